Source: an optimization exercise on an open RTL-to-GDS flow (aim: small area and few clock cycles). Production flows keep margins and buffers that such runs may drop.
Where RTL was checked, it was by simulation tests only, not by an equivalence proof against the original.
The runs stand in the order in which they began. Some may have run side by side, so a run need not build on the results above it, and the first need not be the original design.
The series may have gaps, and a smaller design here may also do less where the tests do not look.
The RTL of runs 5 and 6 was laid out without a check of its function. The flow treats the clock pin as an ideal source, which a real chip does not have.

## design/flow/config.mk

```make
export PLATFORM = sky130hd
export DESIGN_NAME = tcore_fmac_tx
export DESIGN_NICKNAME = tcore_fmac_tx
export VERILOG_FILES = /design/flow/design.v
export SDC_FILE = /design/flow/constraint.sdc
export NUM_CORES = 4
export LEC_CHECK = 0
export CAP_MARGIN = 20
export CORE_MARGIN = 2
export CORE_UTILIZATION = 40
export SLEW_MARGIN = 20
```

## design/flow/constraint.sdc

```tcl
create_clock -name core_clock -period 6.4 [get_ports {usr_clk}]
set_input_delay 1.2800 -clock core_clock [delete_from_list [all_inputs] [get_ports {usr_clk}]]
set_output_delay 1.2800 -clock core_clock [all_outputs]
set_load 0.01 [all_outputs]
```

## design/flow/design.v

```verilog
module tx_ingress (
	input wire usr_clk,
	input wire usr_rst_,
	input wire beat_valid,	 
	input wire [71:0] beat,
	output reg wr_en,	 
	output reg [71:0] wr_beat,
	output reg drop_credit,	 
	output reg [31:0] frame_err_cnt
);
	reg pkt_open;	 
	wire beat_ok;	 
	wire beat_good;
	wire beat_bad;
	assign beat_ok = beat[7] ^ pkt_open;
	assign beat_good = beat_valid & beat_ok;
	assign beat_bad = beat_valid & ~beat_ok;
	always @(posedge usr_clk)
	begin
		if (!usr_rst_)
		begin
			pkt_open <= 1'b0;
			wr_en <= 1'b0;
			drop_credit <= 1'b0;
			frame_err_cnt <= 32'd0;
		end
		else
		begin
			wr_en <= beat_good;
			drop_credit <= beat_bad;	 
			if (beat_good)
			begin
				pkt_open <= ~beat[6];	 
			end
			if (beat_bad)
			begin
				frame_err_cnt <= frame_err_cnt + 32'd1;	 
			end
		end
	end
	always @(posedge usr_clk)
	begin
		if (beat_good)
		begin
			wr_beat[71:3] <= beat[71:3];
			wr_beat[2:0] <= 3'b000;	 
		end
	end
endmodule
module tx_pkt_fifo (
	input wire usr_clk,
	input wire usr_rst_,
	input wire wr_en,	 
	input wire [71:0] wr_beat,
	input wire pop,	 
	output wire [71:0] head,
	output wire pkt_ready,	 
	output reg pop_credit	 
);
	localparam DEPTH = 16;	 
	localparam AW = 4;	 
	reg [71:0] mem [0:DEPTH-1];	 
	reg [AW-1:0] wr_ptr;
	reg [AW-1:0] rd_ptr;
	reg [AW:0] pkt_cnt;	 
	wire pkt_in;	 
	wire pkt_out;	 
	assign head = mem[rd_ptr];	 
	assign pkt_ready = (pkt_cnt != {(AW+1){1'b0}});
	assign pkt_in = wr_en & wr_beat[6];
	assign pkt_out = pop & head[6];
	always @(posedge usr_clk)
	begin
		if (wr_en)
		begin
			mem[wr_ptr] <= wr_beat;
		end
	end
	always @(posedge usr_clk)
	begin
		if (!usr_rst_)
		begin
			wr_ptr <= {AW{1'b0}};
			rd_ptr <= {AW{1'b0}};
			pkt_cnt <= {(AW+1){1'b0}};
			pop_credit <= 1'b0;
		end
		else
		begin
			if (wr_en)
			begin
				wr_ptr <= wr_ptr + 1'b1;	 
			end
			if (pop)
			begin
				rd_ptr <= rd_ptr + 1'b1;
			end
			pop_credit <= pop;	 
			case ({pkt_in, pkt_out})
				2'b10: pkt_cnt <= pkt_cnt + 1'b1;
				2'b01: pkt_cnt <= pkt_cnt - 1'b1;
				default: pkt_cnt <= pkt_cnt;	 
			endcase
		end
	end
endmodule
module xgmii_tx_encap (
	input wire usr_clk,
	input wire usr_rst_,
	input wire pkt_ready,	 
	input wire [71:0] head,
	output wire pop,
	output reg [71:0] xgmii,	 
	output reg [31:0] tx_pkt_cnt,
	output reg [31:0] tx_byte_cnt
);
	localparam [7:0] XGMII_IDLE = 8'h07;	 
	localparam [7:0] XGMII_START = 8'hFB;	 
	localparam [7:0] XGMII_TERM = 8'hFD;	 
	localparam [7:0] XGMII_PREAMBLE = 8'h55;	 
	localparam [7:0] XGMII_SFD = 8'hD5;	 
	localparam [2:0] ST_IDLE = 3'd0;	 
	localparam [2:0] ST_START = 3'd1;	 
	localparam [2:0] ST_DATA = 3'd2;	 
	localparam [2:0] ST_TERM = 3'd3;	 
	localparam [2:0] ST_GAP = 3'd4;	 
	wire [63:0] head_data;
	wire head_eop;
	wire [2:0] head_lb;
	reg [2:0] state_q;
	reg [2:0] state_d;
	reg [63:0] txd_d;	 
	reg [7:0] txc_d;
	reg sent_eop;	 
	reg sent_full;	 
	wire tail;	 
	wire [3:0] beat_bytes;	 
	reg [31:0] frame_bytes;	 
	integer i;
	assign head_data = head[71:8];
	assign head_eop = head[6];
	assign head_lb = head[5:3];
	assign tail = head_eop & (head_lb != 3'd0);
	assign beat_bytes = tail ? {1'b0, head_lb} : 4'd8;
	assign pop = (state_d == ST_DATA);	 
	always @(*)
	begin
		state_d = state_q;
		case (state_q)
			ST_IDLE: if (pkt_ready) state_d = ST_START;
			ST_START: state_d = ST_DATA;
			ST_DATA: if (sent_eop) state_d = sent_full ? ST_TERM : ST_GAP;
			ST_TERM: state_d = ST_GAP;
			ST_GAP: state_d = pkt_ready ? ST_START : ST_IDLE;	 
			default: state_d = ST_IDLE;
		endcase
	end
	always @(*)
	begin
		txd_d = {8{XGMII_IDLE}};	 
		txc_d = 8'hFF;
		case (state_d)
			ST_START:
			begin
				txd_d = {XGMII_SFD, {6{XGMII_PREAMBLE}}, XGMII_START};
				txc_d = 8'h01;	 
			end
			ST_DATA:
			begin
				for (i = 0; i < 8; i = i + 1)
				begin
					if (!tail || (i < head_lb))
					begin
						txd_d[i*8 +: 8] = head_data[i*8 +: 8];
						txc_d[i] = 1'b0;
					end
					else if (i == head_lb)
					begin
						txd_d[i*8 +: 8] = XGMII_TERM;	 
					end
				end
			end
			ST_TERM: txd_d[7:0] = XGMII_TERM;
			default: ;	 
		endcase
	end
	always @(posedge usr_clk)
	begin
		if (!usr_rst_)
		begin
			state_q <= ST_IDLE;
			xgmii <= {{8{XGMII_IDLE}}, 8'hFF};	 
			sent_eop <= 1'b0;
			sent_full <= 1'b0;
			frame_bytes <= 32'd0;
			tx_pkt_cnt <= 32'd0;
			tx_byte_cnt <= 32'd0;
		end
		else
		begin
			state_q <= state_d;
			xgmii <= {txd_d, txc_d};
			if (pop)
			begin
				sent_eop <= head_eop;
				sent_full <= head_eop & ~tail;
				if (head_eop)
				begin
					tx_pkt_cnt <= tx_pkt_cnt + 32'd1;
					tx_byte_cnt <= tx_byte_cnt + frame_bytes + {28'd0, beat_bytes};
					frame_bytes <= 32'd0;
				end
				else
				begin
					frame_bytes <= frame_bytes + 32'd8;
				end
			end
		end
	end
endmodule
module tcore_fmac_tx (
	input wire usr_clk,
	input wire usr_rst_,
	input wire beat_valid,
	input wire [71:0] beat,
	output wire [1:0] credit_ret,	 
	output wire [71:0] xgmii,
	output wire [31:0] tx_pkt_cnt,
	output wire [31:0] tx_byte_cnt,
	output wire [31:0] frame_err_cnt
);
	wire wr_en;	 
	wire [71:0] wr_beat;
	wire drop_credit;	 
	wire pop;	 
	wire [71:0] head;
	wire pkt_ready;
	wire pop_credit;	 
	assign credit_ret = {1'b0, drop_credit} + {1'b0, pop_credit};
	tx_ingress u_ingress (
		.usr_clk(usr_clk),
		.usr_rst_(usr_rst_),
		.beat_valid(beat_valid),
		.beat(beat),
		.wr_en(wr_en),
		.wr_beat(wr_beat),
		.drop_credit(drop_credit),
		.frame_err_cnt(frame_err_cnt)
	);
	tx_pkt_fifo u_fifo (
		.usr_clk(usr_clk),
		.usr_rst_(usr_rst_),
		.wr_en(wr_en),
		.wr_beat(wr_beat),
		.pop(pop),
		.head(head),
		.pkt_ready(pkt_ready),
		.pop_credit(pop_credit)
	);
	xgmii_tx_encap u_encap (
		.usr_clk(usr_clk),
		.usr_rst_(usr_rst_),
		.pkt_ready(pkt_ready),
		.head(head),
		.pop(pop),
		.xgmii(xgmii),
		.tx_pkt_cnt(tx_pkt_cnt),
		.tx_byte_cnt(tx_byte_cnt)
	);
endmodule
```

## design/flow/run.sh

```bash
#!/bin/bash
# synth_recipe.tcl (not shown) runs the flow's synth.tcl, then flattens the netlist and writes it again
# the make line also repeats each setting of config.mk as NAME=value (left out here)
make -C /OpenROAD-flow-scripts/flow DESIGN_CONFIG=/design/flow/config.mk WORK_HOME=/design/flow/orfs CLKGATE_MAP_FILE= SYNTH_SCRIPT=/design/flow/synth_recipe.tcl finish
```

==> results of run 1 <==
==> logic make-up after synthesis <==
family	count (synthesis)	share of synthesized area, %
DFF	1379	73.8
and+or+nand+nor	502	4.51
muxes	345	14.5
AOI/OAI and AO/OA	233	2.62
buffers and inverters	145	1.05
xor gates and xnor gates	103	1.70
adders and majority gates	76	1.83
==> cell type report <==
class	count	area, um2	area share, %
diodes	1	2.50	0.00401
clock buffers	196	4060	6.50
clock inverters	70	774	1.24
inverters	22	85.1	0.136
multi-input cells	1259	13400	21.5
flip-flops and latches	1379	39200	62.7
well taps	1755	2200	3.52
repair buffers	280	2730	4.37
==> cell usage after synthesis, types with 6 or more instances <==
master       n  area, um2
a211oi_1     9       67.6
a21o_1      21        158
a21oi_1     87        435
and2_1      29        181
and3_1      28        175
and4_1       8       70.1
buf_1       43        161
clkbuf_1    74        278
dfxtp_1    223       4460
edfxtp_1  1156      34700
ha_1        73        913
inv_1       20       75.1
mux4_2     340       7660
nand2_1    142        533
nand3_1     40        200
nand4_1     22        138
nor2_1     152        571
nor2b_1      6       37.5
nor3_1       8       40.0
o211ai_1     8       60.1
o21a_1      14        105
o21ai_0     59        295
o21bai_1     7       52.6
or3_1       38        238
xnor2_1     35        307
xor2_1      68        596
==> sequential cells by signal (all words and copies together) (netlist names), named ones only <==
name                     count
u_encap.sent_full            1
u_fifo.pkt_cnt               5
u_encap.frame_bytes         29
u_encap.tx_byte_cnt         32
u_ingress.wr_beat           68
u_encap.tx_pkt_cnt          32
u_ingress.pkt_open           1
u_fifo.wr_ptr                4
u_fifo.mem                1088
u_encap.xgmii               72
u_fifo.rd_ptr                4
u_encap.state_q              3
u_ingress.wr_en              1
u_ingress.frame_err_cnt     32
u_encap.sent_eop             1
u_ingress.drop_credit        1
u_fifo.pop_credit            1
==> per-layer routing <==
metal  share of wire, %  wire length [um]  up-vias  track usage, %
li1                   -                 -    11800               -
met1                 43             55200    14300            26.1
met2                 49             62200      955            30.7
met3                6.4              8210      198            3.41
met4                2.0              2630        0            5.31
met5                  0                 0        -               0
==> per-stage QoR <==
| stage | cell area, um2 | util, % |
|---|---|---|
| after floorplan | 53100 | - |
| after global placement | 57600 | 43.8 |
| after detailed placement | 57600 | 43.8 |
| after CTS | 62500 | 47.4 |
| after global routing | 62500 | 47.5 |
| final | 62500 | 47.5 |
==> worst max-delay path by stage <==
| stage | cells past startpoint | slack (ns) | from | endpoint |
|---|---|---|---|---|
| floorplan | 3 | 1.53 | beat[7] | u_ingress.pkt_open |
| global placement | 14 | 1.01 | register | u_encap.tx_byte_cnt[26] |
| detailed placement | 14 | 1.01 | register | u_encap.tx_byte_cnt[26] |
| CTS | 14 | 0.99 | register | u_encap.tx_byte_cnt[26] |
| global route | 14 | 0.70 | register | u_encap.tx_byte_cnt[26] |
| finish | 14 | 0.99 | register | u_encap.tx_byte_cnt[26] |
==> critical path, delay by kind of cell (launching register included) <==
| kind | cells | cell delay, ns |
|---|---|---|
| AO/OA/AOI/OAI | 5 | 1.57 |
| multiplexers | 2 | 1.13 |
| AND/OR/NAND/NOR | 4 | 1.09 |
| adder cells (fa/ha/maj) | 2 | 0.79 |
| flip-flops | 1 | 0.64 |
| buffers and inverters | 1 | 0.10 |
==> results.cfg, run 1 <==
[outcome]
status = no timing/DRC/antenna violations

[clock_network]
path_clk_slew_ns = 0.06
cts_buffers = 145
insertion_delay_ns = 0.77
post_cts_buffers = 0
cts_max_path_buffers = 3
cts_resized = 0
h-tree-depth = 4
cts-root-buf = clkbuf_16
cts_tree = done
hold_buffers = 0
cts.sinks = 1379

[logic_synthesis]
synth_ff_type = edfxtp_1
syn_nets = 2934
synth_area_um2 = 53100
synth_edf_count = 1156
synth_cell_types = 56
synthCells = 2783
synth.avg_cell_area_um2 = 19.1
yosysSeqAreaShare_pct = 73.8
ys_async_sr_fraction_pct = 0
yosysWarnings = 3
ys_seq_elements = 1379

[sta]
fmax_ghz = 0.185
whs_ns = 0.480
rsz0062_at_grt = no
slew_violations = 0
finalHoldViolCount = 0
clock_skew_ns = 0.0270
slew_headroom_pct = 23.9
period_minus_slack_ns = 5.41
setup_viol = 0
tightest_slew_ns = 1.14
setup-tns-final_ns = 0
final.setup.worst_slack_ns = 0.990
post-route-period-util_pct = 84.5

[detailed_routing]
wl_per_cell_um = 25.8
routed_wl_um = 128000
first_pass_iters = 5
viasPerCell = 5.48
drcViolationCount = 0
vias = 27200
ant_nets = 0
drtIter0Drc = 2973

[setup_path]
r2r_end = u_encap.tx_byte_cnt[26]
r2r_cells = 14
end_kind = register
worstPathMaxFanout = 23
crit_chain = mux4_2 > mux4_2 > or3_1 > and2_1 > inv_2 > fa_1 > ha_1 > o21a_1 > a211oi_1 > or4_1 > nand4_1 > a21boi_0 > o21ai_0 > o311ai_0
crit_arrival_ns = 6.07
slowest_stage = dfxtp_4
critPathKind = register to register
cp_common_cell = mux4_2
r2r_slack_ns = 0.99
critical-path-max-stage-delay_ns = 0.64
worstSetupStartpointType = register
critical_path_required_ns = 7.06

[finish]
syn2layout_area_growth_pct = 17.6
final_cell_mix = edfxtp_1 (1156), mux4_2 (340), clkdlybuf4s50_1 (241), dfxtp_1 (219), clkbuf_16 (152)
fillCellCount = 10800
final_cells = 4962
drive_gt1_share_pct = 19.2
mostFrequentLayoutCell = edfxtp_1
nets = 3238

[placement]
port-buffer-count = 241
dp_slack_ns = 1.01
finalWeightedCongestion = 0.846
dp_hpwl_um = 71600
dp.cells = 4695

[run]
maxCapViolations = 0

[min_path]
whs_endpoint = u_encap.sent_full
hold_start = u_encap.sent_full
hp-class = register to register
whs_path_depth = 2

[global_route]
globalRouteOverflowTotal = 0
grt_pass1_wl_um = 187000
grt_usage_pct = 18.9
grt_max_degree = 113
antenna_found_initial = 6
grt_pass1_vias = 28200

[die]
coreArea_um2 = 132000
io_pins = 245
start_util_pct = 40.3
std_cell_rows = 133
fp.dieW_um = 368
dieArea_um2 = 136000
die_y_um = 368
Testbench counts, summed over its fixed seeds: cycles 13,823.
Power of run 1 is not shown: the default activity estimate is doubtful for this run.
==> inputs of run 2 (changes only) <==
==> design/flow/design.v (replaced) <==
module tx_ingress (
	input wire usr_clk,
	input wire usr_rst_,
	input wire beat_valid,	 
	input wire [71:0] beat,
	output wire wr_en,	 
	output wire [65:0] wr_ent,
	output reg drop_credit,	 
	output reg [31:0] frame_err_cnt
);
	reg pkt_open;	 
	wire beat_ok;	 
	wire beat_bad;
	wire tail;
	assign beat_ok = beat[7] ^ pkt_open;
	assign wr_en = beat_valid & beat_ok;
	assign beat_bad = beat_valid & ~beat_ok;
	assign tail = beat[6] & (beat[5:3] != 3'd0);
	assign wr_ent = {tail ? beat[5:3] : beat[71:69], beat[68:8], beat[6], tail};
	always @(posedge usr_clk)
	begin
		if (!usr_rst_)
		begin
			pkt_open <= 1'b0;
			drop_credit <= 1'b0;
			frame_err_cnt <= 32'd0;
		end
		else
		begin
			drop_credit <= beat_bad;
			if (wr_en)
				pkt_open <= ~beat[6];
			if (beat_bad)
				frame_err_cnt <= frame_err_cnt + 32'd1;
		end
	end
endmodule
module tx_pkt_fifo (
	input wire usr_clk,
	input wire usr_rst_,
	input wire wr_en,	 
	input wire [65:0] wr_ent,
	input wire pop,	 
	output wire [65:0] head,
	output wire next_eop,	 
	output wire pkt_ready	 
);
	localparam DEPTH = 16;
	reg [63:0] dat [0:DEPTH-1];
	reg [1:0] meta [0:DEPTH-1];
	wire [DEPTH:0] acc;	 
	wire [DEPTH-1:0] full;	 
	wire [DEPTH-1:0] eop;
	wire [DEPTH:0] run;	 
	genvar g;
	assign acc[DEPTH] = pop;
	assign run[DEPTH] = 1'b1;
	generate
		for (g = 0; g < DEPTH; g = g + 1)
		begin : st
			assign full[g] = meta[g][1] | ~meta[g][0];
			assign eop[g] = meta[g][1];
			assign acc[g] = ~full[g] | acc[g+1];
			assign run[g] = run[g+1] & full[g];
		end
	endgenerate
	assign head = {dat[DEPTH-1], meta[DEPTH-1]};
	assign next_eop = eop[DEPTH-2];
	assign pkt_ready = (|(eop & run[DEPTH-1:0])) | (wr_en & wr_ent[1] & run[1]);
	integer i;
	always @(posedge usr_clk)
	begin
		if (acc[0])
			dat[0] <= wr_ent[65:2];
		for (i = 1; i < DEPTH; i = i + 1)
			if (acc[i])
				dat[i] <= dat[i-1];
	end
	always @(posedge usr_clk)
	begin
		if (!usr_rst_)
		begin
			for (i = 0; i < DEPTH; i = i + 1)
				meta[i] <= 2'b01;
		end
		else
		begin
			if (acc[0])
				meta[0] <= wr_en ? wr_ent[1:0] : 2'b01;
			for (i = 1; i < DEPTH; i = i + 1)
				if (acc[i])
					meta[i] <= meta[i-1];
		end
	end
endmodule
module xgmii_tx_encap (
	input wire usr_clk,
	input wire usr_rst_,
	input wire pkt_ready,	 
	input wire [65:0] head,	 
	input wire next_eop,	 
	output wire pop,	 
	output reg pop_credit,	 
	output reg [71:0] xgmii,
	output reg [31:0] tx_pkt_cnt,
	output reg [31:0] tx_byte_cnt
);
	localparam [7:0] XGMII_IDLE = 8'h07;
	localparam [7:0] XGMII_START = 8'hFB;
	localparam [7:0] XGMII_TERM = 8'hFD;
	localparam [7:0] XGMII_PREAMBLE = 8'h55;
	localparam [7:0] XGMII_SFD = 8'hD5;
	localparam [1:0] ST_IDLE = 2'd0;
	localparam [1:0] ST_START = 2'd1;
	localparam [1:0] ST_DATA = 2'd2;
	localparam [1:0] ST_TERM = 2'd3;
	reg [1:0] state_q;
	reg [1:0] state_d;
	wire [63:0] hd;
	wire h_eop;
	wire h_tail;
	wire [2:0] h_lb;
	integer i;
	assign hd = head[65:2];
	assign h_eop = head[1];
	assign h_tail = head[0];
	assign h_lb = hd[63:61];
	assign pop = (state_q == ST_DATA);
	always @(*)
	begin
		case (state_q)
			ST_IDLE: state_d = pkt_ready ? ST_START : ST_IDLE;
			ST_START: state_d = ST_DATA;
			ST_DATA: state_d = h_eop ? (h_tail ? ST_IDLE : ST_TERM) : ST_DATA;
			default: state_d = ST_IDLE;
		endcase
	end
	always @(*)
	begin
		xgmii = {{8{XGMII_IDLE}}, 8'hFF};
		case (state_q)
			ST_START: xgmii = {XGMII_SFD, {6{XGMII_PREAMBLE}}, XGMII_START, 8'h01};
			ST_TERM: xgmii[15:8] = XGMII_TERM;
			ST_DATA:
			begin
				for (i = 0; i < 8; i = i + 1)
				begin
					if (!h_tail || (i < h_lb))
					begin
						xgmii[i*8+8 +: 8] = hd[i*8 +: 8];
						xgmii[i] = 1'b0;
					end
					else if (i == h_lb)
						xgmii[i*8+8 +: 8] = XGMII_TERM;
				end
			end
			default: ;
		endcase
	end
	always @(posedge usr_clk)
	begin
		if (!usr_rst_)
		begin
			state_q <= ST_IDLE;
			pop_credit <= 1'b0;
			tx_pkt_cnt <= 32'd0;
			tx_byte_cnt <= 32'd0;
		end
		else
		begin
			state_q <= state_d;
			case (state_q)
				ST_IDLE: pop_credit <= pkt_ready;
				ST_START: pop_credit <= ~h_eop;
				ST_DATA: pop_credit <= ~h_eop & ~next_eop;
				default: pop_credit <= 1'b0;
			endcase
			if (pop)
			begin
				tx_byte_cnt <= tx_byte_cnt + (h_tail ? {29'd0, h_lb} : 32'd8);
				if (h_eop)
					tx_pkt_cnt <= tx_pkt_cnt + 32'd1;
			end
		end
	end
endmodule
module tcore_fmac_tx (
	input wire usr_clk,
	input wire usr_rst_,
	input wire beat_valid,
	input wire [71:0] beat,
	output wire [1:0] credit_ret,	 
	output wire [71:0] xgmii,
	output wire [31:0] tx_pkt_cnt,
	output wire [31:0] tx_byte_cnt,
	output wire [31:0] frame_err_cnt
);
	wire wr_en;	 
	wire [65:0] wr_ent;	 
	wire drop_credit;	 
	wire pop;	 
	wire [65:0] head;
	wire next_eop;
	wire pkt_ready;
	wire pop_credit;	 
	assign credit_ret = {drop_credit & pop_credit, drop_credit ^ pop_credit};
	tx_ingress u_ingress (
		.usr_clk(usr_clk),
		.usr_rst_(usr_rst_),
		.beat_valid(beat_valid),
		.beat(beat),
		.wr_en(wr_en),
		.wr_ent(wr_ent),
		.drop_credit(drop_credit),
		.frame_err_cnt(frame_err_cnt)
	);
	tx_pkt_fifo u_fifo (
		.usr_clk(usr_clk),
		.usr_rst_(usr_rst_),
		.wr_en(wr_en),
		.wr_ent(wr_ent),
		.pop(pop),
		.head(head),
		.next_eop(next_eop),
		.pkt_ready(pkt_ready)
	);
	xgmii_tx_encap u_encap (
		.usr_clk(usr_clk),
		.usr_rst_(usr_rst_),
		.pkt_ready(pkt_ready),
		.head(head),
		.next_eop(next_eop),
		.pop(pop),
		.pop_credit(pop_credit),
		.xgmii(xgmii),
		.tx_pkt_cnt(tx_pkt_cnt),
		.tx_byte_cnt(tx_byte_cnt)
	);
endmodule
==> results.cfg, run 2 <==
[detailed_routing]
ant_nets = 0
routed_wl_um = 55000
first_pass_iters = 5
drcViolationCount = 0
wl_per_cell_um = 15.2
vias = 16500
drtIter0Drc = 1361
viasPerCell = 4.56

[sta]
slew_headroom_pct = 25.7
fmax_ghz = 0.196
tightest_slew_ns = 1.11
rsz0062_at_grt = no
period_minus_slack_ns = 5.09
post-route-period-util_pct = 79.6
setup-tns-final_ns = 0
setup_viol = 0
finalHoldViolCount = 0
slew_violations = 0
clock_skew_ns = 0.0295

[finish]
mostFrequentLayoutCell = edfxtp_1
final_cell_area_um2 = 45500
diodes = 0
max_flop_register = u_fifo.dat
drive_gt1_share_pct = 8.95
nets = 2368
syn2layout_area_growth_pct = 20.1
final_cell_mix = edfxtp_1 (1024), clkdlybuf4s50_1 (241), nor2_1 (154), dfxtp_1 (133), clkbuf_16 (111)
largest_reg_flops = 1024

[setup_path]
slowest_stage = ha_2
crit_arrival_ns = 3.81
critical-path-max-stage-delay_ns = 0.64
crit_chain = inv_1 > ha_2 > inv_1 > nor2_1 > nand2_1 > o21ai_0 > clkdlybuf4s50_1
worstPathMaxFanout = 40
cp_common_cell = inv_1
critical_path_required_ns = 5.12
worstSetupStartpointType = register
end_kind = output pin
critPathKind = register to output pin

[outcome]
status = no timing/DRC/antenna violations

[global_route]
grt_pass1_vias = 16700
grt_max_degree = 109
antenna_found_initial = 0
globalRouteOverflowTotal = 0
grt_usage_pct = 11.4
grt_pass1_wl_um = 90000

[logic_synthesis]
synth_area_um2 = 37900
yosysMostFrequentCell = edfxtp_1
yosys.area.top_type = edfxtp_1
synth_ff_type = edfxtp_1
synthCells = 1945
yosysSeqAreaShare_pct = 88.2
synth_top_area_share_pct = 81.2
syn_nets = 2033
synth.avg_cell_area_um2 = 19.5
ys_async_sr_fraction_pct = 0
synth_common_cells = edfxtp_1 (1024), nor2_1 (154), dfxtp_1 (133), nand2_1 (91), o21ai_0 (69)
synth_cell_types = 61
synth_area_leaders = edfxtp_1 (81%), dfxtp_1 (7.0%), nor2_1 (1.5%), xor2_1 (1.2%), o21ai_0 (0.91%)
synth_edf_count = 1024
ys_seq_elements = 1157
yosysWarnings = 5

[placement]
finalWeightedCongestion = 0.817
port-buffer-count = 241
placed_area_um2 = 41900
dp_hpwl_um = 35800

[clock_network]
hold_buffers = 0
post_cts_buffers = 0
path_clk_slew_ns = 0.06
cts_resized = 0
cts_tree = done
cts.sinks = 1157
h-tree-depth = 3
cts_max_path_buffers = 3
cts_buffers = 111
insertion_delay_ns = 0.68
cts-root-buf = clkbuf_16

[die]
dieArea_um2 = 97200
std_cell_rows = 112
io_pins = 245
start_util_pct = 40.5
coreArea_um2 = 93600
die_y_um = 312
fp.dieW_um = 312

[min_path]
hp-class = register to register

[run]
maxCapViolations = 0
## run 2: cell count changes in the layout (fill, tap and decap cells not counted), sizes merged, moves of 18 or more
cell    previous run  this run
or3               38         6
clkbuf           196       127
mux4             340         0
nand2            142        91
a21oi             87        46
dfxtp            223       133
a21o              21         3
edfxtp          1156      1024
ha                73        12
## run 2: worst max-delay path: cells and delay by family, from the launching register on
kind | cells | cell delay, ns
buffers and inverters | 3 | 1.02
and+or+nand+nor | 2 | 0.79
adders and majority gates | 1 | 0.64
DFF | 1 | 0.34
AOI/OAI and AO/OA | 1 | 0.33
## run 2: metal layers
layer / wire length (um) / part of all wire [%] / global-route usage, % / up-vias
li1: - / - / - / 8089
met1: 23800 / 43 / 14.9 / 7800
met2: 25900 / 47 / 18.0 / 505
met3: 3220 / 5.9 / 2.58 / 136
met4: 2100 / 3.8 / 5.78 / 0
met5: 0 / 0 / 0 / -
## run 2: path summary, 6_finish.rpt
check / slack, ns / start / cells past startpoint / end
worst min register to register: 0.40 / u_fifo.dat[12][4] / 0 / u_fifo.dat[13][4]
worst min-delay path: 0.40 / u_fifo.dat[12][4] / 0 / u_fifo.dat[13][4]
worst max register to register: 2.36 / u_encap.state_q[0] / 9 / u_fifo.dat[0][43]
worst max-delay path: 1.31 / u_encap.state_q[0] / 7 / xgmii[20]
## run 2: logic make-up (layout without fill, tap and decap cells)
family | count (synthesis) | after routing | synth area share [%]
XOR/XNOR | 88 | 88 | 2.04
AO/OA/AOI/OAI | 171 | 171 | 2.69
flip-flops | 1157 | 1157 | 88.2
adder cells (fa/ha/maj) | 13 | 13 | 0.449
multiplexers | 2 | 2 | 0.0529
buffers and inverters | 74 | 499 | 0.776
AND/OR/NAND/NOR | 440 | 440 | 5.77
## run 2: per-stage QoR
step | instances | utilization, % | worst slack [ns] | hold slack, ns
finish | 3624 | 48.6 | 1.31 | 0.404
global route | 3624 | 48.6 | 1.09 | 0.407
CTS | 3624 | 48.6 | 1.24 | 0.403
detailed placement | 3421 | 44.8 | 2.01 | 0.405
global placement | 3421 | 44.8 | 2.05 | 0.401
floorplan | 1945 | - | 1.05 | 0.400
## run 2: area by class of cell
type	count	area [um2]
Clock buffer	127	2840
Clock inverter	76	751
Fill cell	7681	48100
Inverter	33	125
Multi-Input combinational cell	714	4220
Sequential cell	1157	33400
Tap cell	1254	1570
Timing Repair Buffer	263	2580
Testbench counts for the RTL of run 2, summed over its fixed seeds: cycles 13,634.
Power of run 2 is not shown: the default activity estimate is doubtful for this run.
==> inputs of run 3 (changes only) <==
--- a/design/flow/config.mk
+++ b/design/flow/config.mk
@@ -8,4 +8,6 @@
 export CAP_MARGIN = 20
 export CORE_MARGIN = 2
 export CORE_UTILIZATION = 40
+export CTS_BUF_LIST = sky130_fd_sc_hd__clkbuf_4
+export CTS_CLUSTER_SIZE = 20
 export SLEW_MARGIN = 20
==> results.cfg, run 3 <==
[logic_synthesis]
synth_simple_gate_area_share_pct = 5.77
synth_edf_count = 1024
synth_cell_types = 61
synth.area.mux_share_pct = 0.0529
synth_area_um2 = 37900
synth_ff_type = edfxtp_1
synth_top_area_share_pct = 81.2
synth_area_leaders = edfxtp_1 (81%), dfxtp_1 (7.0%), nor2_1 (1.5%), xor2_1 (1.2%), o21ai_0 (0.91%)
synth.avg_cell_area_um2 = 19.5
synth_comb_area_leader = simple AND/OR/NAND/NOR gates
synth_compound_area_share_pct = 2.69
yosysWarnings = 5
yosys.area.top_type = edfxtp_1
ys_seq_elements = 1157
ys_async_sr_fraction_pct = 0
synth_common_cells = edfxtp_1 (1024), nor2_1 (154), dfxtp_1 (133), nand2_1 (91), o21ai_0 (69)
synthCells = 1945
yosysSeqAreaShare_pct = 88.2
syn_nets = 2033
synth_xor_area_share_pct = 2.04
yosys.area_share.adder_pct = 0.449
yosysMostFrequentCell = edfxtp_1

[setup_path]
reg2reg_from = u_encap.state_q[0]
crit_chain = inv_1 > ha_2 > inv_1 > nor2_1 > nand2_1 > o21ai_0 > clkdlybuf4s50_1
worstPathMaxFanout = 40
cp_common_cell = inv_1
end_kind = output pin
worstSetupStartpointType = register
r2r_end = u_fifo.dat[0][25]
r2r_slack_ns = 2.37
crit_arrival_ns = 4.15
critical_path_required_ns = 5.12
r2r_cells = 9
critPathKind = register to output pin
slowest_stage = ha_2
crit_family = buffers and inverters
crit_buf_inv = 3
critical-path-max-stage-delay_ns = 0.63

[finish]
max_flop_register = u_fifo.dat
syn2layout_area_growth_pct = 20.0
mostFrequentLayoutCell = edfxtp_1
fillCellCount = 7893
largest_reg_flops = 1024
drive_gt1_share_pct = 18.9
final_cell_area_um2 = 45400
final_cell_mix = edfxtp_1 (1024), clkbuf_4 (433), clkdlybuf4s50_1 (241), nor2_1 (154), dfxtp_1 (133)
nets = 2559

[clock_network]
cts_resized = 0
cts_max_path_buffers = 4
path_clk_slew_ns = 0.07
insertion_delay_ns = 1.06
cts_tree = done
cts-root-buf = clkbuf_4
h-tree-depth = 5
cts.sinks = 1157
cts_buffers = 302
post_cts_buffers = 0
hold_buffers = 0

[detailed_routing]
ant_nets = 0
drcViolationCount = 0
vias = 17400
viasPerCell = 4.45
first_pass_iters = 7
wl_per_cell_um = 14.3
drtIter0Drc = 1271
routed_wl_um = 55900

[global_route]
globalRouteOverflowTotal = 0
grt_pass1_wl_um = 92100
grt_pass1_vias = 18400
antenna_found_initial = 2
grt_usage_pct = 11.7
grt_max_degree = 109

[placement]
finalWeightedCongestion = 0.817
dp_hpwl_um = 35800
placed_area_um2 = 41900
port-buffer-count = 241

[run]
maxCapViolations = 0

[die]
start_util_pct = 40.5
std_cell_rows = 112
io_pins = 245
fp.dieW_um = 312
dieArea_um2 = 97200
coreArea_um2 = 93600
die_y_um = 312

[min_path]
hold_start = u_fifo.dat[5][60]
whs_path_depth = 0
hp-class = register to register
whs_endpoint = u_fifo.dat[6][60]

[sta]
rsz0062_at_grt = no
slew_headroom_pct = 26.5
setup-tns-final_ns = 0
tightest_slew_ns = 1.10
fmax_ghz = 0.184
finalHoldViolCount = 0
post-route-period-util_pct = 84.9
period_minus_slack_ns = 5.43
clock_skew_ns = 0.0779
slew_violations = 0
setup_viol = 0

[outcome]
status = no timing/DRC/antenna violations
-- run 3: changes by cell type in the layout (fill, tap and decap cells not counted), sizes merged --
cell / delta
diode: +4
clkinvlp: -5
inv: +2
bufinv: -10
clkbuf: +306
-- run 3: final cells by class --
| type | instances | area, um2 | area share, % |
|---|---|---|---|
| antenna | 4 | 10.0 | 0.0220 |
| clock inverter | 63 | 277 | 0.608 |
| tap | 1254 | 1570 | 3.45 |
| sequential | 1157 | 33400 | 73.5 |
| clock buffer | 433 | 3250 | 7.15 |
| inverter | 33 | 125 | 0.275 |
| timing repair buffer | 263 | 2580 | 5.68 |
| multi-input combinational | 714 | 4220 | 9.29 |
-- run 3: logic make-up after synthesis --
group	after synthesis
flops	1157
fa+ha+maj	13
xor+xnor	88
compound gates	171
simple gates	440
buf+inv	74
mux	2
-- run 3: through the flow --
stage | std cells | utilization [%] | hold WS (ns) | setup slack [ns]
global placement | 3421 | 44.8 | 0.401 | 2.05
finish | 3921 | 48.6 | 0.350 | 0.965
floorplan | 1945 | - | 0.400 | 1.05
global route | 3921 | 48.6 | 0.356 | 0.649
detailed placement | 3421 | 44.8 | 0.405 | 2.01
CTS | 3917 | 48.5 | 0.338 | 0.794
-- run 3: worst max-delay path by stage --
stage | startpoint | to | slack (ns) | depth (start not counted)
after floorplan | u_encap.state_q[0] | u_fifo.dat[0][0] | 1.05 | 7
after global placement | u_encap.state_q[0] | xgmii[62] | 2.05 | 7
after detailed placement | u_encap.state_q[0] | xgmii[20] | 2.01 | 7
after CTS | u_encap.state_q[0] | xgmii[20] | 0.79 | 7
after global routing | u_encap.state_q[0] | xgmii[54] | 0.65 | 7
final | u_encap.state_q[0] | xgmii[20] | 0.97 | 7
-- run 3: routing by layer --
metal / wire length [um] / global-route usage (%) / share of wire [%] / vias up
met3: 3520 / 3.99 / 6.3 / 130
li1: - / - / - / 8650
met1: 23900 / 14.2 / 43 / 8089
met4: 1790 / 7.09 / 3.2 / 0
met2: 26700 / 18.2 / 48 / 570
met5: 0 / 0 / 0 / -
Power of run 3 is not shown: the default activity estimate is doubtful for this run.
==> inputs of run 4 (changes only) <==
--- a/design/flow/config.mk
+++ b/design/flow/config.mk
@@ -8,6 +8,6 @@
 export CAP_MARGIN = 20
 export CORE_MARGIN = 2
 export CORE_UTILIZATION = 40
-export CTS_BUF_LIST = sky130_fd_sc_hd__clkbuf_4
-export CTS_CLUSTER_SIZE = 20
+export CTS_BUF_LIST = sky130_fd_sc_hd__clkbuf_8
+export CTS_CLUSTER_SIZE = 30
 export SLEW_MARGIN = 20
==> results.cfg, run 4 <==
[sta]
period_minus_slack_ns = 5.16
setup_viol = 0
clock_skew_ns = 0.0446
finalHoldViolCount = 0
rsz0062_at_grt = no
tightest_slew_ns = 1.10
slew_violations = 0
setup-tns-final_ns = 0
whs_ns = 0.377
slew_headroom_pct = 26.4
fmax_ghz = 0.194
post-route-period-util_pct = 80.7

[detailed_routing]
vias = 16900
viasPerCell = 4.50
drt-met1-wl_um = 24100
drtIter0Drc = 1269
routed_wl_um = 56100
met3_length_um = 3490
wl_per_cell_um = 15.0
routed.top_layer = met4
ant_nets = 0
drcViolationCount = 0
wl_met2_um = 26500
first_pass_iters = 8

[placement]
finalWeightedCongestion = 0.817
port-buffer-count = 241
dp_hpwl_um = 35800

[setup_path]
r2r_end = u_fifo.dat[0][53]
r2r_cells = 9
crit_start = u_encap.state_q[0]
end_kind = output pin
critical_path_required_ns = 5.12
r2r_slack_ns = 2.36
critPathKind = register to output pin
crit_arrival_ns = 3.88
worstSetupStartpointType = register
reg2reg_from = u_encap.state_q[0]
worstPathMaxFanout = 40

[logic_synthesis]
synth_area_um2 = 37900
synth_area_leaders = edfxtp_1 (81%), dfxtp_1 (7.0%), nor2_1 (1.5%), xor2_1 (1.2%), o21ai_0 (0.91%)
yosysSeqAreaShare_pct = 88.2
yosysWarnings = 5
synth_common_cells = edfxtp_1 (1024), nor2_1 (154), dfxtp_1 (133), nand2_1 (91), o21ai_0 (69)
synth_ff_type = edfxtp_1
yosysMostFrequentCell = edfxtp_1
synth_cell_types = 61
synth_top_area_share_pct = 81.2
ys_async_sr_fraction_pct = 0
yosys.area.top_type = edfxtp_1
synthCells = 1945
synth.avg_cell_area_um2 = 19.5
ys_seq_elements = 1157
syn_nets = 2033
synth_edf_count = 1024

[finish]
mostFrequentLayoutCell = edfxtp_1
final_cell_mix = edfxtp_1 (1024), clkdlybuf4s50_1 (241), clkbuf_8 (183), nor2_1 (154), dfxtp_1 (133)
multi_input_area_um2 = 4220
fillCellCount = 7751
max_flop_register = u_fifo.dat
syn2layout_area_growth_pct = 19.4
ff_latch_area_um2 = 33400
largest_reg_flops = 1024
drive_gt1_share_pct = 11.0
nets = 2436

[clock_network]
insertion_delay_ns = 0.80
hold_buffers = 0
cts_tree = done
cts.sinks = 1157
post_cts_buffers = 0
cts_buffers = 179
cts_resized = 0
path_clk_slew_ns = 0.06
cts-root-buf = clkbuf_8
h-tree-depth = 4
cts_max_path_buffers = 3

[global_route]
antenna_found_initial = 1
grt_usage_pct = 11.7
globalRouteOverflowTotal = 0
grt_max_degree = 109
grt_pass1_wl_um = 91300
grt_pass1_vias = 17300

[outcome]
status = no timing/DRC/antenna violations

[die]
std_cell_rows = 112
dieArea_um2 = 97200
start_util_pct = 40.5
io_pins = 245
coreArea_um2 = 93600
die_y_um = 312
fp.dieW_um = 312

[min_path]
hp-class = register to register
whs_endpoint = u_fifo.dat[5][57]
hold_start = u_fifo.dat[4][57]
whs_path_depth = 0

[run]
maxCapViolations = 0
[run 4: changes by cell type in the layout (fill, tap and decap cells not counted), sizes merged]
cell,delta
diode,-3
inv,+57
clkbuf,-250
bufinv,+3
clkinv,+15
clkinvlp,+3
[run 4: worst max path at each step]
stage / depth (start not counted) / to
3_5_place_dp: 7 / xgmii[20]
5_1_grt: 7 / xgmii[54]
4_1_cts: 7 / xgmii[20]
3_3_place_gp: 7 / xgmii[62]
2_1_floorplan: 7 / u_fifo.dat[0][0]
6_report: 7 / xgmii[20]
[run 4: logic make-up (layout without fill, tap and decap cells)]
family                     count (synthesis)  after routing  synth area share [%]
other                                      0              1                     0
AOI/OAI and AO/OA                        171            171                  2.69
and+or+nand+nor                          440            440                  5.77
muxes                                      2              2                0.0529
xor gates and xnor gates                  88             88                  2.04
buffers and inverters                     74            620                 0.776
adders and majority gates                 13             13                 0.449
DFF                                     1157           1157                  88.2
[run 4: worst max-delay path: stages, from the launching register on]
cell and delay [ns]:
dfxtp_1 0.34, inv_1 0.15, ha_2 0.64, inv_1 0.23, nor2_1 0.43, nand2_1 0.33
o21ai_0 0.33, clkdlybuf4s50_1 0.63
[run 4: final cells by class]
| cell class | count | share of cell area [%] |
|---|---|---|
| Tap cell | 1254 | 3.47 |
| Clock inverter | 141 | 1.75 |
| Multi-Input combinational cell | 714 | 9.34 |
| Antenna cell | 1 | 0.00553 |
| Clock buffer | 183 | 5.57 |
| Timing Repair Buffer | 263 | 5.71 |
| Inverter | 33 | 0.277 |
| Sequential cell | 1157 | 73.9 |
[run 4: stage by stage]
step	setup WS (ns)	utilization, %	std cells	cell area [um2]
floorplan	1.05	-	1945	37900
global placement	2.05	44.8	3421	41900
detailed placement	2.01	44.8	3421	41900
CTS	1.09	48.3	3745	45200
global route	0.947	48.3	3746	45200
finish	1.24	48.3	3746	45200
[run 4: routing by layer]
| metal | GRT usage [%] | up-vias |
|---|---|---|
| li1 | - | 8264 |
| met1 | 14.7 | 7921 |
| met2 | 18.3 | 535 |
| met3 | 3.34 | 152 |
| met4 | 6.33 | 0 |
| met5 | 0 | - |
Power of run 4 is not shown: the default activity estimate is doubtful for this run.
==> inputs of run 5 (changes only) <==
--- a/design/flow/design.v
+++ b/design/flow/design.v
@@ -12,10 +12,19 @@
 	wire beat_ok;	 
 	wire beat_bad;
 	wire tail;
+	wire [32:0] err_cy;	 
+	genvar g;
 	assign beat_ok = beat[7] ^ pkt_open;
 	assign wr_en = beat_valid & beat_ok;
 	assign beat_bad = beat_valid & ~beat_ok;
 	assign tail = beat[6] & (beat[5:3] != 3'd0);
+	assign err_cy[0] = beat_bad;
+	generate
+		for (g = 0; g < 32; g = g + 1)
+		begin : err_inc
+			assign err_cy[g+1] = err_cy[g] & frame_err_cnt[g];
+		end
+	endgenerate
 	assign wr_ent = {tail ? beat[5:3] : beat[71:69], beat[68:8], beat[6], tail};
 	always @(posedge usr_clk)
 	begin
@@ -30,8 +39,7 @@
 			drop_credit <= beat_bad;
 			if (wr_en)
 				pkt_open <= ~beat[6];
-			if (beat_bad)
-				frame_err_cnt <= frame_err_cnt + 32'd1;
+			frame_err_cnt <= frame_err_cnt ^ err_cy[31:0];	 
 		end
 	end
 endmodule
@@ -120,12 +128,29 @@
 	wire h_eop;
 	wire h_tail;
 	wire [2:0] h_lb;
+	wire [3:0] lo_sum;
+	wire [29:0] byte_cy;	 
+	wire [32:0] pkt_cy;
+	genvar g;
 	integer i;
 	assign hd = head[65:2];
 	assign h_eop = head[1];
 	assign h_tail = head[0];
 	assign h_lb = hd[63:61];
 	assign pop = (state_q == ST_DATA);
+	assign lo_sum = {1'b0, tx_byte_cnt[2:0]} + {1'b0, h_lb};
+	assign byte_cy[0] = ~h_tail | lo_sum[3];
+	assign pkt_cy[0] = h_eop;
+	generate
+		for (g = 0; g < 29; g = g + 1)
+		begin : byte_inc
+			assign byte_cy[g+1] = byte_cy[g] & tx_byte_cnt[g+3];
+		end
+		for (g = 0; g < 32; g = g + 1)
+		begin : pkt_inc
+			assign pkt_cy[g+1] = pkt_cy[g] & tx_pkt_cnt[g];
+		end
+	endgenerate
 	always @(*)
 	begin
 		case (state_q)
@@ -177,9 +202,10 @@
 			endcase
 			if (pop)
 			begin
-				tx_byte_cnt <= tx_byte_cnt + (h_tail ? {29'd0, h_lb} : 32'd8);
-				if (h_eop)
-					tx_pkt_cnt <= tx_pkt_cnt + 32'd1;
+				if (h_tail)
+					tx_byte_cnt[2:0] <= lo_sum[2:0];
+				tx_byte_cnt[31:3] <= tx_byte_cnt[31:3] ^ byte_cy[28:0];
+				tx_pkt_cnt <= tx_pkt_cnt ^ pkt_cy[31:0];
 			end
 		end
 	end
==> design/flow/flow/run.sh (new file) <==
#!/bin/bash
# Standard ORFS layout with small port buffers and a leaner clock tree.
export BUFFER_PORTS_ARGS="-buffer_cell sky130_fd_sc_hd__buf_1"
export CTS_ARGS="-sink_clustering_enable -repair_clock_nets -dont_use_dummy_load -buf_list sky130_fd_sc_hd__clkbuf_16 -sink_clustering_size 22 -sink_clustering_max_diameter 50"
bash standard.sh > standard.log 2>&1
==> design/flow/standard.sh (new file) <==
#!/bin/bash
# synth_recipe.tcl (not shown) runs the flow's synth.tcl, then flattens the netlist and writes it again
# the make line also repeats each setting of config.mk as NAME=value (left out here)
make -C /OpenROAD-flow-scripts/flow DESIGN_CONFIG=/design/flow/config.mk WORK_HOME=/design/flow/orfs CLKGATE_MAP_FILE= SYNTH_SCRIPT=/design/flow/synth_recipe.tcl "${@:-finish}"
--- a/design/flow/config.mk
+++ b/design/flow/config.mk
@@ -8,6 +8,4 @@
 export CAP_MARGIN = 20
 export CORE_MARGIN = 2
 export CORE_UTILIZATION = 40
-export CTS_BUF_LIST = sky130_fd_sc_hd__clkbuf_8
-export CTS_CLUSTER_SIZE = 30
 export SLEW_MARGIN = 20
removed: design/flow/run.sh
==> results.cfg, run 5 <==
[sta]
setup-tns-final_ns = 0
period_minus_slack_ns = 6.21
slew_headroom_pct = 29.5
fmax_ghz = 0.161
rsz0062_at_grt = no
post-route-period-util_pct = 97.0
final.setup.worst_slack_ns = 0.190
finalHoldViolCount = 0
setup_viol = 0
tightest_slew_ns = 1.05
slew_violations = 0
clock_skew_ns = 0.0628

[clock_network]
insertion_delay_ns = 0.65
cts_max_path_buffers = 3
hold_buffers = 0
cts_buffers = 100
h-tree-depth = 3
cts-root-buf = clkbuf_16
path_clk_slew_ns = 0.06
cts.sinks = 1157
cts_tree = done

[global_route]
antenna_found_initial = 0
globalRouteOverflowTotal = 0
grt_pass1_vias = 15800
grt_pass1_wl_um = 81500
grt_usage_pct = 10.3
grt_max_degree = 84

[detailed_routing]
vias = 15000
drcViolationCount = 0
ant_nets = 0
wl_per_cell_um = 14.6
drtIter0Drc = 971
viasPerCell = 4.41
first_pass_iters = 5
routed_wl_um = 49700

[finish]
max_flop_register = u_fifo.dat
final_cell_mix = edfxtp_1 (1024), buf_1 (240), dfxtp_1 (131), nor2_1 (103), clkbuf_16 (100)
largest_reg_flops = 1024
drive_gt1_share_pct = 11.2
mostFrequentLayoutCell = edfxtp_1
final_cell_area_um2 = 43500
diodes = 0
syn2layout_area_growth_pct = 15.0
nets = 2326

[logic_synthesis]
synth_cell_types = 57
synth_common_cells = edfxtp_1 (1024), dfxtp_1 (133), nor2_1 (103), ha_1 (99), nand2_1 (81)
syn_nets = 1988
synth_ff_type = edfxtp_1
synth_top_area_share_pct = 81.2
yosysMostFrequentCell = edfxtp_1
yosysSeqAreaShare_pct = 88.2
synth_area_um2 = 37900
synthCells = 1813
synth_edf_count = 1024
ys_async_sr_fraction_pct = 0
synth.avg_cell_area_um2 = 20.9
ys_seq_elements = 1157
yosysWarnings = 5
yosys.area.top_type = edfxtp_1
synth_area_leaders = edfxtp_1 (81%), dfxtp_1 (7.0%), ha_1 (3.3%), mux2i_1 (1.6%), nor2_1 (1.0%)

[setup_path]
critPathKind = primary input to register
cp_common_cell = ha_4
end_kind = register
crit_arrival_ns = 6.69
critical-path-max-stage-delay_ns = 0.21
worstSetupStartpointType = primary input
critical_path_required_ns = 6.88
slowest_stage = buf_1
worstPathMaxFanout = 2

[die]
die_y_um = 312
coreArea_um2 = 93600
fp.dieW_um = 312
std_cell_rows = 112
start_util_pct = 40.5
io_pins = 245
dieArea_um2 = 97100

[placement]
finalWeightedCongestion = 0.764
dp_slack_ns = -0.471
port-buffer-count = 241
placed_area_um2 = 40800
dp_hpwl_um = 33000

[min_path]
hp-class = register to register

[run]
maxCapViolations = 0

[outcome]
status = no timing/DRC/antenna violations
## run 5: cell types whose count changed in the layout (fill, tap and decap cells not counted), sizes merged, moves of 35 or more
cell / previous run / this run
xnor2: 36 / 1
inv: 95 / 22
xor2: 52 / 4
buf: 22 / 273
nor2: 154 / 104
clkbuf: 183 / 101
mux2i: 2 / 59
ha: 12 / 99
clkinv: 70 / 0
clkdlybuf4s50: 241 / 0
## run 5: final timing paths
kind,startpoint,to,slack [ns],depth (start not counted)
setup / recovery,beat[7],u_ingress.frame_err_cnt[31],0.19,36
hold / removal,u_fifo.dat[4][40],u_fifo.dat[5][40],0.37,0
setup reg to reg,u_fifo.dat[15][62],u_encap.tx_byte_cnt[30],0.23,33
hold reg to reg,u_fifo.dat[4][40],u_fifo.dat[5][40],0.37,0
## run 5: kinds of logic (layout without fill, tap and decap cells)
logic type               after synthesis  count (layout)  synth area share, %
flip-flops                          1157            1157                 88.2
AND/OR/NAND/NOR                      287             287                 3.76
AO/OA/AOI/OAI                        145             145                 2.34
adder cells (fa/ha/maj)              100             100                 3.32
buffers and inverters                 60             396                0.661
multiplexers                          59              59                 1.56
XOR/XNOR                               5               5                0.116
## run 5: per-layer routing
layer,up-vias,part of all wire [%],wire length [um],track usage (%)
li1,7523,-,-,-
met1,7001,43,21100,12.8
met2,358,48,24000,17.1
met3,128,5.3,2620,2.29
met4,0,3.9,1960,5.36
met5,-,0,0,0
## run 5: metrics by stage
stage | util (%) | instances | hold WS [ns]
global route | 46.5 | 3403 | 0.362
floorplan | - | 1813 | 0.400
global placement | 43.6 | 3300 | 0.403
CTS | 46.4 | 3401 | 0.357
detailed placement | 43.6 | 3300 | 0.405
finish | 46.5 | 3403 | 0.365
## run 5: layout make-up
class,count,area (um2)
sequential,1157,33400
fill,7841,50100
multi-input combinational,596,4800
tap,1254,1570
timing repair buffer,274,1150
clock buffer,100,2500
inverter,22,92.6
## run 5: repair_timing
action	in CTS	in global routing
cloned	0	0
resized for setup	24	22
pin swaps	3	5
setup endpoints to repair	5	6
setup buffers	1	2
## run 5: worst max-delay path, delay by kind of cell
family / cells / cell delay, ns
adders and majority gates: 31 / 4.70
xor gates and xnor gates: 2 / 0.31
buffers and inverters: 1 / 0.21
and+or+nand+nor: 2 / 0.12
Power of run 5 is not shown: the default activity estimate is doubtful for this run.
==> inputs of run 6 (changes only) <==
==> design/flow/flow/run.sh (replaced) <==
#!/bin/bash
# Standard ORFS layout with small port buffers and a leaner clock tree.
export BUFFER_PORTS_ARGS="-buffer_cell sky130_fd_sc_hd__buf_1"
export CTS_ARGS="-sink_clustering_enable -repair_clock_nets -dont_use_dummy_load -buf_list sky130_fd_sc_hd__clkbuf_16 -sink_clustering_size 30 -sink_clustering_max_diameter 60"
bash standard.sh > standard.log 2>&1
==> results.cfg, run 6 <==
[placement]
dp_hpwl_um = 33000
finalWeightedCongestion = 0.764
port-buffer-count = 241
placed_area_um2 = 40800

[detailed_routing]
ant_nets = 0
first_pass_iters = 5
drtIter0Drc = 996
viasPerCell = 4.40
vias = 14900
drcViolationCount = 0
routed_wl_um = 49100
wl_per_cell_um = 14.5

[clock_network]
cts.sinks = 1157
insertion_delay_ns = 0.64
cts_tree = done
h-tree-depth = 3
path_clk_slew_ns = 0.09
cts-root-buf = clkbuf_16
cts_buffers = 74
cts_max_path_buffers = 3
hold_buffers = 0

[logic_synthesis]
ys_async_sr_fraction_pct = 0
synth_area_leaders = edfxtp_1 (81%), dfxtp_1 (7.0%), ha_1 (3.3%), mux2i_1 (1.6%), nor2_1 (1.0%)
synth_common_cells = edfxtp_1 (1024), dfxtp_1 (133), nor2_1 (103), ha_1 (99), nand2_1 (81)
synth_ff_type = edfxtp_1
yosysWarnings = 5
synth_area_um2 = 37900
ys_seq_elements = 1157
synth.avg_cell_area_um2 = 20.9
synthCells = 1813
synth_cell_types = 57
synth_edf_count = 1024
yosys.area.top_type = edfxtp_1
synth_top_area_share_pct = 81.2
yosysMostFrequentCell = edfxtp_1
syn_nets = 1988
yosysSeqAreaShare_pct = 88.2

[die]
start_util_pct = 40.5
io_pins = 245
fp.dieW_um = 312
std_cell_rows = 112
dieArea_um2 = 97100
die_y_um = 312
coreArea_um2 = 93600

[finish]
final_util_pct = 45.8
max_flop_register = u_fifo.dat
diodes = 0
syn2layout_area_growth_pct = 13.3
largest_reg_flops = 1024
final_cell_area_um2 = 42900
final_cell_mix = edfxtp_1 (1024), buf_1 (240), dfxtp_1 (132), nor2_1 (103), nand2_1 (76)
nets = 2300
mostFrequentLayoutCell = edfxtp_1
drive_gt1_share_pct = 10.1

[sta]
rsz0062_at_grt = yes
post-route-period-util_pct = 97.6
slew_violations = 0
tightest_slew_ns = 1.06
setup_viol = 0
slew_headroom_pct = 29.1
fmax_ghz = 0.160
clock_skew_ns = 0.0858
finalHoldViolCount = 0
setup-tns-final_ns = 0
period_minus_slack_ns = 6.24

[global_route]
globalRouteOverflowTotal = 0
grt_pass1_wl_um = 80600
grt_usage_pct = 10.2
antenna_found_initial = 0
grt_pass1_vias = 15600
grt_max_degree = 84

[outcome]
status = no timing/DRC/antenna violations

[run]
maxCapViolations = 0

[setup_path]
end_kind = register
worstPathMaxFanout = 2
critical-path-max-stage-delay_ns = 0.21
cp_common_cell = ha_4
worstSetupStartpointType = primary input
slowest_stage = buf_1
critical_path_required_ns = 6.85
crit_arrival_ns = 6.69
critPathKind = primary input to register

[min_path]
hp-class = register to register
[run 6: cell counts after synthesis]
Identical to the previous run, type by type.
[run 6: logic make-up after synthesis]
logic type,share of synthesized area [%]
mux,1.56
fa+ha+maj,3.32
compound gates,2.34
flops,88.2
simple gates,3.76
xor+xnor,0.116
buf+inv,0.661
[run 6: timing repair]
item / in CTS / in global routing
setup buffers: 1 / 2
pin swaps: 3 / 5
endpoints found under the setup margin: 5 / 6
gates resized for setup: 25 / 22
[run 6: critical path, delay by kind of cell]
kind / cells / cell delay, ns
AND/OR/NAND/NOR: 2 / 0.12
XOR/XNOR: 2 / 0.31
adder cells (fa/ha/maj): 31 / 4.70
buffers and inverters: 1 / 0.21
[run 6: per-stage QoR]
| stage | cells | hold WS (ns) | worst slack (ns) |
|---|---|---|---|
| floorplan | 1813 | 0.400 | -0.103 |
| global placement | 3300 | 0.403 | -0.362 |
| detailed placement | 3300 | 0.405 | -0.471 |
| CTS | 3375 | 0.333 | 0.00787 |
| global route | 3377 | 0.333 | -0.00210 |
| finish | 3377 | 0.335 | 0.156 |
[run 6: final cells by class]
class,instances,area [um2]
Sequential cell,1157,33400
Multi-Input combinational cell,596,4810
Timing Repair Buffer,274,1150
Tap cell,1254,1570
Inverter,22,92.6
Clock buffer,74,1850
Fill cell,7901,50700
[run 6: per-layer routing]
| metal | global-route usage [%] | routed length, um |
|---|---|---|
| met3 | 2.35 | 2400 |
| met1 | 12.7 | 21100 |
| met5 | 0 | 0 |
| met2 | 17.0 | 23700 |
| met4 | 4.61 | 1840 |
[run 6: path summary, 6_finish.rpt]
check                                   startpoint  depth (start not counted)                           to  slack, ns
worst max-delay path                       beat[7]                         36  u_ingress.frame_err_cnt[31]       0.16
worst min-delay path             u_fifo.dat[5][56]                          0            u_fifo.dat[6][56]       0.33
worst max register to register  u_fifo.dat[15][62]                         33      u_encap.tx_byte_cnt[30]       0.22
worst min register to register   u_fifo.dat[5][56]                          0            u_fifo.dat[6][56]       0.33
Power of run 6 is not shown: the default activity estimate is doubtful for this run.
==> inputs of run 7 (changes only) <==
--- a/design/flow/design.v
+++ b/design/flow/design.v
@@ -12,19 +12,12 @@
 	wire beat_ok;	 
 	wire beat_bad;
 	wire tail;
-	wire [32:0] err_cy;	 
-	genvar g;
+	wire [31:0] err_cy;	 
 	assign beat_ok = beat[7] ^ pkt_open;
 	assign wr_en = beat_valid & beat_ok;
 	assign beat_bad = beat_valid & ~beat_ok;
 	assign tail = beat[6] & (beat[5:3] != 3'd0);
-	assign err_cy[0] = beat_bad;
-	generate
-		for (g = 0; g < 32; g = g + 1)
-		begin : err_inc
-			assign err_cy[g+1] = err_cy[g] & frame_err_cnt[g];
-		end
-	endgenerate
+	tx_cnt_inc #(.W(32)) u_err_inc (.q(frame_err_cnt), .en(beat_bad), .t(err_cy));
 	assign wr_ent = {tail ? beat[5:3] : beat[71:69], beat[68:8], beat[6], tail};
 	always @(posedge usr_clk)
 	begin
@@ -39,9 +32,35 @@
 			drop_credit <= beat_bad;
 			if (wr_en)
 				pkt_open <= ~beat[6];
-			frame_err_cnt <= frame_err_cnt ^ err_cy[31:0];	 
-		end
-	end
+			frame_err_cnt <= frame_err_cnt ^ err_cy;	 
+		end
+	end
+endmodule
+module tx_cnt_inc #(
+	parameter W = 32
+) (
+	input wire [W-1:0] q,
+	input wire en,
+	output wire [W-1:0] t
+);
+	localparam NG = (W + 3) / 4;
+	wire [NG:0] gc;	 
+	wire [4*NG-1:0] qq;
+	wire [4*NG-1:0] tt;
+	genvar k;
+	assign qq = {{(4*NG-W){1'b0}}, q};
+	assign gc[0] = en;
+	generate
+		for (k = 0; k < NG; k = k + 1)
+		begin : grp
+			assign gc[k+1] = gc[k] & (&qq[4*k+3:4*k]);
+			assign tt[4*k] = gc[k];
+			assign tt[4*k+1] = gc[k] & qq[4*k];
+			assign tt[4*k+2] = gc[k] & qq[4*k] & qq[4*k+1];
+			assign tt[4*k+3] = gc[k] & qq[4*k] & qq[4*k+1] & qq[4*k+2];
+		end
+	endgenerate
+	assign t = tt[W-1:0];
 endmodule
 module tx_pkt_fifo (
 	input wire usr_clk,
@@ -129,9 +148,8 @@
 	wire h_tail;
 	wire [2:0] h_lb;
 	wire [3:0] lo_sum;
-	wire [29:0] byte_cy;	 
-	wire [32:0] pkt_cy;
-	genvar g;
+	wire [28:0] byte_cy;	 
+	wire [31:0] pkt_cy;
 	integer i;
 	assign hd = head[65:2];
 	assign h_eop = head[1];
@@ -139,18 +157,8 @@
 	assign h_lb = hd[63:61];
 	assign pop = (state_q == ST_DATA);
 	assign lo_sum = {1'b0, tx_byte_cnt[2:0]} + {1'b0, h_lb};
-	assign byte_cy[0] = ~h_tail | lo_sum[3];
-	assign pkt_cy[0] = h_eop;
-	generate
-		for (g = 0; g < 29; g = g + 1)
-		begin : byte_inc
-			assign byte_cy[g+1] = byte_cy[g] & tx_byte_cnt[g+3];
-		end
-		for (g = 0; g < 32; g = g + 1)
-		begin : pkt_inc
-			assign pkt_cy[g+1] = pkt_cy[g] & tx_pkt_cnt[g];
-		end
-	endgenerate
+	tx_cnt_inc #(.W(29)) u_byte_inc (.q(tx_byte_cnt[31:3]), .en(~h_tail | lo_sum[3]), .t(byte_cy));
+	tx_cnt_inc #(.W(32)) u_pkt_inc (.q(tx_pkt_cnt), .en(h_eop), .t(pkt_cy));
 	always @(*)
 	begin
 		case (state_q)
@@ -204,8 +212,8 @@
 			begin
 				if (h_tail)
 					tx_byte_cnt[2:0] <= lo_sum[2:0];
-				tx_byte_cnt[31:3] <= tx_byte_cnt[31:3] ^ byte_cy[28:0];
-				tx_pkt_cnt <= tx_pkt_cnt ^ pkt_cy[31:0];
+				tx_byte_cnt[31:3] <= tx_byte_cnt[31:3] ^ byte_cy;
+				tx_pkt_cnt <= tx_pkt_cnt ^ pkt_cy;
 			end
 		end
 	end
==> design/flow/flow/run.sh (replaced) <==
#!/bin/bash
# Standard ORFS layout with small port buffers and a leaner clock tree.
export BUFFER_PORTS_ARGS="-buffer_cell sky130_fd_sc_hd__buf_1"
export CTS_ARGS="-sink_clustering_enable -repair_clock_nets -dont_use_dummy_load -buf_list sky130_fd_sc_hd__clkbuf_16 -sink_clustering_buffer sky130_fd_sc_hd__clkbuf_8 -sink_clustering_size 16 -sink_clustering_max_diameter 45"
bash standard.sh > standard.log 2>&1
==> results.cfg, run 7 <==
[logic_synthesis]
yosysWarnings = 5
yosys.area.top_type = edfxtp_1
synth_area_leaders = edfxtp_1 (81%), dfxtp_1 (7.0%), ha_1 (2.6%), nor2_1 (1.2%), mux2i_1 (1.2%)
synth_edf_count = 1024
ys_seq_elements = 1157
synth_top_area_share_pct = 81.2
synth_common_cells = edfxtp_1 (1024), dfxtp_1 (133), nor2_1 (121), nand2_1 (82), ha_1 (78)
synth_ff_type = edfxtp_1
synth_area_um2 = 37900
yosysSeqAreaShare_pct = 88.2
yosysMostFrequentCell = edfxtp_1
ys_async_sr_fraction_pct = 0
synth.avg_cell_area_um2 = 20.4
synth_cell_types = 57
synthCells = 1855
syn_nets = 2009

[finish]
nets = 2342
max_flop_register = u_fifo.dat
syn2layout_area_growth_pct = 10.7
drive_gt1_share_pct = 7.27
largest_reg_flops = 1024
mostFrequentLayoutCell = edfxtp_1
diodes = 0
final_cells = 3440
final_cell_mix = edfxtp_1 (1024), buf_1 (240), dfxtp_1 (133), nor2_1 (121), clkbuf_8 (97)

[die]
std_cell_rows = 112
die_y_um = 312
dieArea_um2 = 97100
coreArea_um2 = 93600
start_util_pct = 40.5
io_pins = 245
fp.dieW_um = 312

[detailed_routing]
routed_wl_um = 50300
wl_per_cell_um = 14.6
viasPerCell = 4.46
drcViolationCount = 0
first_pass_iters = 5
drtIter0Drc = 716
vias = 15400
ant_nets = 0

[global_route]
grt_max_degree = 91
grt_pass1_wl_um = 82300
globalRouteOverflowTotal = 0
grt_usage_pct = 10.5
antenna_found_initial = 0
grt_pass1_vias = 15800

[run]
maxCapViolations = 0

[sta]
tightest_slew_ns = 1.05
period_minus_slack_ns = 4.58
rsz0062_at_grt = no
finalHoldViolCount = 0
post-route-period-util_pct = 71.5
final.setup.worst_slack_ns = 1.82
fmax_ghz = 0.218
setup_viol = 0
slew_violations = 0
setup-tns-final_ns = 0
slew_headroom_pct = 29.7
clock_skew_ns = 0.0657

[clock_network]
insertion_delay_ns = 0.61
cts.sinks = 1157
cts_max_path_buffers = 3
cts_resized = 0
h-tree-depth = 3
cts-root-buf = clkbuf_16
hold_buffers = 0
path_clk_slew_ns = 0.08
cts_tree = done
post_cts_buffers = 0
cts_buffers = 106

[outcome]
status = no timing/DRC/antenna violations

[setup_path]
critPathKind = register to output pin
end_kind = output pin
crit_arrival_ns = 3.30
worstPathMaxFanout = 72
critical_path_required_ns = 5.12
worstSetupStartpointType = register

[placement]
dp_slack_ns = 2.38
dp.cells = 3334
dp_hpwl_um = 33700
port-buffer-count = 241
finalWeightedCongestion = 0.819

[min_path]
hp-class = register to register
[run 7: cell count changes after synthesis, moves of 6 or more]
cell,previous run,this run
ha_1,99,78
nor2_1,103,121
o21ai_0,44,59
a21oi_1,33,39
o21ai_1,7,0
and2_1,35,26
nor2b_1,12,6
nand4_1,5,26
inv_1,19,28
clkbuf_1,28,21
xor2_1,4,17
xnor2_1,1,9
mux2i_1,59,45
[run 7: cells by family after synthesis]
kind of cell / after synthesis / synth area share, %
flops: 1157 / 88.2
simple gates: 319 / 4.01
buf+inv: 68 / 0.767
mux: 45 / 1.19
compound gates: 161 / 2.57
fa+ha+maj: 79 / 2.63
xor+xnor: 26 / 0.601
[run 7: worst max-delay path: stages (launching register included)]
cell and delay (ns):
dfxtp_1 0.34, inv_1 0.18, ha_4 0.40, buf_4 0.84
nor2_1 0.28, a21o_1 0.25, a31o_2 0.21, buf_1 0.15
[run 7: final timing paths]
check,cells past startpoint,to,slack [ns],from
worst max register to register,9,u_fifo.dat[0][19],2.43,u_encap.state_q[0]
worst max-delay path,7,xgmii[33],1.82,u_encap.state_q[0]
worst min-delay path,0,u_fifo.dat[5][4],0.36,u_fifo.dat[4][4]
worst min register to register,0,u_fifo.dat[5][4],0.36,u_fifo.dat[4][4]
[run 7: final cells by class]
type,instances,area [um2]
timing repair buffer,262,1060
fill,7931,51700
inverter,31,119
sequential,1157,33400
clock buffer,106,1560
multi-input combinational,630,4200
tap,1254,1570
[run 7: metrics by stage]
step | hold WS (ns) | area (um2) | utilization (%)
3_3_place_gp | 0.404 | 40400 | 43.1
4_1_cts | 0.361 | 41900 | 44.8
5_1_grt | 0.366 | 41900 | 44.8
6_report | 0.358 | 41900 | 44.8
3_5_place_dp | 0.405 | 40400 | 43.1
2_1_floorplan | 0.400 | 37900 | -
[run 7: metal layers]
| metal | GRT usage [%] | part of all wire (%) | vias up |
|---|---|---|---|
| met1 | 13.2 | 43 | 7186 |
| met4 | 5.08 | 3.7 | 0 |
| li1 | - | - | 7652 |
| met3 | 2.56 | 5.4 | 135 |
| met2 | 17.0 | 48 | 382 |
| met5 | 0 | 0 | - |
Testbench counts for the RTL of run 7, summed over its fixed seeds: cycles 13,634.
Power of run 7 is not shown: the default activity estimate is doubtful for this run.
==> inputs of run 8 (changes only) <==
==> design/flow/flow/run.sh (replaced) <==
#!/bin/bash
# Standard ORFS layout with small port buffers and a leaner clock tree.
export BUFFER_PORTS_ARGS="-buffer_cell sky130_fd_sc_hd__buf_1"
export CTS_ARGS="-sink_clustering_enable -repair_clock_nets -dont_use_dummy_load -buf_list sky130_fd_sc_hd__clkbuf_16 -sink_clustering_size 36 -sink_clustering_max_diameter 70"
bash standard.sh > standard.log 2>&1
==> results.cfg, run 8 <==
[clock_network]
hold_buffers = 0
cts.sinks = 1157
insertion_delay_ns = 0.65
cts_resized = 0
h-tree-depth = 2
cts_tree = done
cts_buffers = 50
cts-root-buf = clkbuf_16
post_cts_buffers = 0
cts_max_path_buffers = 3
path_clk_slew_ns = 0.12

[sta]
setup-tns-final_ns = 0
tightest_slew_ns = 1.05
setup_viol = 0
rsz0062_at_grt = no
finalHoldViolCount = 0
final.setup.worst_slack_ns = 1.75
clock_skew_ns = 0.126
post-route-period-util_pct = 72.6
period_minus_slack_ns = 4.65
fmax_ghz = 0.215
slew_violations = 0
slew_headroom_pct = 29.9

[placement]
finalWeightedCongestion = 0.819
port-buffer-count = 241
dp_slack_ns = 2.38
dp_hpwl_um = 33700

[finish]
mostFrequentLayoutCell = edfxtp_1
diodes = 0
largest_reg_flops = 1024
final_cell_mix = edfxtp_1 (1024), buf_1 (240), dfxtp_1 (133), nor2_1 (121), ha_1 (77)
nets = 2286
drive_gt1_share_pct = 4.84
syn2layout_area_growth_pct = 9.89
max_flop_register = u_fifo.dat

[global_route]
grt_usage_pct = 10.2
antenna_found_initial = 0
grt_pass1_wl_um = 81100
globalRouteOverflowTotal = 0
grt_pass1_vias = 15200
grt_max_degree = 91

[setup_path]
worstPathMaxFanout = 72
crit_chain = inv_1 > ha_4 > buf_4 > nor2_1 > a21o_1 > a21o_1 > buf_1
critPathKind = register to output pin
cp_common_cell = a21o_1
critical_path_required_ns = 5.12
crit_arrival_ns = 3.37
r2r_cells = 9
worstSetupStartpointType = register
critical-path-max-stage-delay_ns = 0.84
end_kind = output pin
slowest_stage = buf_4

[detailed_routing]
wl_per_cell_um = 14.7
first_pass_iters = 4
viasPerCell = 4.47
vias = 15100
drcViolationCount = 0
wl_met2_um = 24000
ant_nets = 0
routed_wl_um = 49900
drtIter0Drc = 877
drt-met1-wl_um = 21900
routed.top_layer = met4
met3_length_um = 2350

[min_path]
whs_path_depth = 0
hp-class = register to register

[logic_synthesis]
yosysWarnings = 5
synth.avg_cell_area_um2 = 20.4
ys_async_sr_fraction_pct = 0
synth_edf_count = 1024
syn_nets = 2009
synth_xor_area_share_pct = 0.601
synth_ff_type = edfxtp_1
synth_area_leaders = edfxtp_1 (81%), dfxtp_1 (7.0%), ha_1 (2.6%), nor2_1 (1.2%), mux2i_1 (1.2%)
ys_seq_elements = 1157
synth_top_area_share_pct = 81.2
synth_cell_types = 57
synth_common_cells = edfxtp_1 (1024), dfxtp_1 (133), nor2_1 (121), nand2_1 (82), ha_1 (78)
synth.area.mux_share_pct = 1.19
yosysMostFrequentCell = edfxtp_1
synthCells = 1855
synth_area_um2 = 37900
synth_comb_area_leader = simple AND/OR/NAND/NOR gates
synth_compound_area_share_pct = 2.57
synth_simple_gate_area_share_pct = 4.01
yosysSeqAreaShare_pct = 88.2
yosys.area_share.adder_pct = 2.63
yosys.area.top_type = edfxtp_1

[die]
die_y_um = 312
dieArea_um2 = 97100
fp.dieW_um = 312
io_pins = 245
start_util_pct = 40.5
coreArea_um2 = 93600
std_cell_rows = 112

[outcome]
status = no timing/DRC/antenna violations

[run]
maxCapViolations = 0
==> run 8: path summary, 6_finish.rpt <==
kind	to	slack, ns	start
max	xgmii[65]	1.75	u_encap.state_q[0]
min	u_fifo.dat[6][5]	0.38	u_fifo.dat[5][5]
max reg2reg	u_fifo.dat[0][28]	2.39	u_encap.state_q[0]
min reg2reg	u_fifo.dat[6][5]	0.38	u_fifo.dat[5][5]
==> run 8: cell type report <==
type	count	area, um2
fill	7974	52000
sequential	1157	33400
multi-input combinational	630	4200
clock buffer	50	1250
tap	1254	1570
timing repair buffer	262	1060
inverter	31	119
==> run 8: cells by family after synthesis <==
family,count (synthesis)
AND/OR/NAND/NOR,319
multiplexers,45
AO/OA/AOI/OAI,161
XOR/XNOR,26
flip-flops,1157
adder cells (fa/ha/maj),79
buffers and inverters,68
==> run 8: layer usage <==
layer | vias up | global-route usage, %
met5 | - | 0
met4 | 0 | 3.75
met3 | 91 | 2.00
met2 | 297 | 17.1
met1 | 7180 | 13.3
li1 | 7543 | -
==> run 8: through the flow <==
| stage | util, % | cells | hold WS (ns) | area, um2 |
|---|---|---|---|---|
| after floorplan | - | 1855 | 0.400 | 37900 |
| after global placement | 43.1 | 3334 | 0.404 | 40400 |
| after detailed placement | 43.1 | 3334 | 0.405 | 40400 |
| after CTS | 44.5 | 3384 | 0.377 | 41600 |
| after global routing | 44.5 | 3384 | 0.374 | 41600 |
| final | 44.5 | 3384 | 0.378 | 41600 |
==> run 8: critical path, delay by kind of cell, from the launching register on <==
kind	cells	cell delay, ns
and+or+nand+nor	1	0.28
DFF	1	0.36
adders and majority gates	1	0.40
AOI/OAI and AO/OA	2	0.45
buffers and inverters	3	1.18
Power of run 8 is not shown: the default activity estimate is doubtful for this run.
==> inputs of run 9 (changes only) <==
==> design/flow/flow/run.sh (replaced) <==
#!/bin/bash
# Standard ORFS layout with small port buffers and a leaner clock tree.
export BUFFER_PORTS_ARGS="-buffer_cell sky130_fd_sc_hd__buf_1"
export CTS_ARGS="-sink_clustering_enable -repair_clock_nets -dont_use_dummy_load -buf_list sky130_fd_sc_hd__clkbuf_16 -sink_clustering_size 40 -sink_clustering_max_diameter 60"
bash standard.sh > standard.log 2>&1
--- a/design/flow/config.mk
+++ b/design/flow/config.mk
@@ -7,5 +7,5 @@
 export LEC_CHECK = 0
 export CAP_MARGIN = 20
 export CORE_MARGIN = 2
-export CORE_UTILIZATION = 40
+export CORE_UTILIZATION = 65
 export SLEW_MARGIN = 20
==> results.cfg, run 9 <==
[min_path]
hp-class = register to register

[sta]
post-route-period-util_pct = 69.7
setup_viol = 0
tightest_slew_ns = 0.975
whs_ns = 0.364
slew_headroom_pct = 35.0
clock_skew_ns = 0.0700
slew_violations = 0
setup-tns-final_ns = 0
rsz0062_at_grt = no
period_minus_slack_ns = 4.46
finalHoldViolCount = 0
fmax_ghz = 0.224

[global_route]
grt_max_degree = 91
grt_usage_pct = 14.7
grt_pass1_wl_um = 71000
antenna_found_initial = 0
grt_pass1_vias = 14000
globalRouteOverflowTotal = 0

[detailed_routing]
viasPerCell = 5.17
routed_wl_um = 43700
wl_per_cell_um = 15.1
vias = 15000
drcViolationCount = 0
ant_nets = 0
first_pass_iters = 5
drtIter0Drc = 814

[logic_synthesis]
yosysSeqAreaShare_pct = 88.2
synth_top_area_share_pct = 81.2
synth_area_um2 = 37900
ys_seq_elements = 1157
ys_async_sr_fraction_pct = 0
synth_edf_count = 1024
synth_area_leaders = edfxtp_1 (81%), dfxtp_1 (7.0%), ha_1 (2.6%), nor2_1 (1.2%), mux2i_1 (1.2%)
synth_cell_types = 57
synth_ff_type = edfxtp_1
yosysWarnings = 5
yosys.area.top_type = edfxtp_1
synth_common_cells = edfxtp_1 (1024), dfxtp_1 (133), nor2_1 (121), nand2_1 (82), ha_1 (78)
synthCells = 1855
synth.avg_cell_area_um2 = 20.4
syn_nets = 2009
yosysMostFrequentCell = edfxtp_1

[finish]
final_cell_mix = edfxtp_1 (1024), buf_1 (240), dfxtp_1 (133), nor2_1 (121), ha_1 (77)
nets = 2286
syn2layout_area_growth_pct = 8.37
largest_reg_flops = 1024
mostFrequentLayoutCell = edfxtp_1
max_flop_register = u_fifo.dat
drive_gt1_share_pct = 4.84
final_cell_area_um2 = 41000
diodes = 0

[die]
start_util_pct = 65.6
io_pins = 245
fp.dieW_um = 245
coreArea_um2 = 57700
die_y_um = 245
dieArea_um2 = 60200
std_cell_rows = 88

[clock_network]
cts_max_path_buffers = 3
cts_resized = 0
cts-root-buf = clkbuf_16
insertion_delay_ns = 0.63
hold_buffers = 0
cts_tree = done
h-tree-depth = 2
post_cts_buffers = 0
path_clk_slew_ns = 0.12
cts_buffers = 52
cts.sinks = 1157

[placement]
placed_area_um2 = 39700
finalWeightedCongestion = 0.840
dp_hpwl_um = 28700
port-buffer-count = 241

[outcome]
status = no timing/DRC/antenna violations

[setup_path]
worstSetupStartpointType = register
critPathKind = register to output pin
crit_arrival_ns = 3.18
critical_path_required_ns = 5.12
end_kind = output pin
worstPathMaxFanout = 61

[run]
maxCapViolations = 0
-- run 9: cell counts after synthesis --
Identical to the previous run, type by type.
-- run 9: layout make-up --
type                            instances  area (um2)
Timing Repair Buffer                  260        1050
Clock buffer                           52        1300
Tap cell                              765         957
Multi-Input combinational cell        630        4200
Fill cell                            3644       16700
Sequential cell                      1157       33400
Inverter                               31         119
-- run 9: worst max-delay path, stage by stage, from the launching register on --
cell	delay, ns
dfxtp_1	0.36
inv_1	0.19
ha_4	0.51
buf_4	0.76
o21ai_0	0.22
a21oi_1	0.20
or2_2	0.12
buf_1	0.19
-- run 9: worst paths after layout --
kind,from,end,slack [ns],depth (start not counted)
setup / recovery,u_encap.state_q[0],xgmii[8],1.94,7
hold / removal,u_fifo.dat[8][2],u_fifo.dat[9][2],0.36,0
setup reg to reg,u_encap.state_q[0],u_fifo.dat[0][26],1.99,9
hold reg to reg,u_fifo.dat[8][2],u_fifo.dat[9][2],0.36,0
-- run 9: logic make-up (layout without fill, tap and decap cells) --
logic type	Yosys count	after routing	synth area share, %
adder cells (fa/ha/maj)	79	79	2.63
XOR/XNOR	26	26	0.601
AND/OR/NAND/NOR	319	319	4.01
buffers and inverters	68	343	0.767
flip-flops	1157	1157	88.2
AO/OA/AOI/OAI	161	161	2.57
multiplexers	45	45	1.19
-- run 9: metal layers --
layer / up-vias / routed length [um] / GRT usage, % / share of wire (%)
met2: 324 / 20600 / 23.4 / 47
met3: 89 / 2060 / 2.55 / 4.7
met4: 0 / 1250 / 4.83 / 2.9
li1: 7555 / - / - / -
met5: - / 0 / 0 / 0
met1: 7004 / 19800 / 21.2 / 45
-- run 9: per-stage QoR --
| stage | worst slack [ns] | std cells | util, % |
|---|---|---|---|
| after CTS | 1.86 | 2895 | 71.1 |
| after global placement | 2.06 | 2843 | 68.9 |
| after floorplan | 1.90 | 1855 | - |
| after global routing | 1.53 | 2895 | 71.1 |
| after detailed placement | 1.92 | 2843 | 68.9 |
| final | 1.94 | 2895 | 71.1 |
Power of run 9 is not shown: the default activity estimate is doubtful for this run.
==> inputs of run 10 (changes only) <==
==> design/flow/flow/run.sh (replaced) <==
#!/bin/bash
# Standard ORFS layout with small port buffers and a leaner clock tree.
export BUFFER_PORTS_ARGS="-buffer_cell sky130_fd_sc_hd__buf_1"
export CTS_ARGS="-sink_clustering_enable -repair_clock_nets -dont_use_dummy_load -buf_list sky130_fd_sc_hd__clkbuf_16 -sink_clustering_size 60 -sink_clustering_max_diameter 45"
bash standard.sh > standard.log 2>&1
--- a/design/flow/config.mk
+++ b/design/flow/config.mk
@@ -7,5 +7,5 @@
 export LEC_CHECK = 0
 export CAP_MARGIN = 20
 export CORE_MARGIN = 2
-export CORE_UTILIZATION = 65
+export CORE_UTILIZATION = 40
 export SLEW_MARGIN = 20
==> results.cfg, run 10 <==
[global_route]
globalRouteOverflowTotal = 0
grt_pass1_vias = 15800
grt_usage_pct = 10.5
grt_pass1_wl_um = 82600
grt_max_degree = 91
antenna_found_initial = 0

[detailed_routing]
viasPerCell = 4.48
drt-met1-wl_um = 21600
drtIter0Drc = 800
drcViolationCount = 0
wl_met2_um = 24100
routed_wl_um = 50500
routed.top_layer = met4
vias = 15400
first_pass_iters = 7
ant_nets = 0
met3_length_um = 2950
wl_per_cell_um = 14.7

[clock_network]
hold_buffers = 0
cts_max_path_buffers = 3
h-tree-depth = 3
cts-root-buf = clkbuf_16
path_clk_slew_ns = 0.06
post_cts_buffers = 0
cts_tree = done
cts.sinks = 1157
cts_resized = 0
insertion_delay_ns = 0.67
cts_buffers = 106

[outcome]
status = no timing/DRC/antenna violations

[finish]
largest_reg_flops = 1024
mostFrequentLayoutCell = edfxtp_1
nets = 2342
syn2layout_area_growth_pct = 13.6
fillCellCount = 7843
max_flop_register = u_fifo.dat
diodes = 0
drive_gt1_share_pct = 7.27
final_cell_mix = edfxtp_1 (1024), buf_1 (240), dfxtp_1 (133), nor2_1 (121), clkbuf_16 (106)

[setup_path]
end_kind = output pin
crit_arrival_ns = 3.33
critical-path-max-stage-delay_ns = 0.85
worstSetupStartpointType = register
crit_chain = inv_1 > ha_4 > buf_4 > nor2_1 > a21o_1 > a31o_2 > buf_1
reg2reg_from = u_encap.state_q[0]
critical_path_required_ns = 5.12
crit_start = u_encap.state_q[0]
critPathKind = register to output pin
slowest_stage = buf_4
worstPathMaxFanout = 72

[sta]
fmax_ghz = 0.217
setup_viol = 0
tightest_slew_ns = 1.04
rsz0062_at_grt = no
post-route-period-util_pct = 72.1
whs_ns = 0.345
setup-tns-final_ns = 0
finalHoldViolCount = 0
period_minus_slack_ns = 4.61
slew_headroom_pct = 30.5
slew_violations = 0
clock_skew_ns = 0.0699

[logic_synthesis]
synth.avg_cell_area_um2 = 20.4
ys_async_sr_fraction_pct = 0
yosysMostFrequentCell = edfxtp_1
synth_area_leaders = edfxtp_1 (81%), dfxtp_1 (7.0%), ha_1 (2.6%), nor2_1 (1.2%), mux2i_1 (1.2%)
synthCells = 1855
yosys.area.top_type = edfxtp_1
yosysSeqAreaShare_pct = 88.2
syn_nets = 2009
synth_edf_count = 1024
yosysWarnings = 5
ys_seq_elements = 1157
synth_area_um2 = 37900
synth_cell_types = 57
synth_ff_type = edfxtp_1
synth_common_cells = edfxtp_1 (1024), dfxtp_1 (133), nor2_1 (121), nand2_1 (82), ha_1 (78)
synth_top_area_share_pct = 81.2

[die]
coreArea_um2 = 93600
start_util_pct = 40.5
dieArea_um2 = 97100
die_y_um = 312
fp.dieW_um = 312
std_cell_rows = 112
io_pins = 245

[min_path]
hp-class = register to register
hold_start = u_fifo.dat[9][38]

[placement]
finalWeightedCongestion = 0.819
dp_hpwl_um = 33700
port-buffer-count = 241

[run]
maxCapViolations = 0
-- run 10: layer usage --
metal  up-vias  track usage [%]
met5         -                0
met3       122             2.58
met2       399             17.1
met1      7230             13.3
met4         0             5.08
li1       7671                -
-- run 10: per-stage QoR --
step / setup WS (ns) / std cells / cell area (um2) / utilization, %
final: 1.79 / 3440 / 43000 / 46.0
after global routing: 1.58 / 3440 / 43000 / 46.0
after CTS: 1.72 / 3440 / 43000 / 46.0
after detailed placement: 2.38 / 3334 / 40400 / 43.1
after global placement: 2.50 / 3334 / 40400 / 43.1
after floorplan: 1.90 / 1855 / 37900 / -
-- run 10: critical path: cells and delay by family (launching register included) --
family	cells	cell delay [ns]
AO/OA/AOI/OAI	2	0.46
adder cells (fa/ha/maj)	1	0.40
buffers and inverters	3	1.18
flip-flops	1	0.33
AND/OR/NAND/NOR	1	0.28
-- run 10: path summary, 6_finish.rpt --
path	endpoint	slack [ns]	depth (start not counted)
max reg2reg	u_fifo.dat[0][30]	2.45	9
min reg2reg	u_fifo.dat[10][38]	0.34	0
max	xgmii[33]	1.79	7
min	u_fifo.dat[10][38]	0.34	0
-- run 10: logic make-up (layout without fill, tap and decap cells) --
kind of cell	after synthesis	in the layout	synth area share, %
flops	1157	1157	88.2
simple gates	319	319	4.01
compound gates	161	161	2.57
fa+ha+maj	79	79	2.63
buf+inv	68	399	0.767
mux	45	45	1.19
xor+xnor	26	26	0.601
-- run 10: layout make-up --
cell class	instances	area (um2)	area share [%]
repair buffers	262	1060	2.47
multi-input cells	630	4200	9.76
well taps	1254	1570	3.65
flip-flops and latches	1157	33400	77.7
clock buffers	106	2650	6.17
inverters	31	119	0.276
Power of run 10 is not shown: the default activity estimate is doubtful for this run.
==> inputs of run 11 (changes only) <==
==> design/flow/flow/run.sh (replaced) <==
#!/bin/bash
# Standard ORFS layout with small port buffers and a leaner clock tree.
export BUFFER_PORTS_ARGS="-buffer_cell sky130_fd_sc_hd__buf_1"
export CTS_ARGS="-sink_clustering_enable -repair_clock_nets -dont_use_dummy_load -buf_list sky130_fd_sc_hd__clkbuf_16 -sink_clustering_buffer sky130_fd_sc_hd__clkbuf_8 -sink_clustering_size 24 -sink_clustering_max_diameter 55"
bash standard.sh > standard.log 2>&1
==> results.cfg, run 11 <==
[global_route]
grt_max_degree = 91
globalRouteOverflowTotal = 0
antenna_found_initial = 0
grt_pass1_vias = 15600
grt_usage_pct = 10.4
grt_pass1_wl_um = 81800

[detailed_routing]
drcViolationCount = 0
viasPerCell = 4.46
drt-met1-wl_um = 21600
wl_met2_um = 24100
drtIter0Drc = 828
routed.top_layer = met4
ant_nets = 0
routed_wl_um = 50200
wl_per_cell_um = 14.7
vias = 15200
first_pass_iters = 5
met3_length_um = 2700

[placement]
port-buffer-count = 241
dp_hpwl_um = 33700
finalWeightedCongestion = 0.819

[setup_path]
critPathKind = register to output pin
crit_chain = inv_1 > ha_4 > buf_4 > nor2_1 > a21o_1 > a31o_2 > buf_1
crit_buf_inv = 3
critical-path-max-stage-delay_ns = 0.83
end_kind = output pin
critical_path_required_ns = 5.12
slowest_stage = buf_4
worstPathMaxFanout = 72
worstSetupStartpointType = register
r2r_slack_ns = 2.45
crit_family = buffers and inverters
crit_arrival_ns = 3.28

[logic_synthesis]
synth_cell_types = 57
synth_top_area_share_pct = 81.2
synth.avg_cell_area_um2 = 20.4
ys_async_sr_fraction_pct = 0
yosysMostFrequentCell = edfxtp_1
ys_seq_elements = 1157
yosys.area.top_type = edfxtp_1
synth_ff_type = edfxtp_1
synth_area_leaders = edfxtp_1 (81%), dfxtp_1 (7.0%), ha_1 (2.6%), nor2_1 (1.2%), mux2i_1 (1.2%)
yosysWarnings = 5
synth_edf_count = 1024
synth_common_cells = edfxtp_1 (1024), dfxtp_1 (133), nor2_1 (121), nand2_1 (82), ha_1 (78)
synthCells = 1855
synth_area_um2 = 37900
yosysSeqAreaShare_pct = 88.2
syn_nets = 2009

[finish]
syn2layout_area_growth_pct = 10.1
fillCellCount = 7959
drive_gt1_share_pct = 6.50
mostFrequentLayoutCell = edfxtp_1
final_cell_mix = edfxtp_1 (1024), buf_1 (240), dfxtp_1 (133), nor2_1 (121), clkbuf_8 (79)
largest_reg_flops = 1024
max_flop_register = u_fifo.dat
diodes = 0
nets = 2324

[clock_network]
hold_buffers = 0
cts_max_path_buffers = 3
cts_resized = 0
post_cts_buffers = 0
h-tree-depth = 3
cts.sinks = 1157
insertion_delay_ns = 0.64
cts-root-buf = clkbuf_16
cts_buffers = 88
path_clk_slew_ns = 0.11
cts_tree = done

[die]
die_y_um = 312
coreArea_um2 = 93600
start_util_pct = 40.5
io_pins = 245
dieArea_um2 = 97100
std_cell_rows = 112
fp.dieW_um = 312

[sta]
setup-tns-final_ns = 0
rsz0062_at_grt = no
period_minus_slack_ns = 4.56
whs_ns = 0.356
fmax_ghz = 0.219
clock_skew_ns = 0.0904
post-route-period-util_pct = 71.3
slew_violations = 0
tightest_slew_ns = 1.06
setup_viol = 0
slew_headroom_pct = 29.2
finalHoldViolCount = 0

[min_path]
hp-class = register to register

[run]
maxCapViolations = 0

[outcome]
status = no timing/DRC/antenna violations
[run 11: cell types whose count changed in the layout (fill, tap and decap cells not counted)]
cell	change
clkbuf_16	-97
clkbuf_8	+79
[run 11: stage by stage]
stage / instances / instance area [um2] / utilization, % / setup WS (ns)
finish: 3422 / 41700 / 44.5 / 1.84
global route: 3422 / 41700 / 44.5 / 1.61
CTS: 3422 / 41700 / 44.5 / 1.76
detailed placement: 3334 / 40400 / 43.1 / 2.38
global placement: 3334 / 40400 / 43.1 / 2.50
floorplan: 1855 / 37900 / - / 1.90
[run 11: cells by family (layout without fill, tap and decap cells)]
logic type	count (synthesis)	in the layout	synth area share [%]
mux	45	45	1.19
flops	1157	1157	88.2
fa+ha+maj	79	79	2.63
xor+xnor	26	26	0.601
buf+inv	68	381	0.767
compound gates	161	161	2.57
simple gates	319	319	4.01
[run 11: cell type report]
type | instances | area [um2] | share of cell area [%]
Inverter | 31 | 119 | 0.285
Tap cell | 1254 | 1570 | 3.76
Multi-Input combinational cell | 630 | 4200 | 10.1
Timing Repair Buffer | 262 | 1060 | 2.55
Sequential cell | 1157 | 33400 | 80.2
Clock buffer | 88 | 1310 | 3.15
[run 11: layer usage]
layer	global-route usage, %	up-vias
met5	0	-
met1	13.2	7135
met2	17.1	370
met3	2.32	118
met4	4.96	0
li1	-	7623
[run 11: path summary, 6_finish.rpt]
| kind | startpoint | endpoint | depth (start not counted) |
|---|---|---|---|
| max | u_encap.state_q[0] | xgmii[33] | 7 |
| min | u_fifo.dat[4][35] | u_fifo.dat[5][35] | 0 |
| max reg2reg | u_encap.state_q[0] | u_fifo.dat[0][32] | 9 |
| min reg2reg | u_fifo.dat[4][35] | u_fifo.dat[5][35] | 0 |
Power of run 11 is not shown: the default activity estimate is doubtful for this run.
==> inputs of run 12 (changes only) <==
==> design/flow/flow/run.sh (replaced) <==
#!/bin/bash
# Standard ORFS layout with small port buffers and a leaner clock tree.
export BUFFER_PORTS_ARGS="-buffer_cell sky130_fd_sc_hd__buf_1"
export CTS_ARGS="-sink_clustering_enable -repair_clock_nets -dont_use_dummy_load -buf_list sky130_fd_sc_hd__clkbuf_16 -sink_clustering_size 40 -sink_clustering_max_diameter 80"
bash standard.sh > standard.log 2>&1
==> results.cfg, run 12 <==
[outcome]
status = no timing/DRC/antenna violations

[logic_synthesis]
yosysSeqAreaShare_pct = 88.2
synthCells = 1855
synth_edf_count = 1024
syn_nets = 2009
yosysWarnings = 5
synth_top_area_share_pct = 81.2
yosys.area.top_type = edfxtp_1
yosysMostFrequentCell = edfxtp_1
ys_async_sr_fraction_pct = 0
ys_seq_elements = 1157
synth_common_cells = edfxtp_1 (1024), dfxtp_1 (133), nor2_1 (121), nand2_1 (82), ha_1 (78)
synth_area_um2 = 37900
synth_area_leaders = edfxtp_1 (81%), dfxtp_1 (7.0%), ha_1 (2.6%), nor2_1 (1.2%), mux2i_1 (1.2%)
synth_cell_types = 57
synth_ff_type = edfxtp_1
synth.avg_cell_area_um2 = 20.4

[global_route]
globalRouteOverflowTotal = 0
grt_pass1_wl_um = 80700
antenna_found_initial = 0
grt_usage_pct = 10.2
grt_pass1_vias = 15200
grt_max_degree = 91

[sta]
post-route-period-util_pct = 71.7
slew_headroom_pct = 30.5
period_minus_slack_ns = 4.59
tightest_slew_ns = 1.04
finalHoldViolCount = 0
clock_skew_ns = 0.0831
final.setup.worst_slack_ns = 1.81
setup_viol = 0
rsz0062_at_grt = no
fmax_ghz = 0.218
slew_violations = 0
setup-tns-final_ns = 0

[finish]
syn2layout_area_growth_pct = 9.43
final_cell_mix = edfxtp_1 (1024), buf_1 (240), dfxtp_1 (133), nor2_1 (121), ha_1 (77)
largest_reg_flops = 1024
final_util_pct = 44.3
nets = 2279
diodes = 0
multi_input_area_um2 = 4200
max_flop_register = u_fifo.dat
ff_latch_area_um2 = 33400
drive_gt1_share_pct = 4.52
fillCellCount = 7983
final_cell_area_um2 = 41400
mostFrequentLayoutCell = edfxtp_1

[detailed_routing]
wl_per_cell_um = 14.6
routed_wl_um = 49500
first_pass_iters = 5
vias = 15100
drcViolationCount = 0
ant_nets = 0
viasPerCell = 4.46
drtIter0Drc = 893

[setup_path]
critical_path_required_ns = 5.12
end_kind = output pin
worstPathMaxFanout = 72
crit_arrival_ns = 3.31
critPathKind = register to output pin
worstSetupStartpointType = register

[die]
dieArea_um2 = 97100
coreArea_um2 = 93600
std_cell_rows = 112
fp.dieW_um = 312
io_pins = 245
die_y_um = 312
start_util_pct = 40.5

[placement]
placed_area_um2 = 40400
dp_hpwl_um = 33700
port-buffer-count = 241
finalWeightedCongestion = 0.819
dp_slack_ns = 2.38

[clock_network]
cts_tree = done
cts_buffers = 43
h-tree-depth = 2
hold_buffers = 0
cts_resized = 0
path_clk_slew_ns = 0.13
cts_max_path_buffers = 3
cts-root-buf = clkbuf_16
post_cts_buffers = 0
insertion_delay_ns = 0.62
cts.sinks = 1157

[run]
maxCapViolations = 0

[min_path]
hp-class = register to register
[run 12: cell counts after synthesis]
No cell type changed its count.
[run 12: stage by stage]
stage | std cells | hold slack [ns]
after detailed placement | 3334 | 0.405
after global routing | 3377 | 0.364
after global placement | 3334 | 0.404
after floorplan | 1855 | 0.400
final | 3377 | 0.356
after CTS | 3377 | 0.361
[run 12: kinds of logic after synthesis]
logic type                 share of synthesized area [%]
and+or+nand+nor                                     4.01
muxes                                               1.19
adders and majority gates                           2.63
buffers and inverters                              0.767
xor gates and xnor gates                           0.601
DFF                                                 88.2
AOI/OAI and AO/OA                                   2.57
[run 12: worst max-delay path: stages, from the launching register on]
cell and delay [ns]:
dfxtp_1 0.36, inv_1 0.18, ha_4 0.40, buf_4 0.83
nor2_1 0.28, a21o_1 0.25, a31o_2 0.21, buf_1 0.16
[run 12: layer usage]
layer | vias to the layer above | track usage, % | wire (um)
met2 | 311 | 17.0 | 23800
li1 | 7528 | - | -
met3 | 87 | 1.98 | 2360
met5 | - | 0 | 0
met1 | 7132 | 13.4 | 21800
met4 | 0 | 3.49 | 1460
[run 12: worst paths after layout]
check                      from  cells after the start           endpoint  slack, ns
min            u_fifo.dat[4][4]                      0   u_fifo.dat[5][4]       0.36
min reg2reg    u_fifo.dat[4][4]                      0   u_fifo.dat[5][4]       0.36
max          u_encap.state_q[0]                      7          xgmii[33]       1.81
max reg2reg  u_encap.state_q[0]                      9  u_fifo.dat[0][26]       2.49
[run 12: final cells by class]
| class | count | share of cell area (%) |
|---|---|---|
| inverter | 31 | 0.287 |
| sequential | 1157 | 80.6 |
| multi-input combinational | 630 | 10.1 |
| tap | 1254 | 3.79 |
| timing repair buffer | 262 | 2.57 |
| clock buffer | 43 | 2.60 |
Power of run 12 is not shown: the default activity estimate is doubtful for this run.
==> inputs of run 13 (changes only) <==
==> design/flow/flow/run.sh (replaced) <==
#!/bin/bash
# Standard ORFS layout with small port buffers and a leaner clock tree.
export BUFFER_PORTS_ARGS="-buffer_cell sky130_fd_sc_hd__buf_1"
export CTS_ARGS="-sink_clustering_enable -repair_clock_nets -dont_use_dummy_load -buf_list sky130_fd_sc_hd__clkbuf_16 -sink_clustering_size 36 -sink_clustering_max_diameter 70"
bash standard.sh > standard.log 2>&1
--- a/design/flow/config.mk
+++ b/design/flow/config.mk
@@ -8,4 +8,5 @@
 export CAP_MARGIN = 20
 export CORE_MARGIN = 2
 export CORE_UTILIZATION = 40
+export PLACE_DENSITY = 0.7
 export SLEW_MARGIN = 20
==> results.cfg, run 13 <==
[sta]
slew_violations = 0
rsz0062_at_grt = no
finalHoldViolCount = 0
setup_viol = 0
post-route-period-util_pct = 71.6
clock_skew_ns = 0.0871
final.setup.worst_slack_ns = 1.82
setup-tns-final_ns = 0
slew_headroom_pct = 26.8
period_minus_slack_ns = 4.58
tightest_slew_ns = 1.10
fmax_ghz = 0.218

[finish]
largest_reg_flops = 1024
drive_gt1_share_pct = 4.70
ff_latch_area_um2 = 33400
syn2layout_area_growth_pct = 9.72
diodes = 0
final_cell_area_um2 = 41500
final_cell_mix = edfxtp_1 (1024), buf_1 (240), dfxtp_1 (133), nor2_1 (121), ha_1 (77)
multi_input_area_um2 = 4200
mostFrequentLayoutCell = edfxtp_1
nets = 2282
final_cells = 3380
fillCellCount = 7977
max_flop_register = u_fifo.dat

[global_route]
grt_max_degree = 73
grt_pass1_wl_um = 85500
grt_pass1_vias = 15800
grt_usage_pct = 10.9
globalRouteOverflowTotal = 0
antenna_found_initial = 0

[min_path]
hold_start = u_fifo.dat[13][9]
hp-class = register to register
whs_endpoint = u_fifo.dat[14][9]
whs_path_depth = 0

[clock_network]
post_cts_buffers = 0
cts_max_path_buffers = 3
hold_buffers = 0
cts-root-buf = clkbuf_16
cts_tree = done
cts_buffers = 47
cts_resized = 0
cts.sinks = 1157
path_clk_slew_ns = 0.11
insertion_delay_ns = 0.64
h-tree-depth = 2

[placement]
dp.cells = 3333
finalWeightedCongestion = 0.845
placed_area_um2 = 40400
dp_slack_ns = 2.31
port-buffer-count = 241
dp_hpwl_um = 36500

[run]
maxCapViolations = 0

[logic_synthesis]
ys_seq_elements = 1157
synth_area_um2 = 37900
synth_ff_type = edfxtp_1
synth_edf_count = 1024
synthCells = 1855
synth_area_leaders = edfxtp_1 (81%), dfxtp_1 (7.0%), ha_1 (2.6%), nor2_1 (1.2%), mux2i_1 (1.2%)
yosysWarnings = 5
yosys.area.top_type = edfxtp_1
synth_cell_types = 57
yosysMostFrequentCell = edfxtp_1
synth_common_cells = edfxtp_1 (1024), dfxtp_1 (133), nor2_1 (121), nand2_1 (82), ha_1 (78)
syn_nets = 2009
synth.avg_cell_area_um2 = 20.4
synth_top_area_share_pct = 81.2
ys_async_sr_fraction_pct = 0
yosysSeqAreaShare_pct = 88.2

[setup_path]
end_kind = output pin
r2r_cells = 7
worstSetupStartpointType = register
crit_arrival_ns = 3.30
worstPathMaxFanout = 21
r2r_end = u_fifo.dat[11][10]
reg2reg_from = u_fifo.meta[15][0]
critPathKind = register to output pin
crit_start = u_fifo.meta[15][0]
r2r_slack_ns = 2.60
critical_path_required_ns = 5.12

[detailed_routing]
vias = 15500
drcViolationCount = 0
viasPerCell = 4.60
ant_nets = 0
routed_wl_um = 53400
first_pass_iters = 5
drtIter0Drc = 1120
wl_per_cell_um = 15.8

[die]
dieArea_um2 = 97100
fp.dieW_um = 312
die_y_um = 312
io_pins = 245
coreArea_um2 = 93600
start_util_pct = 40.5
std_cell_rows = 112

[outcome]
status = no timing/DRC/antenna violations
==> run 13: cell counts after synthesis <==
No cell type changed its count.
==> run 13: area by class of cell <==
| class | count | area share [%] |
|---|---|---|
| multi-input cells | 630 | 10.1 |
| well taps | 1254 | 3.78 |
| inverters | 31 | 0.286 |
| flip-flops and latches | 1157 | 80.4 |
| repair buffers | 261 | 2.57 |
| clock buffers | 47 | 2.83 |
==> run 13: per-stage QoR <==
stage | utilization [%] | hold slack [ns]
3_3_place_gp | 43.1 | 0.403
4_1_cts | 44.4 | 0.382
5_1_grt | 44.4 | 0.387
3_5_place_dp | 43.1 | 0.405
2_1_floorplan | - | 0.400
6_report | 44.4 | 0.383
==> run 13: cells by family after synthesis <==
family | count (synthesis) | synth area share [%]
and+or+nand+nor | 319 | 4.01
buffers and inverters | 68 | 0.767
DFF | 1157 | 88.2
muxes | 45 | 1.19
adders and majority gates | 79 | 2.63
xor gates and xnor gates | 26 | 0.601
AOI/OAI and AO/OA | 161 | 2.57
==> run 13: how the worst max path moves through the flow <==
stage	to	slack, ns	cells after the start
detailed placement	xgmii[38]	2.31	6
global route	xgmii[56]	1.57	5
finish	xgmii[8]	1.82	6
CTS	xgmii[38]	1.60	6
global placement	xgmii[36]	2.53	6
floorplan	u_fifo.meta[10][1]	1.90	11
==> run 13: worst max-delay path, stage by stage, from the launching register on <==
cell     delay (ns)
dfxtp_1        0.91
or3b_2         0.64
nor2_1         0.41
o21ai_0        0.18
a21oi_1        0.21
or2_2          0.12
buf_1          0.20
==> run 13: metal layers <==
layer / track usage (%) / routed length, um / vias to the layer above
met5: 0 / 0 / -
met4: 4.20 / 1860 / 0
met3: 1.97 / 2250 / 114
met2: 18.8 / 26600 / 366
met1: 13.6 / 22600 / 7522
li1: - / - / 7534
Power of run 13 is not shown: the default activity estimate is doubtful for this run.

port drivers added, routing unchanged:
In the flow no input, the clock included, has a driving cell. The finished layouts below were timed again as built, in two steps. Step 1 assumes that a clkbuf_16 drives the clock port and a buf_2 every other input. Step 2 adds t to the input delays and takes it off the output delays; t is the mean of the earliest and latest rising clock arrival at the registers after step 1. Input paths then give back, and output paths get back, about the clock's delay inside the block. Three values: no drivers, after step 1, after step 2; two values: the first two.
run	t, ns	setup slack, ns	clock arrival spread, ns	slew at the worst register clock pin (ns)	pins driven straight from the clock port
run 1	0.835	0.990 / 0.990 / 0.990	0.027 / 0.027	0.06 / 0.06	1
run 2	0.728	1.307 / 1.247 / 1.976	0.031 / 0.031	0.06 / 0.06	1
run 3	1.080	0.965 / 0.906 / 1.986	0.099 / 0.099	0.07 / 0.07	1
run 4	0.838	1.235 / 1.178 / 2.016	0.055 / 0.054	0.08 / 0.08	1
run 5	0.681	0.190 / 0.226 / -0.455	0.075 / 0.075	0.08 / 0.08	1
run 6	0.658	0.156 / 0.194 / -0.464	0.086 / 0.086	0.10 / 0.10	1
run 7	0.648	1.821 / 1.759 / 2.407	0.082 / 0.082	0.09 / 0.09	1
run 8	0.653	1.753 / 1.691 / 2.345	0.127 / 0.127	0.12 / 0.12	1
run 9	0.656	1.937 / 1.878 / 1.985	0.072 / 0.071	0.12 / 0.12	1
run 10	0.690	1.785 / 1.724 / 2.414	0.096 / 0.096	0.07 / 0.07	1
run 11	0.645	1.839 / 1.777 / 2.422	0.113 / 0.113	0.12 / 0.12	1
run 12	0.646	1.812 / 1.747 / 2.393	0.089 / 0.090	0.13 / 0.13	1
run 13	0.654	1.817 / 1.759 / 2.413	0.094 / 0.093	0.12 / 0.12	1
With both steps, setup timing fails in run 5 and run 6, where it was met with ideal ports. The setup slack of run 5, which loses most, moves by +0.036 ns with the drivers and by -0.645 ns with both steps.
